This is an optimization exercise on Yosys and OpenROAD, whose aim is small area, a short achievable clock period and few clock cycles per item, not a production implementation. The RTL was checked by simulation tests, not by an equivalence proof against the original design. The runs stand in the order in which they began. Some may have run side by side, so a run need not build on the results above it, and the first need not be the original design. Some runs may be left out. An edit can pass the tests and still lose a function that they never use. Power and IR drop assume default switching activity.

==> design/flow/design.v <==
package wrps_pkg;
	localparam int DEF_MAX_PEERS   = 64;
	localparam int DEF_WEIGHT_BITS = 16;
	localparam int PEER_IDX_BITS   = 6;
	localparam int IN_WEIGHT_BITS  = 16;
	localparam int FRAC_BITS       = 16;
	localparam int PEER_COUNT_BITS = 7;
	localparam int CFG_INDEX_BITS  = 1;
	localparam int CFG_DATA_BITS   = 7;
	localparam int S_TDATA_BITS    = 40;
	localparam int M_TDATA_BITS    = 8;
	localparam int STATUS_BITS     = 2;
	localparam int ONE_UNIT = 256;
	typedef enum logic {
		OP_UPDATE = 1'b0,
		OP_SELECT = 1'b1
	} opcode_t;
	typedef enum logic [STATUS_BITS-1:0] {
		STATUS_OK         = 2'd0,
		STATUS_OWN_RANK   = 2'd1,
		STATUS_ZERO_TOTAL = 2'd2
	} status_t;
	typedef enum logic [CFG_INDEX_BITS-1:0] {
		REG_PEER_COUNT = 1'b0,
		REG_OWN_RANK   = 1'b1
	} reg_index_t;
	typedef enum logic [2:0] {
		ST_IDLE,
		ST_SUM,
		ST_MUL,
		ST_SEARCH,
		ST_DONE
	} scan_state_t;
	typedef struct packed {
		logic [PEER_COUNT_BITS-1:0] peer_count;
		logic [PEER_IDX_BITS-1:0]   own_rank;
		logic                       own_rank_wr;
		logic                       any_wr;
	} cfg_state_t;
endpackage
module wrps_weight_store #(
	parameter int MAX_PEERS   = wrps_pkg::DEF_MAX_PEERS,
	parameter int WEIGHT_BITS = wrps_pkg::DEF_WEIGHT_BITS,
	localparam int IDX_W      = $clog2(MAX_PEERS),
	localparam int CNT_W      = $clog2(MAX_PEERS + 1)
) (
	input  logic                   clk,
	input  logic                   arst_n,
	input  logic                   wr_en,
	input  logic [IDX_W-1:0]       wr_addr,
	input  logic [WEIGHT_BITS-1:0] wr_data,
	input  logic                   rd_en,
	input  logic [IDX_W-1:0]       rd_addr,
	output logic [WEIGHT_BITS-1:0] rd_data,
	output logic                   init_done
);
	localparam logic [WEIGHT_BITS-1:0] RESET_WEIGHT = (WEIGHT_BITS > 8) ?
		WEIGHT_BITS'(wrps_pkg::ONE_UNIT) : {WEIGHT_BITS{1'b1}};
	logic [WEIGHT_BITS-1:0] mem [MAX_PEERS];
	logic [WEIGHT_BITS-1:0] rd_data_q;
	logic [CNT_W-1:0]       clr_cnt_q;
	logic                   init_done_q;
	logic                   mem_we;
	logic [IDX_W-1:0]       mem_addr;
	logic [WEIGHT_BITS-1:0] mem_wdata;
	always_ff @(posedge clk or negedge arst_n) begin
		if (!arst_n) begin
			clr_cnt_q   <= '0;
			init_done_q <= 1'b0;
		end else if (!init_done_q) begin
			if (clr_cnt_q == CNT_W'(MAX_PEERS - 1)) begin
				init_done_q <= 1'b1;
			end
			clr_cnt_q <= clr_cnt_q + 1'b1;
		end
	end
	always_comb begin
		mem_we    = !init_done_q || wr_en;
		mem_addr  = init_done_q ? wr_addr : clr_cnt_q[IDX_W-1:0];
		mem_wdata = init_done_q ? wr_data : RESET_WEIGHT;
	end
	always_ff @(posedge clk) begin
		if (mem_we) begin
			mem[mem_addr] <= mem_wdata;
		end
		if (rd_en) begin
			rd_data_q <= mem[rd_addr];
		end
	end
	assign rd_data   = rd_data_q;
	assign init_done = init_done_q;
endmodule
module wrps_scan_core #(
	parameter int MAX_PEERS   = wrps_pkg::DEF_MAX_PEERS,
	parameter int WEIGHT_BITS = wrps_pkg::DEF_WEIGHT_BITS,
	localparam int IDX_W      = $clog2(MAX_PEERS),
	localparam int CNT_W      = $clog2(MAX_PEERS + 1)
) (
	input  logic                                  clk,
	input  logic                                  arst_n,
	input  wrps_pkg::cfg_state_t                  cfg,
	input  logic                                  init_done,
	input  logic                                  in_valid,
	output logic                                  in_ready,
	input  logic                                  in_opcode,
	input  logic [wrps_pkg::PEER_IDX_BITS-1:0]    in_peer_index,
	input  logic [wrps_pkg::IN_WEIGHT_BITS-1:0]   in_weight,
	input  logic [wrps_pkg::FRAC_BITS-1:0]        in_fraction,
	output logic                                  res_valid,
	input  logic                                  res_ready,
	output logic [wrps_pkg::PEER_IDX_BITS-1:0]    res_chosen,
	output wrps_pkg::status_t                     res_status,
	output logic                                  wr_en,
	output logic [IDX_W-1:0]                      wr_addr,
	output logic [WEIGHT_BITS-1:0]                wr_data,
	output logic                                  rd_en,
	output logic [IDX_W-1:0]                      rd_addr,
	input  logic [WEIGHT_BITS-1:0]                rd_data
);
	localparam int TOT_W  = WEIGHT_BITS + IDX_W;
	localparam int PROD_W = TOT_W + wrps_pkg::FRAC_BITS;
	localparam int XW     = (IDX_W > wrps_pkg::PEER_IDX_BITS) ? IDX_W : wrps_pkg::PEER_IDX_BITS;
	localparam int WX     = (WEIGHT_BITS > wrps_pkg::IN_WEIGHT_BITS) ?
		WEIGHT_BITS : wrps_pkg::IN_WEIGHT_BITS;
	localparam int PC_W   = (CNT_W > wrps_pkg::PEER_COUNT_BITS) ? CNT_W : wrps_pkg::PEER_COUNT_BITS;
	wrps_pkg::scan_state_t state_q, state_d;
	logic                           own_written_q;
	logic                           total_valid_q;
	logic [TOT_W-1:0]               total_q;
	logic [TOT_W-1:0]               acc_q;
	logic [PROD_W-1:0]              prod_q;
	logic [wrps_pkg::FRAC_BITS-1:0] frac_q;
	logic [CNT_W-1:0]               issue_q;
	logic                           rd_vld_s1;
	logic [IDX_W-1:0]               rd_idx_s1;
	logic [wrps_pkg::PEER_IDX_BITS-1:0] chosen_q;
	wrps_pkg::status_t              status_q;
	logic [PC_W-1:0]        pc_x;
	logic [CNT_W-1:0]       n_use;
	logic [XW-1:0]          own_x;
	logic [XW-1:0]          pick_x;
	logic [XW-1:0]          idx_x;
	logic [WX-1:0]          w_x;
	logic [WEIGHT_BITS-1:0] w_sat;
	logic [WEIGHT_BITS-1:0] eff_weight;
	logic [TOT_W-1:0]       acc_next;
	logic [PROD_W-1:0]      acc_scaled;
	logic                   last;
	logic                   hit;
	logic                   in_fire;
	logic                   upd_fire;
	logic                   upd_in_range;
	always_comb begin
		pc_x = PC_W'(cfg.peer_count);
		if (pc_x == '0) begin
			n_use = CNT_W'(1);
		end else if (pc_x > PC_W'(MAX_PEERS)) begin
			n_use = CNT_W'(MAX_PEERS);
		end else begin
			n_use = pc_x[CNT_W-1:0];
		end
	end
	always_comb begin
		own_x        = XW'(cfg.own_rank);
		pick_x       = XW'(rd_idx_s1);
		idx_x        = XW'(in_peer_index);
		w_x          = WX'(in_weight);
		w_sat        = (w_x > WX'({WEIGHT_BITS{1'b1}})) ? {WEIGHT_BITS{1'b1}} :
			w_x[WEIGHT_BITS-1:0];
		upd_in_range = 32'(in_peer_index) < MAX_PEERS;
		eff_weight   = (pick_x == own_x && !own_written_q) ? '0 : rd_data;
		acc_next     = acc_q + TOT_W'(eff_weight);
		acc_scaled   = {acc_next, {wrps_pkg::FRAC_BITS{1'b0}}};
		last         = CNT_W'(rd_idx_s1) == n_use - 1'b1;
		hit          = acc_scaled > prod_q;
	end
	always_comb begin
		state_d   = state_q;
		in_ready  = (state_q == wrps_pkg::ST_IDLE) && init_done;
		res_valid = (state_q == wrps_pkg::ST_DONE);
		rd_en     = 1'b0;
		case (state_q)
			wrps_pkg::ST_IDLE: begin
				if (in_valid && in_ready) begin
					if (in_opcode == wrps_pkg::OP_UPDATE) begin
						state_d = wrps_pkg::ST_DONE;
					end else if (total_valid_q) begin
						state_d = wrps_pkg::ST_MUL;
					end else begin
						state_d = wrps_pkg::ST_SUM;
					end
				end
			end
			wrps_pkg::ST_SUM: begin
				rd_en = issue_q < n_use;
				if (rd_vld_s1 && last) begin
					state_d = wrps_pkg::ST_MUL;
				end
			end
			wrps_pkg::ST_MUL: begin
				state_d = (total_q == '0) ? wrps_pkg::ST_DONE : wrps_pkg::ST_SEARCH;
			end
			wrps_pkg::ST_SEARCH: begin
				rd_en = issue_q < n_use;
				if (rd_vld_s1 && (hit || last)) begin
					state_d = wrps_pkg::ST_DONE;
				end
			end
			wrps_pkg::ST_DONE: begin
				if (res_ready) begin
					state_d = wrps_pkg::ST_IDLE;
				end
			end
			default: begin
				state_d = wrps_pkg::ST_IDLE;
			end
		endcase
	end
	assign in_fire  = in_valid && in_ready;
	assign upd_fire = in_fire && (in_opcode == wrps_pkg::OP_UPDATE);
	assign rd_addr  = issue_q[IDX_W-1:0];
	assign wr_en    = upd_fire && upd_in_range;
	assign wr_addr  = idx_x[IDX_W-1:0];
	assign wr_data  = w_sat;
	always_ff @(posedge clk or negedge arst_n) begin
		if (!arst_n) begin
			state_q       <= wrps_pkg::ST_IDLE;
			own_written_q <= 1'b0;
			total_valid_q <= 1'b0;
			rd_vld_s1     <= 1'b0;
		end else begin
			state_q   <= state_d;
			rd_vld_s1 <= rd_en;
			if (cfg.own_rank_wr) begin
				own_written_q <= 1'b0;
			end else if (wr_en && in_peer_index == cfg.own_rank) begin
				own_written_q <= 1'b1;
			end
			if (cfg.any_wr || wr_en) begin
				total_valid_q <= 1'b0;
			end else if (state_q == wrps_pkg::ST_SUM && rd_vld_s1 && last) begin
				total_valid_q <= 1'b1;
			end
		end
	end
	always_ff @(posedge clk) begin
		rd_idx_s1 <= rd_addr;
		if (rd_en) begin
			issue_q <= issue_q + 1'b1;
		end
		case (state_q)
			wrps_pkg::ST_IDLE: begin
				if (in_fire) begin
					frac_q   <= in_fraction;
					issue_q  <= '0;
					acc_q    <= '0;
					chosen_q <= '0;
					status_q <= wrps_pkg::STATUS_OK;
				end
			end
			wrps_pkg::ST_SUM: begin
				if (rd_vld_s1) begin
					acc_q <= acc_next;
					if (last) begin
						total_q <= acc_next;
					end
				end
			end
			wrps_pkg::ST_MUL: begin
				issue_q <= '0;
				acc_q   <= '0;
				prod_q  <= PROD_W'(frac_q) * PROD_W'(total_q);
				if (total_q == '0) begin
					status_q <= wrps_pkg::STATUS_ZERO_TOTAL;
				end
			end
			wrps_pkg::ST_SEARCH: begin
				if (rd_vld_s1) begin
					acc_q <= acc_next;
					if (hit || last) begin
						if (pick_x == own_x) begin
							status_q <= wrps_pkg::STATUS_OWN_RANK;
						end else begin
							chosen_q <= pick_x[wrps_pkg::PEER_IDX_BITS-1:0];
						end
					end
				end
			end
			default: begin
			end
		endcase
	end
	assign res_chosen = chosen_q;
	assign res_status = status_q;
endmodule
module weighted_random_peer_select #(
	parameter int MAX_PEERS   = wrps_pkg::DEF_MAX_PEERS,
	parameter int WEIGHT_BITS = wrps_pkg::DEF_WEIGHT_BITS
) (
	input  logic                                clk,
	input  logic                                arst_n,
	input  logic                                s_tvalid,
	output logic                                s_tready,
	input  logic [wrps_pkg::S_TDATA_BITS-1:0]   s_tdata,
	input  logic [0:0]                          s_tuser,
	output logic                                m_tvalid,
	input  logic                                m_tready,
	output logic [wrps_pkg::M_TDATA_BITS-1:0]   m_tdata,
	output logic [wrps_pkg::STATUS_BITS-1:0]    m_tuser,
	input  logic                                cfg_valid,
	output logic                                cfg_ready,
	input  logic [wrps_pkg::CFG_INDEX_BITS-1:0] cfg_index,
	input  logic [wrps_pkg::CFG_DATA_BITS-1:0]  cfg_data
);
	localparam int IDX_W = $clog2(MAX_PEERS);
	logic [wrps_pkg::PEER_COUNT_BITS-1:0] peer_count_q;
	logic [wrps_pkg::PEER_IDX_BITS-1:0]   own_rank_q;
	logic                                 cfg_fire;
	wrps_pkg::cfg_state_t                 cfg;
	logic                                 init_done;
	logic                                 res_valid;
	logic                                 res_ready;
	logic [wrps_pkg::PEER_IDX_BITS-1:0]   res_chosen;
	wrps_pkg::status_t                    res_status;
	logic                                 wr_en;
	logic [IDX_W-1:0]                     wr_addr;
	logic [WEIGHT_BITS-1:0]               wr_data;
	logic                                 rd_en;
	logic [IDX_W-1:0]                     rd_addr;
	logic [WEIGHT_BITS-1:0]               rd_data;
	logic                                 m_tvalid_q;
	logic [wrps_pkg::PEER_IDX_BITS-1:0]   m_chosen_q;
	logic [wrps_pkg::STATUS_BITS-1:0]     m_status_q;
	assign cfg_ready = 1'b1;
	assign cfg_fire  = cfg_valid && cfg_ready;
	always_ff @(posedge clk or negedge arst_n) begin
		if (!arst_n) begin
			peer_count_q <= wrps_pkg::PEER_COUNT_BITS'(64);
			own_rank_q   <= '0;
		end else if (cfg_fire) begin
			case (cfg_index)
				wrps_pkg::REG_PEER_COUNT: peer_count_q <= cfg_data;
				wrps_pkg::REG_OWN_RANK:   own_rank_q <= cfg_data[wrps_pkg::PEER_IDX_BITS-1:0];
				default: begin
				end
			endcase
		end
	end
	always_comb begin
		cfg.peer_count  = peer_count_q;
		cfg.own_rank    = own_rank_q;
		cfg.own_rank_wr = cfg_fire && (cfg_index == wrps_pkg::REG_OWN_RANK);
		cfg.any_wr      = cfg_fire;
	end
	wrps_weight_store #(
		.MAX_PEERS  (MAX_PEERS),
		.WEIGHT_BITS(WEIGHT_BITS)
	) u_store (
		.clk      (clk),
		.arst_n   (arst_n),
		.wr_en    (wr_en),
		.wr_addr  (wr_addr),
		.wr_data  (wr_data),
		.rd_en    (rd_en),
		.rd_addr  (rd_addr),
		.rd_data  (rd_data),
		.init_done(init_done)
	);
	wrps_scan_core #(
		.MAX_PEERS  (MAX_PEERS),
		.WEIGHT_BITS(WEIGHT_BITS)
	) u_core (
		.clk          (clk),
		.arst_n       (arst_n),
		.cfg          (cfg),
		.init_done    (init_done),
		.in_valid     (s_tvalid),
		.in_ready     (s_tready),
		.in_opcode    (s_tuser[0]),
		.in_peer_index(s_tdata[5:0]),
		.in_weight    (s_tdata[21:6]),
		.in_fraction  (s_tdata[37:22]),
		.res_valid    (res_valid),
		.res_ready    (res_ready),
		.res_chosen   (res_chosen),
		.res_status   (res_status),
		.wr_en        (wr_en),
		.wr_addr      (wr_addr),
		.wr_data      (wr_data),
		.rd_en        (rd_en),
		.rd_addr      (rd_addr),
		.rd_data      (rd_data)
	);
	assign res_ready = !m_tvalid_q || m_tready;
	always_ff @(posedge clk or negedge arst_n) begin
		if (!arst_n) begin
			m_tvalid_q <= 1'b0;
		end else if (res_valid && res_ready) begin
			m_tvalid_q <= 1'b1;
		end else if (m_tready) begin
			m_tvalid_q <= 1'b0;
		end
	end
	always_ff @(posedge clk) begin
		if (res_valid && res_ready) begin
			m_chosen_q <= res_chosen;
			m_status_q <= res_status;
		end
	end
	assign m_tvalid = m_tvalid_q;
	assign m_tdata  = {2'b00, m_chosen_q};
	assign m_tuser  = m_status_q;
endmodule
==> design/flow/run.sh <==
#!/bin/bash
# synth_recipe.tcl (not shown) runs the flow's synth.tcl, then flattens the netlist and writes it again
# the make line also repeats each setting of config.mk as NAME=value (left out here)
make -C /OpenROAD-flow-scripts/flow DESIGN_CONFIG=/design/flow/config.mk WORK_HOME=/design/flow/orfs CLKGATE_MAP_FILE= SYNTH_SCRIPT=/design/flow/synth_recipe.tcl finish
==> design/flow/config.mk <==
export PLATFORM = sky130hd
export DESIGN_NAME = weighted_random_peer_select
export DESIGN_NICKNAME = weighted_random_peer_select
export VERILOG_FILES = /design/flow/design.v
export SDC_FILE = /design/flow/constraint.sdc
export NUM_CORES = 4
export LEC_CHECK = 0
export CAP_MARGIN = 20
export CORE_MARGIN = 2
export CORE_UTILIZATION = 40
export SLEW_MARGIN = 20
==> design/flow/constraint.sdc <==
create_clock -name core_clock -period 10.0 [get_ports {clk}]
set_input_delay 2.0000 -clock core_clock [delete_from_list [all_inputs] [get_ports {clk}]]
set_output_delay 2.0000 -clock core_clock [all_outputs]
set_load 0.01 [all_outputs]
==> results of run 1 <==
## area by class of cell
| cell class | instances | share of cell area, % |
|---|---|---|
| flip-flops and latches | 1195 | 54.3 |
| multi-input cells | 1805 | 31.9 |
| clock buffers | 142 | 4.70 |
| well taps | 1917 | 3.66 |
| repair buffers | 169 | 2.22 |
| inverters | 368 | 2.11 |
| clock inverters | 72 | 1.07 |
| diodes | 1 | 0.00381 |
## kinds of logic after synthesis
kind of cell | count (synthesis) | synth area share (%)
mux | 355 | 13.3
fa+ha+maj | 436 | 12.9
simple gates | 727 | 6.01
flops | 1195 | 60.8
xor+xnor | 70 | 1.05
other cells | 2 | 0.0128
buf+inv | 530 | 3.58
compound gates | 214 | 2.44
## how the worst max path moves through the flow
stage | depth (start not counted) | slack [ps] | from | to
3_5_place_dp | 19 | 2800 | u_core.total_q[7] | u_core.prod_q[34]
5_1_grt | 19 | 2420 | u_core.total_q[7] | u_core.prod_q[34]
3_3_place_gp | 19 | 2790 | u_core.total_q[7] | u_core.prod_q[34]
2_1_floorplan | 22 | 3810 | u_core.total_q[10] | u_core.prod_q[34]
4_1_cts | 19 | 2750 | u_core.total_q[7] | u_core.prod_q[34]
6_report | 19 | 2810 | u_core.total_q[7] | u_core.prod_q[34]
## where the power goes
group | switching (mW) | internal [mW] | total, mW
combinational | 1.52 | 1.17 | 2.69
clock | 1.91 | 2.41 | 4.32
sequential | 0.215 | 5.70 | 5.91
## flip-flops by register name (all words and copies together) (netlist names)
signal	cells
u_store.mem	1024
u_core.prod_q	38
u_core.acc_q	22
u_core.total_q	22
u_core.frac_q	16
u_store.rd_data_q	16
peer_count_q	7
u_core.issue_q	7
u_store.clr_cnt_q	7
m_chosen_q	6
own_rank_q	6
u_core.chosen_q	6
u_core.rd_idx_s1	6
u_core.state_q	3
m_status_q	2
u_core.status_q	2
m_tvalid_q	1
u_core.own_written_q	1
u_core.rd_vld_s1	1
u_core.total_valid_q	1
u_store.init_done_q	1
## metal layers
metal	routed length [um]	part of all wire (%)	global-route usage (%)
met1	58200	43	24.8
met2	67500	50	31.0
met3	5560	4.1	2.22
met4	2960	2.2	4.43
met5	0	0	0
## cells in the final DEF, fill, tap and decap left out, types with 10 or more instances in the layout
cell             netlist  layout
clkbuf_16              0     118
ha_1                 157     157
edfxtp_1            1154    1154
nand2_1              298     298
nor3_1                11      11
nor2_1               111     105
o21ai_0               32      32
mux2_2                15      15
clkdlybuf4s50_1        0      61
and2_1               159     144
nor4_1                11      11
xor2_1                32      32
clkbuf_1             115      20
clkinv_2               0      20
a21oi_1               62      62
dfrtp_1               27      27
xnor2_1               38      38
buf_4                 18     105
nand2b_1              18      17
nand3_1               37      37
a21o_1                29      29
fa_1                 279     279
clkinv_1               1      26
and3_1                14      14
mux4_2               336     336
a211o_1               10      10
inv_1                367     367
nor2b_1               27      27
## worst register-to-register path, cell delays in order (launching register included)
cell      delay (ps)
edfxtp_1         990
nand2_1          190
fa_1             530
inv_1             50
fa_1             490
inv_1             50
fa_1             550
inv_1             50
fa_1             480
fa_1             530
fa_1             420
ha_1             380
a21o_1           240
a31oi_1          160
o21ai_0          210
o31a_1           390
a221oi_1         650
o221ai_1         220
o22ai_1          250
xnor2_1          110
==> metrics.cfg, run 1 <==
[final_layout]
fillers=12600
utilization_pct=45.1
drive_above_1_share_pct=17.8
seqCellArea_um2=35600
multi_input_area_um2=21000
areaGrowthSynthToFinish_pct=12.0
design_area_um2=65600
fin_nets=4145
stdcell_count=5669

[clock_network]
cts.sinks=1195
hold_buffers=0
cts_max_level=3
cts_tree=done
path_clk_slew_ps=60
postCtsResizedCells=0
cts_buffers=116
clock_tree.buffer_depth=3
clock_latency_ps=750
cts-root-buf=clkbuf_16
cts_setup_buffers=0

[synth]
synth.distinct_cells=75
yosysWarningCount=3
yosysMostFrequentCell=edfxtp_1
syn_avg_cell_area_um2=16.6
syn_inst=3529
async_reset_ff_share_pct=2.34
synth-edff-count=1154
synth_top_area_cell=edfxtp_1
ys.flop_type=edfxtp_1
netlist_top_cells_area=edfxtp_1, mux4_2, fa_1
ys_ff_latch=1195
syn_area_um2=58600
synth_top_area_share_pct=59.1
yosysSeqAreaShare_pct=60.8
yosys-top-cells-count=edfxtp_1, inv_1, mux4_2, nand2_1, fa_1

[timing]
finalSetupViolCount=0
slew_headroom_pct=17.3
min_period_over_period_pct=71.9
hold_viol=0
holdWs_ps=423
fin_skew_ps=96.4
rsz0062_at_grt=no
layout_min_cycle_time_ps=7190
setup_slack_ps=2810
fmaxAchievable_mhz=139
fin_tns_setup_ps=0
maxSlewViolCount=0
tightest_slew_ps=1240

[setup_path]
crit_slowest_cell=edfxtp_1
crit_arrival_ps=7600
critPathBufInv=3
cpPeakStageDelay_ps=990
critPathTopFamily=adder cells
endpoint_kind=register
cp_max_fo=17
critPathKind=reg2reg
crit_chain=nand2_1 > fa_1 > inv_1 > fa_1 > inv_1 > fa_1 > inv_1 > fa_1 > fa_1 > fa_1 > ha_1 > a21o_1 > a31oi_1 > o21ai_0 > o31a_1 > a221oi_1 > o221ai_1 > o22ai_1 > xnor2_1
rr_worst_depth=19
reg2reg_to=u_core.prod_q[34]
worstPathRequired_ps=10410
timing.rr.start=u_core.total_q[7]
cp_common_cell=fa_1
ff2ff_setup_slack_ps=2810
cp-start-kind=register

[power_and_ir_drop]
leakage_nw=20.5
p_per_area_nw_per_um2=197
peakVddDrop_v=0.000188
total_power_mw=12.9

[detailed_routing]
drc=0
vias=30200
first_iter_violations=2089
routed_wl_um=134000
vias_per_cell=5.33
first_pass_iters=5
final_antenna_net_count=0
drt-wirelength-per-cell_um=23.7

[floorplan]
io_pins=67
placementRows=140
core_area_um2=146000
die_w_um=387
dieArea_um2=150000
floorplan.die.height_um=387
start_util_pct=40.3

[placement]
place_area_um2=61800
routabilityCongestion=0.782
place_ws_ps=2800
hpwl_um=83200
place_inst=5454
io_buffers=61

[grt]
grt_pass1_vias=31900
gr-usage-all-layers_pct=18.1
grt_max_degree=106
grt_pass1_wl_um=203000
antenna_found_initial=2
gr-total-overflow=0

[worst_hold_path]
hp-start=u_core.chosen_q[2]
whs_path_depth=0
hp-class=reg2reg
min_to=m_chosen_q[2]

[job]
drv_cap=0

[run_status]
outcome=finished clean

Testbench counts, summed over its fixed seeds: cycles 102,938, items 3,712.
==> run 2: changes to the inputs <==
==> design/flow/design.v (replaced) <==
package wrps_pkg;
	localparam int DEF_MAX_PEERS   = 64;
	localparam int DEF_WEIGHT_BITS = 16;
	localparam int PEER_IDX_BITS   = 6;
	localparam int IN_WEIGHT_BITS  = 16;
	localparam int FRAC_BITS       = 16;
	localparam int PEER_COUNT_BITS = 7;
	localparam int CFG_INDEX_BITS  = 1;
	localparam int CFG_DATA_BITS   = 7;
	localparam int S_TDATA_BITS    = 40;
	localparam int M_TDATA_BITS    = 8;
	localparam int STATUS_BITS     = 2;
	localparam int ONE_UNIT = 256;
	localparam logic [STATUS_BITS-1:0] STATUS_OK         = 2'd0;
	localparam logic [STATUS_BITS-1:0] STATUS_OWN_RANK   = 2'd1;
	localparam logic [STATUS_BITS-1:0] STATUS_ZERO_TOTAL = 2'd2;
endpackage
module weighted_random_peer_select #(
	parameter int MAX_PEERS   = wrps_pkg::DEF_MAX_PEERS,
	parameter int WEIGHT_BITS = wrps_pkg::DEF_WEIGHT_BITS
) (
	input  logic                                clk,
	input  logic                                arst_n,
	input  logic                                s_tvalid,
	output logic                                s_tready,
	input  logic [wrps_pkg::S_TDATA_BITS-1:0]   s_tdata,
	input  logic [0:0]                          s_tuser,
	output logic                                m_tvalid,
	input  logic                                m_tready,
	output logic [wrps_pkg::M_TDATA_BITS-1:0]   m_tdata,
	output logic [wrps_pkg::STATUS_BITS-1:0]    m_tuser,
	input  logic                                cfg_valid,
	output logic                                cfg_ready,
	input  logic [wrps_pkg::CFG_INDEX_BITS-1:0] cfg_index,
	input  logic [wrps_pkg::CFG_DATA_BITS-1:0]  cfg_data
);
	localparam int CAP = 10;    
	localparam int QD  = 10;    
	logic [6:0]  pc_q;
	logic [5:0]  own_q;
	logic [6:0]  n_use;
	logic [63:0] nmask;
	logic [63:0] own_dec;
	assign cfg_ready = 1'b1;
	always_ff @(posedge clk or negedge arst_n) begin
		if (!arst_n) begin
			pc_q  <= 7'd64;
			own_q <= 6'd0;
		end else if (cfg_valid) begin
			if (cfg_index[0]) own_q <= cfg_data[5:0];
			else              pc_q  <= cfg_data;
		end
	end
	always_comb begin
		if (pc_q == 7'd0)      n_use = 7'd1;
		else if (pc_q > 7'd64) n_use = 7'd64;
		else                   n_use = pc_q;
		for (int i = 0; i < 64; i++) begin
			nmask[i]   = 7'(i) < n_use;
			own_dec[i] = own_q == 6'(i);
		end
	end
	logic       init_q;       
	logic       rc_busy_q;    
	logic [3:0] rc_cnt_q;     
	logic       rc_clr;       
	logic       rc_issue;
	logic       rc_acc;       
	logic [4:0] owed_q;
	logic [4:0] owed_d;
	logic       s_tready_q;
	logic       acc_fire;
	logic       take;
	assign rc_issue = rc_busy_q && !rc_cnt_q[3] && !init_q;
	logic rc_busy_d;
	logic rc_done;
	always_comb begin
		rc_busy_d = rc_busy_q;
		if (cfg_valid)    rc_busy_d = 1'b1;
		else if (rc_done) rc_busy_d = 1'b0;
	end
	always_ff @(posedge clk or negedge arst_n) begin
		if (!arst_n) begin
			init_q    <= 1'b1;
			rc_busy_q <= 1'b1;
			rc_cnt_q  <= 4'd0;
		end else begin
			init_q    <= 1'b0;
			rc_busy_q <= rc_busy_d;
			if (cfg_valid)     rc_cnt_q <= 4'd0;
			else if (rc_issue) rc_cnt_q <= rc_cnt_q + 4'd1;
		end
	end
	assign rc_clr = cfg_valid || init_q;
	assign acc_fire = s_tvalid && s_tready_q;
	assign take     = m_tvalid && m_tready;
	assign owed_d   = owed_q + 5'(acc_fire) - 5'(take);
	always_ff @(posedge clk or negedge arst_n) begin
		if (!arst_n) begin
			owed_q     <= 5'd0;
			s_tready_q <= 1'b0;
		end else begin
			owed_q     <= owed_d;
			s_tready_q <= !rc_busy_d && (owed_d < 5'(CAP));
		end
	end
	assign s_tready = s_tready_q;
	logic [63:0][15:0] w_q;
	logic              wr_en;
	logic [5:0]        wr_k;
	logic [15:0]       wr_d;
	for (genvar i = 0; i < 64; i++) begin : g_w
		always_ff @(posedge clk) begin
			if (init_q || (wr_en && wr_k == 6'(i))) begin
				w_q[i] <= init_q ? 16'(wrps_pkg::ONE_UNIT) : wr_d;
			end
		end
	end
	logic        c0_v, c0_op;
	logic [5:0]  c0_k;
	logic [15:0] c0_w, c0_r;
	always_ff @(posedge clk or negedge arst_n) begin
		if (!arst_n) c0_v <= 1'b0;
		else         c0_v <= acc_fire;
	end
	always_ff @(posedge clk) begin
		c0_op <= s_tuser[0];
		c0_k  <= s_tdata[5:0];
		c0_w  <= s_tdata[21:6];
		c0_r  <= s_tdata[37:22];
	end
	logic        c1_v, c1_op, c1_inr;
	logic [5:0]  c1_k;
	logic [15:0] c1_w, c1_r, c1_eold;
	logic        c2_v, c2_op;
	logic [5:0]  c2_k;
	logic [15:0] c2_w;
	logic        c3_v, c3_op;
	logic [5:0]  c3_k;
	logic [15:0] c3_w;
	logic        c4_v, c4_op;
	logic [5:0]  c4_k;
	logic [15:0] c4_w;
	logic        own_wr_a_q;
	logic        own_wr_g_q;
	logic [15:0] s1_wold;
	logic        c0_upd;
	assign c0_upd = c0_v && !c0_op;
	always_comb begin
		if (c1_v && !c1_op && c1_k == c0_k)      s1_wold = c1_w;
		else if (c2_v && !c2_op && c2_k == c0_k) s1_wold = c2_w;
		else if (c3_v && !c3_op && c3_k == c0_k) s1_wold = c3_w;
		else if (c4_v && !c4_op && c4_k == c0_k) s1_wold = c4_w;
		else                                     s1_wold = w_q[c0_k];
	end
	always_ff @(posedge clk or negedge arst_n) begin
		if (!arst_n) begin
			c1_v       <= 1'b0;
			own_wr_a_q <= 1'b0;
		end else begin
			c1_v <= c0_v;
			if (cfg_valid && cfg_index[0]) own_wr_a_q <= 1'b0;
			else if (c0_upd && c0_k == own_q) own_wr_a_q <= 1'b1;
		end
	end
	always_ff @(posedge clk) begin
		c1_op   <= c0_op;
		c1_k    <= c0_k;
		c1_w    <= c0_w;
		c1_r    <= c0_r;
		c1_eold <= (c0_k == own_q && !own_wr_a_q) ? 16'd0 : s1_wold;
		c1_inr  <= {1'b0, c0_k} < n_use;
	end
	logic [21:0] tot_q;
	logic [16:0] s2_delta;
	logic [37:0] s2_s, s2_c;
	logic        c2_zero;
	logic [16:0] c2_delta;
	logic [37:0] c2_s, c2_c;
	logic [19:0] rc_gs;         
	logic [2:0]  rc_g;
	assign s2_delta = c1_inr ? ({1'b0, c1_w} - {1'b0, c1_eold}) : 17'd0;
	always_ff @(posedge clk) begin
		if (rc_clr)                tot_q <= 22'd0;
		else if (rc_acc)           tot_q <= tot_q + 22'(rc_gs);
		else if (c1_v && !c1_op)   tot_q <= tot_q + {{5{s2_delta[16]}}, s2_delta};
	end
	wrps_booth_csa u_mul (
		.a (tot_q),
		.b (c1_r),
		.s (s2_s),
		.c (s2_c)
	);
	always_ff @(posedge clk or negedge arst_n) begin
		if (!arst_n) c2_v <= 1'b0;
		else         c2_v <= c1_v;
	end
	always_ff @(posedge clk) begin
		c2_op    <= c1_op;
		c2_k     <= c1_k;
		c2_w     <= c1_w;
		c2_delta <= s2_delta;
		c2_s     <= s2_s;
		c2_c     <= s2_c;
		c2_zero  <= tot_q == 22'd0;
	end
	logic [37:0] s3_prod;
	logic [21:0] c3_q;
	logic [16:0] c3_delta;
	logic        c3_zero;
	assign s3_prod = c2_s + c2_c;
	always_ff @(posedge clk or negedge arst_n) begin
		if (!arst_n) c3_v <= 1'b0;
		else         c3_v <= c2_v;
	end
	always_ff @(posedge clk) begin
		c3_op    <= c2_op;
		c3_k     <= c2_k;
		c3_w     <= c2_w;
		c3_delta <= c2_delta;
		c3_q     <= s3_prod[37:16];
		c3_zero  <= c2_zero;
	end
	logic [7:0][21:0] pg_q;
	logic [7:0]       s4_cmp;
	logic [7:0]       s4_h;
	logic [21:0]      s4_prev;
	logic [7:0]       c4_h;
	logic [21:0]      c4_q, c4_prev;
	logic             c4_zero;
	always_comb begin
		for (int g = 0; g < 8; g++) s4_cmp[g] = pg_q[g] > c3_q;
		s4_h    = s4_cmp & ~{s4_cmp[6:0], 1'b0};
		s4_prev = 22'd0;
		for (int g = 1; g < 8; g++) s4_prev = s4_prev | (s4_h[g] ? pg_q[g-1] : 22'd0);
	end
	for (genvar g = 0; g < 8; g++) begin : g_pg
		always_ff @(posedge clk) begin
			if (rc_clr) begin
				pg_q[g] <= 22'd0;
			end else if (rc_acc) begin
				if (3'(g) >= rc_g) pg_q[g] <= pg_q[g] + 22'(rc_gs);
			end else if (c3_v && !c3_op && 3'(g) >= c3_k[5:3]) begin
				pg_q[g] <= pg_q[g] + {{5{c3_delta[16]}}, c3_delta};
			end
		end
	end
	always_ff @(posedge clk or negedge arst_n) begin
		if (!arst_n) c4_v <= 1'b0;
		else         c4_v <= c3_v;
	end
	always_ff @(posedge clk) begin
		c4_op   <= c3_op;
		c4_k    <= c3_k;
		c4_w    <= c3_w;
		c4_h    <= s4_h;
		c4_q    <= c3_q;
		c4_prev <= s4_prev;
		c4_zero <= c3_zero;
	end
	logic [7:0]        s5_gsel;
	logic [63:0]       s5_line;
	logic [7:0][15:0]  s5_e;
	logic [2:0]        s5_g;
	logic              c5_v, c5_op, c5_zero, c5_rc;
	logic [7:0][15:0]  c5_e;
	logic [18:0]       c5_qp;
	logic [2:0]        c5_g;
	assign wr_en = c4_v && !c4_op;
	assign wr_k  = c4_k;
	assign wr_d  = c4_w;
	always_comb begin
		s5_gsel = rc_issue ? (8'd1 << rc_cnt_q[2:0]) : c4_h;
		for (int i = 0; i < 64; i++)
			s5_line[i] = s5_gsel[i / 8] && nmask[i] && !(own_dec[i] && !own_wr_g_q);
		for (int j = 0; j < 8; j++) begin
			s5_e[j] = 16'd0;
			for (int g = 0; g < 8; g++) s5_e[j] = s5_e[j] | (s5_line[8*g+j] ? w_q[8*g+j] : 16'd0);
		end
		s5_g = rc_issue ? rc_cnt_q[2:0] : 3'd0;
		if (!rc_issue) begin
			for (int g = 0; g < 8; g++) if (c4_h[g]) s5_g = s5_g | 3'(g);
		end
	end
	always_ff @(posedge clk or negedge arst_n) begin
		if (!arst_n) begin
			c5_v       <= 1'b0;
			c5_rc      <= 1'b0;
			own_wr_g_q <= 1'b0;
		end else begin
			c5_v  <= c4_v;
			c5_rc <= rc_issue && !cfg_valid;
			if (cfg_valid && cfg_index[0]) own_wr_g_q <= 1'b0;
			else if (wr_en && c4_k == own_q) own_wr_g_q <= 1'b1;
		end
	end
	always_ff @(posedge clk) begin
		c5_op   <= c4_op;
		c5_e    <= s5_e;
		c5_qp   <= 19'(c4_q - c4_prev);
		c5_g    <= s5_g;
		c5_zero <= c4_zero;
	end
	logic [16:0] s6_s01, s6_s23, s6_s45, s6_s67;
	logic        c6_v, c6_op, c6_zero, c6_rc, c6_c0, c6_c1;
	logic [17:0] c6_p2, c6_q0, c6_u2, c6_q1;
	logic [15:0] c6_e4;
	logic [16:0] c6_s45;
	logic [18:0] c6_qp;
	logic [2:0]  c6_g;
	assign s6_s01 = {1'b0, c5_e[0]} + {1'b0, c5_e[1]};
	assign s6_s23 = {1'b0, c5_e[2]} + {1'b0, c5_e[3]};
	assign s6_s45 = {1'b0, c5_e[4]} + {1'b0, c5_e[5]};
	assign s6_s67 = {1'b0, c5_e[6]} + {1'b0, c5_e[7]};
	always_ff @(posedge clk or negedge arst_n) begin
		if (!arst_n) begin
			c6_v  <= 1'b0;
			c6_rc <= 1'b0;
		end else begin
			c6_v  <= c5_v;
			c6_rc <= c5_rc && !cfg_valid;
		end
	end
	always_ff @(posedge clk) begin
		c6_op   <= c5_op;
		c6_zero <= c5_zero;
		c6_g    <= c5_g;
		c6_qp   <= c5_qp;
		c6_c0   <= {3'd0, c5_e[0]} > c5_qp;
		c6_c1   <= {2'd0, s6_s01} > c5_qp;
		c6_p2   <= 18'(s6_s01) + 18'(c5_e[2]);
		c6_q0   <= 18'(s6_s01) + 18'(s6_s23);
		c6_e4   <= c5_e[4];
		c6_s45  <= s6_s45;
		c6_u2   <= 18'(s6_s45) + 18'(c5_e[6]);
		c6_q1   <= 18'(s6_s45) + 18'(s6_s67);
	end
	logic [19:0] s7_a, s7_r;
	logic [6:0]  s7_c;
	logic [2:0]  s7_j;
	logic [5:0]  s7_p;
	logic [7:0]  s7_res;
	logic        c7_v;
	logic [7:0]  c7_res;
	logic        c7_rc;
	logic [19:0] c7_gs;
	logic [2:0]  c7_g;
	always_comb begin
		s7_a = c6_rc ? ~{2'b00, c6_q1} : {1'b0, c6_qp};
		s7_r = s7_a - {2'b00, c6_q0};
		s7_c[0] = c6_c0;
		s7_c[1] = c6_c1;
		s7_c[2] = {1'b0, c6_p2} > c6_qp;
		s7_c[3] = s7_r[19];
		s7_c[4] = {3'd0, c6_e4} > s7_r[18:0];
		s7_c[5] = {2'd0, c6_s45} > s7_r[18:0];
		s7_c[6] = {1'b0, c6_u2} > s7_r[18:0];
		if (s7_c[0])      s7_j = 3'd0;
		else if (s7_c[1]) s7_j = 3'd1;
		else if (s7_c[2]) s7_j = 3'd2;
		else if (s7_c[3]) s7_j = 3'd3;
		else if (s7_c[4]) s7_j = 3'd4;
		else if (s7_c[5]) s7_j = 3'd5;
		else if (s7_c[6]) s7_j = 3'd6;
		else              s7_j = 3'd7;
		s7_p = {c6_g, s7_j};
		if (c6_op == 1'b0)    s7_res = {wrps_pkg::STATUS_OK, 6'd0};
		else if (c6_zero)     s7_res = {wrps_pkg::STATUS_ZERO_TOTAL, 6'd0};
		else if (s7_p == own_q) s7_res = {wrps_pkg::STATUS_OWN_RANK, 6'd0};
		else                  s7_res = {wrps_pkg::STATUS_OK, s7_p};
	end
	always_ff @(posedge clk or negedge arst_n) begin
		if (!arst_n) begin
			c7_v  <= 1'b0;
			c7_rc <= 1'b0;
		end else begin
			c7_v  <= c6_v;
			c7_rc <= c6_rc && !cfg_valid;
		end
	end
	always_ff @(posedge clk) begin
		c7_res <= s7_res;
		c7_gs  <= ~s7_r;
		c7_g   <= c6_g;
	end
	assign rc_acc  = c7_rc;
	assign rc_gs   = c7_gs;
	assign rc_g    = c7_g;
	assign rc_done = c5_rc && c5_g == 3'd7;
	logic [QD-1:0][7:0] q_d;
	logic [3:0]         q_wp, q_rp;
	logic [4:0]         q_n;
	logic               out_v;
	logic [7:0]         out_d;
	logic               out_load;
	logic               q_push, q_pop;
	assign out_load = !out_v || m_tready;
	assign q_pop    = out_load && q_n != 5'd0;
	assign q_push   = c7_v && !(out_load && q_n == 5'd0);
	always_ff @(posedge clk or negedge arst_n) begin
		if (!arst_n) begin
			out_v <= 1'b0;
			q_wp  <= 4'd0;
			q_rp  <= 4'd0;
			q_n   <= 5'd0;
		end else begin
			if (out_load) out_v <= (q_n != 5'd0) || c7_v;
			if (q_push) q_wp <= (q_wp == 4'(QD - 1)) ? 4'd0 : q_wp + 4'd1;
			if (q_pop)  q_rp <= (q_rp == 4'(QD - 1)) ? 4'd0 : q_rp + 4'd1;
			q_n <= q_n + 5'(q_push) - 5'(q_pop);
		end
	end
	always_ff @(posedge clk) begin
		if (out_load) out_d <= (q_n != 5'd0) ? q_d[q_rp] : c7_res;
		if (q_push) q_d[q_wp] <= c7_res;
	end
	assign m_tvalid = out_v;
	assign m_tdata  = {2'b00, out_d[5:0]};
	assign m_tuser  = out_d[7:6];
endmodule
module wrps_booth_csa (
	input  logic [21:0] a,
	input  logic [15:0] b,
	output logic [37:0] s,
	output logic [37:0] c
);
	logic [17:0]      bx;
	logic [8:0]       neg;
	logic [8:0][37:0] row;
	logic [37:0]      l1s0, l1c0, l1s1, l1c1, l1s2, l1c2;
	logic [37:0]      l2s0, l2c0, l2s1, l2c1;
	logic [37:0]      l3s, l3c;
	assign bx = {2'b00, b};
	for (genvar i = 0; i < 9; i++) begin : g_row
		logic        b2, b1, b0, one, two;
		logic [22:0] mag, x;
		logic [37:0] base;
		assign b2  = bx[2*i+1];
		assign b1  = bx[2*i];
		assign one = b1 ^ b0;
		assign two = (b2 & ~b1 & ~b0) | (~b2 & b1 & b0);
		assign neg[i] = b2 & ~(b1 & b0);
		assign mag = one ? {1'b0, a} : (two ? {a, 1'b0} : 23'd0);
		assign x   = mag ^ {23{neg[i]}};
		if (i == 0) begin : g_first
			assign b0   = 1'b0;
			assign base = {12'd0, ~neg[i], neg[i], neg[i], x};
			assign row[i] = base;
		end else begin : g_rest
			assign b0 = bx[2*i-1];
			if (i < 7) begin : g_mid
				assign base = 38'({1'b1, ~neg[i], x}) << (2 * i);
			end else if (i == 7) begin : g_7
				assign base = 38'({~neg[i], x}) << (2 * i);
			end else begin : g_8
				assign base = 38'(x) << (2 * i);
			end
			assign row[i] = base | (38'(neg[i-1]) << (2 * i - 2));
		end
	end
	function automatic logic [75:0] csa(input logic [37:0] x, input logic [37:0] y,
		input logic [37:0] z);
		logic [37:0] maj;
		maj = (x & y) | (x & z) | (y & z);
		csa = {x ^ y ^ z, maj[36:0], 1'b0};
	endfunction
	assign {l1s0, l1c0} = csa(row[0], row[1], row[2]);
	assign {l1s1, l1c1} = csa(row[3], row[4], row[5]);
	assign {l1s2, l1c2} = csa(row[6], row[7], row[8]);
	assign {l2s0, l2c0} = csa(l1s0, l1c0, l1s1);
	assign {l2s1, l2c1} = csa(l1c1, l1s2, l1c2);
	assign {l3s, l3c}   = csa(l2s0, l2c0, l2s1);
	assign {s, c}       = csa(l3s, l3c, l2c1);
endmodule
==> metrics.cfg, run 2 <==
[clock_network]
cts_setup_buffers=0  ; unchanged
cts_tree=done
cts_max_level=4  ; +1
clock_latency_ps=960  ; +210 ps
clock_tree.buffer_depth=4  ; +1
hold_buffers=0  ; unchanged
cts-root-buf=clkbuf_16
postCtsResizedCells=0  ; unchanged
cts_buffers=218  ; +88%
cts.sinks=2012  ; +68%
path_clk_slew_ps=60  ; about the same

[detailed_routing]
vias=79200  ; +160%
routed_wl_um=397000  ; +200%
final_antenna_net_count=0  ; unchanged
first_pass_iters=12  ; +7
drt-wirelength-per-cell_um=31.2  ; +32%
first_iter_violations=10900  ; +420%
drc=0  ; unchanged
vias_per_cell=6.23  ; +17%

[timing]
fin_skew_ps=103  ; +6.37 ps
finalSetupViolCount=0  ; unchanged
slew_headroom_pct=18.9  ; +1.6 points
hold_viol=0  ; unchanged
maxSlewViolCount=0  ; unchanged
min_period_over_period_pct=58.3  ; -14 points
layout_min_cycle_time_ps=5830  ; -1360 ps
fin_tns_setup_ps=0  ; unchanged
tightest_slew_ps=1210  ; -23.0 ps
fmaxAchievable_mhz=171  ; +23%
rsz0062_at_grt=no

[floorplan]
start_util_pct=40.1  ; -0.16 points
io_pins=67  ; unchanged
die_w_um=519  ; +34%
core_area_um2=264000  ; +82%
placementRows=189  ; +35%
floorplan.die.height_um=519  ; +34%
dieArea_um2=269000  ; +80%

[synth]
ys.flop_type=edfxtp_1
yosysMostFrequentCell=edfxtp_1
ys_ff_latch=2012  ; +68%
netlist_top_cells_area=edfxtp_1, dfxtp_1, ha_1
yosys-top-cells-count=edfxtp_1, dfxtp_1, ha_1, inv_1, nand2_1
yosysWarningCount=2  ; -1
syn_area_um2=106000  ; +81%
yosysSeqAreaShare_pct=48.7  ; -12 points
synth_top_area_share_pct=31.5  ; -28 points
async_reset_ff_share_pct=2.58  ; +0.24 points
synth_top_area_cell=edfxtp_1
syn_inst=8880  ; +150%
synth.distinct_cells=100  ; +33%
syn_avg_cell_area_um2=11.9  ; -28%
synth-edff-count=1112  ; -3.6%

[final_layout]
fillers=24000  ; +91%
design_area_um2=120000  ; +82%
seqCellArea_um2=51700  ; +45%
stdcell_count=12700  ; +120%
areaGrowthSynthToFinish_pct=12.8
drive_above_1_share_pct=13.0  ; -4.8 points
fin_nets=9929  ; +140%
multi_input_area_um2=51100  ; +140%
final_cell_mix=edfxtp_1, dfxtp_1, ha_1
top_register=w_q
largest_register_ff_count=1024  ; unchanged
mostFrequentLayoutCell=edfxtp_1
largestRegisters=w_q: 1024 flops, pg_q: 176 flops, c5_e: 128 flops

[grt]
grt_pass1_vias=77500  ; +140%
gr-usage-all-layers_pct=28.6  ; +10 points
antenna_found_initial=30  ; +28
grt_pass1_wl_um=556000  ; +170%
grt_max_degree=95  ; -10%
gr-total-overflow=0  ; unchanged

[run_status]
outcome=finished clean

[placement]
io_buffers=61  ; unchanged
routabilityCongestion=0.998  ; +28%
place_inst=12300  ; +130%
hpwl_um=270000  ; +220%
place_area_um2=112000  ; +81%

[setup_path]
critPathKind=reg2reg
crit_arrival_ps=6590  ; -1010 ps
endpoint_kind=register
cp_max_fo=21  ; +4
worstPathRequired_ps=10760  ; +350 ps
cp-start-kind=register

[power_and_ir_drop]
leakage_nw=47.3  ; +130%
peakVddDrop_v=0.000195  ; +4.0%
p_per_area_nw_per_um2=243  ; +23%

[worst_hold_path]
hp-class=reg2reg

[job]
drv_cap=0  ; unchanged

[run 2: changes by cell type after synthesis, sizes merged, moves of 205 or more]
cell and delta:
dfxtp +835, ha +547, a21oi +373, a22oi +338, inv +310, xnor2 +287
nand2 +267, nor2 +259, clkbuf +238, o21ai +205
[run 2: critical path: stages (launching register included)]
cell       delay [ps]
dfrtp_1           320
buf_4             340
mux2i_1           240
ha_1              180
inv_1              60
fa_1              460
a211oi_1          380
o21ai_0           270
o21ai_0           160
xor2_1            430
ha_1              350
and3_1            180
nand3_1           130
a21oi_1            50
a2111oi_0         570
a221oi_1          170
nor3_1            270
o21ai_0           120
o2bb2ai_1         130
a31o_1            290
xor2_2            230
a31oi_2           140
and2_1            200
[run 2: per-stage QoR]
step                      power (mW)  util [%]  hold slack, ps  setup slack, ps
after floorplan                 17.0         -             310             4730
after global routing            30.4      45.2             316             3800
after CTS                       29.0      45.2             301             4250
after global placement          20.3      42.4             310             4350
after detailed placement        20.5      42.4             312             4280
final                           29.0      45.2             278             4170
[run 2: worst paths after layout]
path / start / endpoint / slack [ps] / depth (start not counted)
worst min-delay path: c2_w[15] / c3_w[15] / 280 / 0
worst max-delay path: c6_rc / c7_res[2] / 4170 / 22
min in group asynchronous: arst_n / own_q[1] / 1200 / 2
worst min register to register: c2_w[15] / c3_w[15] / 280 / 0
max in group asynchronous: arst_n / c7_rc / 8220 / 2
worst max register to register: c6_rc / c7_res[2] / 4170 / 22
[run 2: cell families after synthesis]
group | count (synthesis) | share of synthesized area, %
AOI/OAI and AO/OA | 2094 | 14.2
DFF | 2012 | 48.7
and+or+nand+nor | 1773 | 7.93
buffers and inverters | 1096 | 3.93
adders and majority gates | 907 | 12.1
xor gates and xnor gates | 503 | 4.19
muxes | 493 | 8.86
other | 2 | 0.00708
[run 2: cell type report]
type	instances	area share, %
flip-flops and latches	2012	43.2
clock inverters	113	1.12
multi-input cells	5774	42.7
clock buffers	292	5.05
well taps	3533	3.70
inverters	679	2.13
repair buffers	285	1.98
diodes	22	0.0460
[run 2: layer usage]
metal / wire, um / GRT usage [%] / vias to the layer above
met1: 144000 / 34.5 / 39200
met3: 45100 / 8.48 / 1328
met2: 172000 / 43.3 / 4987
li1: - / - / 33600
met4: 35800 / 21.3 / 14
met5: 138 / 0.160 / -
[run 2: report_power, final]
part           switching (mW)  total [mW]  internal, mW  leakage, nW
Combinational            6.17        9.90          3.73         24.9
Sequential              0.770        10.7          9.89         18.8
Clock                    3.58        8.46          4.88         3.58
Testbench counts for the RTL of run 2, summed over its fixed seeds: cycles 3,856, items 3,712.
==> run 3: changes to the inputs <==
--- a/design/flow/design.v
+++ b/design/flow/design.v
@@ -37,3 +37,3 @@
 	localparam int CAP = 10;    
-	localparam int QD  = 10;    
+	localparam int QD  = 9;     
 	logic [6:0]  pc_q;
@@ -67,5 +67,3 @@
 	logic       rc_issue;
-	logic       rc_acc;       
 	logic [4:0] owed_q;
-	logic [4:0] owed_d;
 	logic       s_tready_q;
@@ -96,3 +94,2 @@
 	assign take     = m_tvalid && m_tready;
-	assign owed_d   = owed_q + 5'(acc_fire) - 5'(take);
 	always_ff @(posedge clk or negedge arst_n) begin
@@ -102,4 +99,6 @@
 		end else begin
-			owed_q     <= owed_d;
-			s_tready_q <= !rc_busy_d && (owed_d < 5'(CAP));
+			if (acc_fire && !take)      owed_q <= owed_q + 5'd1;
+			else if (!acc_fire && take) owed_q <= owed_q - 5'd1;
+			s_tready_q <= !rc_busy_d && ((acc_fire && !take) ? (owed_q < 5'(CAP - 1)) :
+				(!acc_fire && take) ? (owed_q < 5'(CAP + 1)) : (owed_q < 5'(CAP)));
 		end
@@ -121,2 +120,3 @@
 	logic [15:0] c0_w, c0_r;
+	logic [7:0]  c0_kh, c0_kl;    
 	always_ff @(posedge clk or negedge arst_n) begin
@@ -128,2 +128,4 @@
 		c0_k  <= s_tdata[5:0];
+		c0_kh <= 8'd1 << s_tdata[5:3];
+		c0_kl <= 8'd1 << s_tdata[2:0];
 		c0_w  <= s_tdata[21:6];
@@ -131,6 +133,8 @@
 	end
-	logic        c1_v, c1_op, c1_inr;
+	logic        c1_v, c1_op, c1_add;
 	logic [5:0]  c1_k;
-	logic [15:0] c1_w, c1_r, c1_eold;
-	logic        c2_v, c2_op;
+	logic [15:0] c1_w, c1_eold;
+	logic [8:0]  c1_bone, c1_btwo, c1_bneg;    
+	logic [3:0]  c1_wh;
+	logic        c2_v, c2_op, c2_add;
 	logic [5:0]  c2_k;
@@ -138,2 +142,3 @@
 	logic        c3_v, c3_op;
+	logic [7:0]  c3_ge;
 	logic [5:0]  c3_k;
@@ -146,5 +151,13 @@
 	logic [15:0] s1_wold;
+	logic [15:0] s1_mem;
+	logic [63:0] s1_dec;
 	logic        c0_upd;
+	logic        rc_inj;        
+	logic [19:0] rc_gs;
+	logic [2:0]  rc_g;
 	assign c0_upd = c0_v && !c0_op;
 	always_comb begin
+		for (int i = 0; i < 64; i++) s1_dec[i] = c0_kh[i / 8] && c0_kl[i % 8];
+		s1_mem = 16'd0;
+		for (int i = 0; i < 64; i++) s1_mem = s1_mem | (s1_dec[i] ? w_q[i] : 16'd0);
 		if (c1_v && !c1_op && c1_k == c0_k)      s1_wold = c1_w;
@@ -153,3 +166,3 @@
 		else if (c4_v && !c4_op && c4_k == c0_k) s1_wold = c4_w;
-		else                                     s1_wold = w_q[c0_k];
+		else                                     s1_wold = s1_mem;
 	end
@@ -158,5 +171,7 @@
 			c1_v       <= 1'b0;
+			c1_add     <= 1'b0;
 			own_wr_a_q <= 1'b0;
 		end else begin
-			c1_v <= c0_v;
+			c1_v   <= c0_v;
+			c1_add <= rc_inj || (c0_upd && {1'b0, c0_k} < n_use);
 			if (cfg_valid && cfg_index[0]) own_wr_a_q <= 1'b0;
@@ -167,21 +182,51 @@
 		c1_op   <= c0_op;
-		c1_k    <= c0_k;
-		c1_w    <= c0_w;
-		c1_r    <= c0_r;
-		c1_eold <= (c0_k == own_q && !own_wr_a_q) ? 16'd0 : s1_wold;
-		c1_inr  <= {1'b0, c0_k} < n_use;
+		for (int i = 0; i < 9; i++) begin
+			logic [17:0] rx;
+			logic        b2, b1, b0;
+			rx = {2'b00, c0_r};
+			b2 = rx[2*i+1];
+			b1 = rx[2*i];
+			b0 = (i == 0) ? 1'b0 : rx[2*i-1];
+			c1_bone[i] <= b1 ^ b0;
+			c1_btwo[i] <= (b2 & ~b1 & ~b0) | (~b2 & b1 & b0);
+			c1_bneg[i] <= b2 & ~(b1 & b0);
+		end
+		if (rc_inj) begin
+			c1_k    <= {rc_g, 3'd0};
+			c1_w    <= rc_gs[15:0];
+			c1_wh   <= rc_gs[19:16];
+			c1_eold <= 16'd0;
+		end else begin
+			c1_k    <= c0_k;
+			c1_w    <= c0_w;
+			c1_wh   <= 4'd0;
+			if (!(c0_upd && {1'b0, c0_k} < n_use)) c1_eold <= c0_w;
+			else if (c0_k == own_q && !own_wr_a_q) c1_eold <= 16'd0;
+			else                                   c1_eold <= s1_wold;
+		end
 	end
 	logic [21:0] tot_q;
-	logic [16:0] s2_delta;
-	logic [37:0] s2_s, s2_c;
+	logic [19:0] s2_w;
+	logic [15:0] s2_e;
+	logic [20:0] s2_delta;
+	logic [21:0] s2_ts, s2_tc;
+	logic [37:0] s2_s, s2_c, s2_d;
 	logic        c2_zero;
-	logic [16:0] c2_delta;
-	logic [37:0] c2_s, c2_c;
-	logic [19:0] rc_gs;         
-	logic [2:0]  rc_g;
-	assign s2_delta = c1_inr ? ({1'b0, c1_w} - {1'b0, c1_eold}) : 17'd0;
+	logic [20:0] c2_delta;
+	logic [37:0] c2_s, c2_c, c2_d;
+	always_comb begin
+		logic [21:0] x, y, z, maj;
+		s2_w     = {c1_wh, c1_w};
+		s2_e     = c1_eold;
+		s2_delta = {1'b0, s2_w} - {5'd0, s2_e};
+		x     = tot_q;
+		y     = {2'd0, s2_w};
+		z     = ~{6'd0, s2_e};
+		maj   = (x & y) | (x & z) | (y & z);
+		s2_ts = x ^ y ^ z;
+		s2_tc = {maj[20:0], 1'b1};
+	end
 	always_ff @(posedge clk) begin
-		if (rc_clr)                tot_q <= 22'd0;
-		else if (rc_acc)           tot_q <= tot_q + 22'(rc_gs);
-		else if (c1_v && !c1_op)   tot_q <= tot_q + {{5{s2_delta[16]}}, s2_delta};
+		if (rc_clr) tot_q <= 22'd0;
+		else        tot_q <= s2_ts + s2_tc;
 	end
@@ -189,9 +234,17 @@
 		.a (tot_q),
-		.b (c1_r),
+		.one(c1_bone),
+		.two(c1_btwo),
+		.neg(c1_bneg),
 		.s (s2_s),
-		.c (s2_c)
+		.c (s2_c),
+		.d (s2_d)
 	);
 	always_ff @(posedge clk or negedge arst_n) begin
-		if (!arst_n) c2_v <= 1'b0;
-		else         c2_v <= c1_v;
+		if (!arst_n) begin
+			c2_v   <= 1'b0;
+			c2_add <= 1'b0;
+		end else begin
+			c2_v   <= c1_v;
+			c2_add <= c1_add && !cfg_valid;
+		end
 	end
@@ -204,2 +257,3 @@
 		c2_c     <= s2_c;
+		c2_d     <= s2_d;
 		c2_zero  <= tot_q == 22'd0;
@@ -208,8 +262,19 @@
 	logic [21:0] c3_q;
-	logic [16:0] c3_delta;
+	logic [20:0] c3_delta;
 	logic        c3_zero;
-	assign s3_prod = c2_s + c2_c;
+	always_comb begin
+		logic [37:0] maj, x, y;
+		maj     = (c2_s & c2_c) | (c2_s & c2_d) | (c2_c & c2_d);
+		x       = c2_s ^ c2_c ^ c2_d;
+		y       = {maj[36:0], 1'b0};
+		s3_prod = x + y;
+	end
 	always_ff @(posedge clk or negedge arst_n) begin
-		if (!arst_n) c3_v <= 1'b0;
-		else         c3_v <= c2_v;
+		if (!arst_n) begin
+			c3_v  <= 1'b0;
+			c3_ge <= 8'd0;
+		end else begin
+			c3_v <= c2_v;
+			for (int g = 0; g < 8; g++) c3_ge[g] <= c2_add && !cfg_valid && 3'(g) >= c2_k[5:3];
+		end
 	end
@@ -238,9 +303,4 @@
 		always_ff @(posedge clk) begin
-			if (rc_clr) begin
-				pg_q[g] <= 22'd0;
-			end else if (rc_acc) begin
-				if (3'(g) >= rc_g) pg_q[g] <= pg_q[g] + 22'(rc_gs);
-			end else if (c3_v && !c3_op && 3'(g) >= c3_k[5:3]) begin
-				pg_q[g] <= pg_q[g] + {{5{c3_delta[16]}}, c3_delta};
-			end
+			if (rc_clr)        pg_q[g] <= 22'd0;
+			else if (c3_ge[g]) pg_q[g] <= pg_q[g] + {c3_delta[20], c3_delta};
 		end
@@ -264,5 +324,6 @@
 	logic [2:0]        s5_g;
-	logic              c5_v, c5_op, c5_zero, c5_rc;
+	logic [18:0]       s5_qp;
+	logic              c5_v, c5_op, c5_zero, c5_rc, c5_own;
 	logic [7:0][15:0]  c5_e;
-	logic [18:0]       c5_qp;
+	logic [18:0]       c5_nq;
 	logic [2:0]        c5_g;
@@ -283,2 +344,3 @@
 		end
+		s5_qp = 19'(c4_q - c4_prev);
 	end
@@ -299,17 +361,32 @@
 		c5_e    <= s5_e;
-		c5_qp   <= 19'(c4_q - c4_prev);
+		c5_nq   <= rc_issue ? {3'd0, s5_e[7]} : ~s5_qp;
 		c5_g    <= s5_g;
+		c5_own  <= s5_g == own_q[5:3];
 		c5_zero <= c4_zero;
 	end
-	logic [16:0] s6_s01, s6_s23, s6_s45, s6_s67;
-	logic        c6_v, c6_op, c6_zero, c6_rc, c6_c0, c6_c1;
-	logic [17:0] c6_p2, c6_q0, c6_u2, c6_q1;
+	function automatic logic [39:0] csa20(input logic [19:0] x, input logic [19:0] y,
+		input logic [19:0] z);
+		logic [19:0] maj;
+		maj   = (x & y) | (x & z) | (y & z);
+		csa20 = {x ^ y ^ z, maj[18:0], 1'b0};
+	endfunction
+	logic [19:0] s6_a1, s6_b1, s6_a2, s6_b2, s6_x, s6_y, s6_qa, s6_qb, s6_ua, s6_ub;
+	logic [19:0] s6_f0, s6_f1, s6_f2;
+	logic        c6_v, c6_op, c6_zero, c6_rc, c6_own;
+	logic [2:0]  c6_c;
+	logic [18:0] c6_nq;
+	logic [17:0] c6_q0, c6_u2;
+	logic [16:0] c6_u1;
 	logic [15:0] c6_e4;
-	logic [16:0] c6_s45;
-	logic [18:0] c6_qp;
 	logic [2:0]  c6_g;
-	assign s6_s01 = {1'b0, c5_e[0]} + {1'b0, c5_e[1]};
-	assign s6_s23 = {1'b0, c5_e[2]} + {1'b0, c5_e[3]};
-	assign s6_s45 = {1'b0, c5_e[4]} + {1'b0, c5_e[5]};
-	assign s6_s67 = {1'b0, c5_e[6]} + {1'b0, c5_e[7]};
+	always_comb begin
+		s6_f0 = {1'b0, c5_nq} + {4'd0, c5_e[0]};
+		{s6_a1, s6_b1} = csa20({1'b0, c5_nq}, {4'd0, c5_e[0]}, {4'd0, c5_e[1]});
+		s6_f1 = s6_a1 + s6_b1;
+		{s6_a2, s6_b2} = csa20(s6_a1, s6_b1, {4'd0, c5_e[2]});
+		s6_f2 = s6_a2 + s6_b2;
+		{s6_x, s6_y}   = csa20({4'd0, c5_e[0]}, {4'd0, c5_e[1]}, {4'd0, c5_e[2]});
+		{s6_qa, s6_qb} = csa20(s6_x, s6_y, {4'd0, c5_e[3]});
+		{s6_ua, s6_ub} = csa20({4'd0, c5_e[4]}, {4'd0, c5_e[5]}, {4'd0, c5_e[6]});
+	end
 	always_ff @(posedge clk or negedge arst_n) begin
@@ -326,17 +403,14 @@
 		c6_zero <= c5_zero;
+		c6_own  <= c5_own;
 		c6_g    <= c5_g;
-		c6_qp   <= c5_qp;
-		c6_c0   <= {3'd0, c5_e[0]} > c5_qp;
-		c6_c1   <= {2'd0, s6_s01} > c5_qp;
-		c6_p2   <= 18'(s6_s01) + 18'(c5_e[2]);
-		c6_q0   <= 18'(s6_s01) + 18'(s6_s23);
+		c6_c    <= {s6_f2[19], s6_f1[19], s6_f0[19]};
+		c6_nq   <= c5_nq;
+		c6_q0   <= 18'(s6_qa + s6_qb);
 		c6_e4   <= c5_e[4];
-		c6_s45  <= s6_s45;
-		c6_u2   <= 18'(s6_s45) + 18'(c5_e[6]);
-		c6_q1   <= 18'(s6_s45) + 18'(s6_s67);
+		c6_u1   <= {1'b0, c5_e[4]} + {1'b0, c5_e[5]};
+		c6_u2   <= 18'(s6_ua + s6_ub);
 	end
-	logic [19:0] s7_a, s7_r;
+	logic [19:0] s7_f3, s7_a4, s7_b4, s7_f4, s7_a5, s7_b5, s7_f5, s7_a6, s7_b6, s7_f6;
 	logic [6:0]  s7_c;
 	logic [2:0]  s7_j;
-	logic [5:0]  s7_p;
 	logic [7:0]  s7_res;
@@ -344,15 +418,11 @@
 	logic [7:0]  c7_res;
-	logic        c7_rc;
-	logic [19:0] c7_gs;
-	logic [2:0]  c7_g;
 	always_comb begin
-		s7_a = c6_rc ? ~{2'b00, c6_q1} : {1'b0, c6_qp};
-		s7_r = s7_a - {2'b00, c6_q0};
-		s7_c[0] = c6_c0;
-		s7_c[1] = c6_c1;
-		s7_c[2] = {1'b0, c6_p2} > c6_qp;
-		s7_c[3] = s7_r[19];
-		s7_c[4] = {3'd0, c6_e4} > s7_r[18:0];
-		s7_c[5] = {2'd0, c6_s45} > s7_r[18:0];
-		s7_c[6] = {1'b0, c6_u2} > s7_r[18:0];
+		s7_f3 = {1'b0, c6_nq} + {2'd0, c6_q0};
+		{s7_a4, s7_b4} = csa20({1'b0, c6_nq}, {2'd0, c6_q0}, {4'd0, c6_e4});
+		s7_f4 = s7_a4 + s7_b4;
+		{s7_a5, s7_b5} = csa20({1'b0, c6_nq}, {2'd0, c6_q0}, {3'd0, c6_u1});
+		s7_f5 = s7_a5 + s7_b5;
+		{s7_a6, s7_b6} = csa20({1'b0, c6_nq}, {2'd0, c6_q0}, {2'd0, c6_u2});
+		s7_f6 = s7_a6 + s7_b6;
+		s7_c = {s7_f6[19], s7_f5[19], s7_f4[19], s7_f3[19], c6_c};
 		if (s7_c[0])      s7_j = 3'd0;
@@ -365,7 +435,6 @@
 		else              s7_j = 3'd7;
-		s7_p = {c6_g, s7_j};
-		if (c6_op == 1'b0)    s7_res = {wrps_pkg::STATUS_OK, 6'd0};
-		else if (c6_zero)     s7_res = {wrps_pkg::STATUS_ZERO_TOTAL, 6'd0};
-		else if (s7_p == own_q) s7_res = {wrps_pkg::STATUS_OWN_RANK, 6'd0};
-		else                  s7_res = {wrps_pkg::STATUS_OK, s7_p};
+		if (c6_op == 1'b0)                      s7_res = {wrps_pkg::STATUS_OK, 6'd0};
+		else if (c6_zero)                       s7_res = {wrps_pkg::STATUS_ZERO_TOTAL, 6'd0};
+		else if (c6_own && s7_j == own_q[2:0])  s7_res = {wrps_pkg::STATUS_OWN_RANK, 6'd0};
+		else                                    s7_res = {wrps_pkg::STATUS_OK, c6_g, s7_j};
 	end
@@ -374,6 +443,4 @@
 			c7_v  <= 1'b0;
-			c7_rc <= 1'b0;
 		end else begin
 			c7_v  <= c6_v;
-			c7_rc <= c6_rc && !cfg_valid;
 		end
@@ -382,9 +449,18 @@
 		c7_res <= s7_res;
-		c7_gs  <= ~s7_r;
-		c7_g   <= c6_g;
 	end
-	assign rc_acc  = c7_rc;
+	logic        c7_rc;
+	logic [19:0] c7_gs;
+	logic [2:0]  c7_g;
+	always_ff @(posedge clk or negedge arst_n) begin
+		if (!arst_n) c7_rc <= 1'b0;
+		else         c7_rc <= c6_rc && !cfg_valid;
+	end
+	always_ff @(posedge clk) begin
+		c7_gs <= s7_f6;
+		c7_g  <= c6_g;
+	end
+	assign rc_inj  = c7_rc && !cfg_valid;
 	assign rc_gs   = c7_gs;
 	assign rc_g    = c7_g;
-	assign rc_done = c5_rc && c5_g == 3'd7;
+	assign rc_done = c6_rc && c6_g == 3'd7;
 	logic [QD-1:0][7:0] q_d;
@@ -409,3 +485,4 @@
 			if (q_pop)  q_rp <= (q_rp == 4'(QD - 1)) ? 4'd0 : q_rp + 4'd1;
-			q_n <= q_n + 5'(q_push) - 5'(q_pop);
+			if (q_push && !q_pop)      q_n <= q_n + 5'd1;
+			else if (!q_push && q_pop) q_n <= q_n - 5'd1;
 		end
@@ -414,3 +491,3 @@
 		if (out_load) out_d <= (q_n != 5'd0) ? q_d[q_rp] : c7_res;
-		if (q_push) q_d[q_wp] <= c7_res;
+		if (c7_v) q_d[q_wp] <= c7_res;
 	end
@@ -422,8 +499,9 @@
 	input  logic [21:0] a,
-	input  logic [15:0] b,
+	input  logic [8:0]  one,
+	input  logic [8:0]  two,
+	input  logic [8:0]  neg,
 	output logic [37:0] s,
-	output logic [37:0] c
+	output logic [37:0] c,
+	output logic [37:0] d
 );
-	logic [17:0]      bx;
-	logic [8:0]       neg;
 	logic [8:0][37:0] row;
@@ -431,17 +509,8 @@
 	logic [37:0]      l2s0, l2c0, l2s1, l2c1;
-	logic [37:0]      l3s, l3c;
-	assign bx = {2'b00, b};
 	for (genvar i = 0; i < 9; i++) begin : g_row
-		logic        b2, b1, b0, one, two;
 		logic [22:0] mag, x;
 		logic [37:0] base;
-		assign b2  = bx[2*i+1];
-		assign b1  = bx[2*i];
-		assign one = b1 ^ b0;
-		assign two = (b2 & ~b1 & ~b0) | (~b2 & b1 & b0);
-		assign neg[i] = b2 & ~(b1 & b0);
-		assign mag = one ? {1'b0, a} : (two ? {a, 1'b0} : 23'd0);
+		assign mag = one[i] ? {1'b0, a} : (two[i] ? {a, 1'b0} : 23'd0);
 		assign x   = mag ^ {23{neg[i]}};
 		if (i == 0) begin : g_first
-			assign b0   = 1'b0;
 			assign base = {12'd0, ~neg[i], neg[i], neg[i], x};
@@ -449,3 +518,2 @@
 		end else begin : g_rest
-			assign b0 = bx[2*i-1];
 			if (i < 7) begin : g_mid
@@ -471,4 +539,4 @@
 	assign {l2s1, l2c1} = csa(l1c1, l1s2, l1c2);
-	assign {l3s, l3c}   = csa(l2s0, l2c0, l2s1);
-	assign {s, c}       = csa(l3s, l3c, l2c1);
+	assign {s, c}       = csa(l2s0, l2c0, l2s1);
+	assign d            = l2c1;
 endmodule
--- a/design/flow/config.mk
+++ b/design/flow/config.mk
@@ -9,3 +9,4 @@
 export CORE_MARGIN = 2
-export CORE_UTILIZATION = 40
+export CORE_UTILIZATION = 30
+export SETUP_SLACK_MARGIN = 5
 export SLEW_MARGIN = 20
==> metrics.cfg, run 3 <==
[final_layout]
areaGrowthSynthToFinish_pct=14.4
design_area_um2=120000  ; +0.74%
mostFrequentLayoutCell=edfxtp_1
drive_above_1_share_pct=9.86  ; -3.1 points
largest_register_ff_count=1024  ; unchanged
fillers=34400  ; +44%
stdcell_count=14200  ; +12%
top_register=w_q
largestRegisters=w_q: 1024 flops, pg_q: 176 flops, c5_e: 112 flops
final_cell_mix=edfxtp_1, dfxtp_1, nand2_1
fin_nets=10300  ; +4.2%

[placement]
routabilityCongestion=1.05  ; +5.1%
place_area_um2=112000  ; about the same
io_buffers=61  ; unchanged
place_inst=13700  ; +12%
hpwl_um=319000  ; +18%

[clock_network]
cts_setup_buffers=0  ; unchanged
postCtsResizedCells=0  ; unchanged
hold_buffers=0  ; unchanged
cts_buffers=224  ; +2.8%
clock_latency_ps=1010  ; +50 ps
cts-root-buf=clkbuf_16
path_clk_slew_ps=70  ; about the same
cts_max_level=4  ; unchanged
cts.sinks=2027  ; +0.75%
clock_tree.buffer_depth=4  ; unchanged
cts_tree=done

[setup_path]
ff2ff_setup_slack_ps=4890  ; +720 ps
worstPathRequired_ps=10820  ; +60 ps
reg2reg_to=c1_eold[4]
cpPeakStageDelay_ps=1000  ; +430 ps
crit_chain=buf_4 > buf_4 > and2_1 > a22oi_1 > nand4_1 > a2111oi_1 > a31oi_1 > mux2_2 > mux2i_1 > o221ai_1
crit_arrival_ps=5940  ; -650 ps
crit_slowest_cell=a2111oi_1
critPathKind=reg2reg
endpoint_kind=register
cp_max_fo=33  ; +57%
rr_worst_depth=10  ; -55%
cp-start-kind=register
cp_common_cell=buf_4
timing.rr.start=c0_kl[1]

[timing]
maxSlewViolCount=0  ; unchanged
fmaxAchievable_mhz=196  ; +14%
tightest_slew_ps=1450  ; +239 ps
fin_skew_ps=138  ; +35.6 ps
slew_headroom_pct=3.19  ; -16 points
finalSetupViolCount=0  ; unchanged
rsz0062_at_grt=no
layout_min_cycle_time_ps=5110  ; -722 ps
holdWs_ps=254  ; -24.2 ps
hold_viol=0  ; unchanged
min_period_over_period_pct=51.1  ; -7.2 points
fin_tns_setup_ps=0  ; unchanged

[detailed_routing]
vias_per_cell=5.95  ; -4.5%
final_antenna_net_count=0  ; unchanged
top_layer_used=met5
drt-wirelength-per-cell_um=31.7  ; +1.5%
routed_wl_um=450000  ; +13%
route.met2.wl_um=185000  ; +7.8%
drt-met1-wl_um=163000  ; +14%
vias=84400  ; +6.7%
drc=0  ; unchanged
wl_met3_um=66500  ; +47%
first_iter_violations=13300  ; +22%
first_pass_iters=12  ; unchanged

[power_and_ir_drop]
p_per_area_nw_per_um2=254  ; +4.8%
leakage_nw=46.1  ; -2.4%
peakVddDrop_v=0.000161  ; -18%
total_power_mw=30.6  ; +5.5%

[synth]
yosysWarningCount=2  ; unchanged
ys.flop_type=edfxtp_1
synth.distinct_cells=102  ; +2.0%
syn_area_um2=105000  ; -0.67%
yosysMostFrequentCell=edfxtp_1
yosysSeqAreaShare_pct=49.3  ; +0.58 points
syn_avg_cell_area_um2=11.4  ; -4.8%
ys_ff_latch=2027  ; +0.75%
netlist_top_cells_area=edfxtp_1, dfxtp_1, ha_1
synth_top_area_cell=edfxtp_1
synth_top_area_share_pct=31.5  ; about the same
yosys-top-cells-count=edfxtp_1, dfxtp_1, nand2_1, ha_1, nor2_1
syn_inst=9269  ; +4.4%
synth-edff-count=1104  ; -0.72%
async_reset_ff_share_pct=3.06  ; +0.47 points

[grt]
grt_max_degree=76  ; -20%
grt_pass1_vias=78600  ; +1.4%
antenna_found_initial=75  ; +150%
gr-total-overflow=0  ; unchanged
gr-usage-all-layers_pct=24.3  ; -4.4 points
grt_pass1_wl_um=613000  ; +10%

[worst_hold_path]
hp-class=reg2reg
hp-start=c3_k[3]
whs_path_depth=0  ; unchanged
min_to=c4_k[3]

[floorplan]
floorplan.die.height_um=596  ; +15%
core_area_um2=349000  ; +32%
start_util_pct=30.1  ; -10 points
die_w_um=596  ; +15%
dieArea_um2=356000  ; +32%
placementRows=217  ; +15%
io_pins=67  ; unchanged

[job]
drv_cap=0  ; unchanged

[run_status]
outcome=finished clean

-- run 3: cell types whose count changed after synthesis, moves of 46 or more --
cell	before	now
a32oi_1	0	92
mux2_2	43	89
o21ai_0	232	359
fa_1	201	310
a21oi_1	433	369
nor2_1	370	515
mux4_2	352	16
a22oi_1	337	501
buf_1	31	77
inv_1	675	455
nand2_1	565	666
-- run 3: logic make-up (layout without fill, tap and decap cells) --
| group | count (synthesis) | count (layout) | synth area share, % |
|---|---|---|---|
| AOI/OAI and AO/OA | 2532 | 2532 | 17.6 |
| xor gates and xnor gates | 490 | 490 | 4.07 |
| adders and majority gates | 970 | 970 | 13.7 |
| buffers and inverters | 942 | 1189 | 3.47 |
| DFF | 2027 | 2027 | 49.3 |
| muxes | 226 | 226 | 2.44 |
| other | 2 | 88 | 0.00713 |
| and+or+nand+nor | 2080 | 2080 | 9.35 |
-- run 3: report_power, final --
part,internal (mW),switching (mW),leakage [nW]
registers,9.97,1.43,18.8
logic,3.87,6.25,23.5
clock network,5.31,3.79,3.86
-- run 3: routing by layer --
metal,vias to the layer above,global-route usage [%]
met5,-,2.80
met4,70,14.0
met3,1759,11.6
met2,6096,35.7
met1,41400,28.5
li1,35100,-
-- run 3: layout make-up --
cell class                      count  area [um2]  share of cell area (%)
Tap cell                         4599        5750                    4.78
Inverter                          464        1740                    1.45
Antenna cell                       84         210                   0.174
Sequential cell                  2027       52000                    43.1
Clock inverter                    146        1910                    1.58
Clock buffer                      274        6140                    5.10
Timing Repair Buffer              305        2460                    2.04
Multi-Input combinational cell   6302       50300                    41.7
-- run 3: stage by stage --
step	worst slack, ps	util [%]
floorplan	6320	-
global route	5050	34.5
finish	4890	34.5
CTS	5210	34.4
global placement	4970	32.1
detailed placement	4960	32.1
-- run 3: how the worst max path moves through the flow --
stage                     startpoint           to  slack (ps)
final                       c0_kl[1]   c1_eold[4]        4890
after global routing        c3_q[16]  c4_prev[14]        5050
after CTS                   c3_q[16]  c4_prev[14]        5210
after detailed placement   cfg_valid    pg_q[152]        4960
after global placement     cfg_valid    pg_q[152]        4970
after floorplan             m_tready       q_n[4]        6320
-- run 3: worst max-delay path: cells and delay by family (launching register included) --
family	cells	cell delay, ps
buffers and inverters	2	690
flip-flops	1	310
AO/OA/AOI/OAI	4	2470
AND/OR/NAND/NOR	2	770
multiplexers	2	600
Testbench counts for the RTL of run 3, summed over its fixed seeds: cycles 3,864, items 3,712.
==> run 4: changes to the inputs <==
==> design/flow/flow/run.sh (new file) <==
#!/bin/bash
set -euo pipefail
bash standard.sh SETUP_SLACK_MARGIN=6.3 finish > orfs_make.log 2>&1
==> design/flow/standard.sh (new file) <==
#!/bin/bash
# synth_recipe.tcl (not shown) runs the flow's synth.tcl, then flattens the netlist and writes it again
# the make line also repeats each setting of config.mk as NAME=value (left out here)
make -C /OpenROAD-flow-scripts/flow DESIGN_CONFIG=/design/flow/config.mk WORK_HOME=/design/flow/orfs CLKGATE_MAP_FILE= SYNTH_SCRIPT=/design/flow/synth_recipe.tcl "${@:-finish}"
--- a/design/flow/config.mk
+++ b/design/flow/config.mk
@@ -10,3 +10,3 @@
 export CORE_UTILIZATION = 30
-export SETUP_SLACK_MARGIN = 5
+export PLACE_DENSITY = 0.45
 export SLEW_MARGIN = 20
removed: design/flow/run.sh
==> metrics.cfg, run 4 <==
[run_status]
outcome=finished clean

[timing]
layout_min_cycle_time_ps=3820  ; -1290 ps
finalSetupViolCount=0  ; unchanged
rsz0062_at_grt=yes
fin_tns_setup_ps=0  ; unchanged
setup_slack_ps=6180  ; +1290 ps
holdWs_ps=324  ; +70.1 ps
fmaxAchievable_mhz=262  ; +34%
slew_headroom_pct=15.1  ; +12 points
fin_skew_ps=135  ; -3.78 ps
min_period_over_period_pct=38.2  ; -13 points
hold_viol=0  ; unchanged
tightest_slew_ps=1270  ; -178 ps
maxSlewViolCount=0  ; unchanged

[placement]
place_ws_ps=5150  ; +186 ps
hpwl_um=348000  ; +9.2%
io_buffers=61  ; unchanged
routabilityCongestion=1.07  ; +2.3%

[floorplan]
io_pins=67  ; unchanged
floorplan.die.height_um=596  ; unchanged
start_util_pct=30.1  ; unchanged
dieArea_um2=356000  ; unchanged
placementRows=217  ; unchanged
core_area_um2=349000  ; unchanged
die_w_um=596  ; unchanged

[setup_path]
worstPathRequired_ps=10810  ; about the same
ff2ff_setup_slack_ps=6180  ; +1290 ps
crit_slowest_cell=a22oi_1
cp_common_cell=a21oi_1
crit_arrival_ps=4630  ; -1310 ps
cpPeakStageDelay_ps=590  ; -410 ps
critPathKind=reg2reg
timing.rr.start=c0_kh[6]
critPathBufInv=2  ; unchanged
cp-start-kind=register
crit_chain=buf_8 > buf_4 > a22oi_1 > o22ai_1 > a21oi_1 > nand4_1 > nor3_2 > a31o_2 > nor2_1 > a21oi_1 > a211oi_1 > a221o_1
crit_path_start=c0_kh[6]
cp_max_fo=23  ; -30%
endpoint_kind=register
critPathTopFamily=compound AO/OA/AOI/OAI gates

[synth]
ys_ff_latch=2027  ; unchanged
syn_area_um2=105000  ; unchanged
yosysSeqAreaShare_pct=49.3  ; unchanged
ys.flop_type=edfxtp_1
yosysWarningCount=2  ; unchanged
yosys-top-cells-count=edfxtp_1, dfxtp_1, nand2_1, ha_1, nor2_1
netlist_top_cells_area=edfxtp_1, dfxtp_1, ha_1
yosysMostFrequentCell=edfxtp_1
synth_top_area_share_pct=31.5  ; unchanged
syn_inst=9269  ; unchanged
syn_avg_cell_area_um2=11.4  ; unchanged
synth.distinct_cells=102  ; unchanged
synth-edff-count=1104  ; unchanged
async_reset_ff_share_pct=3.06  ; unchanged
synth_top_area_cell=edfxtp_1

[grt]
grt_max_degree=78  ; +2.6%
antenna_found_initial=69  ; -8.0%
grt_pass1_wl_um=667000  ; +8.8%
gr-usage-all-layers_pct=26.8  ; +2.5 points
grt_pass1_vias=80700  ; +2.7%
gr-total-overflow=0  ; unchanged

[final_layout]
drive_above_1_share_pct=12.9  ; +3.0 points
largestRegisters=w_q: 1024 flops, pg_q: 176 flops, c5_e: 112 flops
mostFrequentLayoutCell=edfxtp_1
final_cell_mix=edfxtp_1, dfxtp_1, nand2_1
fin_nets=10400  ; +0.82%
areaGrowthSynthToFinish_pct=15.9
utilization_pct=34.9  ; +0.45 points
largest_register_ff_count=1024  ; unchanged
top_register=w_q

[job]
drv_cap=0  ; unchanged

[detailed_routing]
vias_per_cell=5.93  ; -0.24%
drc=0  ; unchanged
first_iter_violations=12200  ; -8.1%
routed_wl_um=495000  ; +10%
drt-wirelength-per-cell_um=34.7  ; +9.5%
final_antenna_net_count=0  ; unchanged
first_pass_iters=10  ; -2
vias=84600  ; +0.20%

[power_and_ir_drop]
peakVddDrop_v=0.000422  ; +160%
total_power_mw=31.9  ; +4.0%
p_per_area_nw_per_um2=261  ; +2.7%
leakage_nw=46.7  ; +1.1%

[clock_network]
cts_tree=done
cts.sinks=2027  ; unchanged
cts-root-buf=clkbuf_16
cts_max_level=4  ; unchanged
clock_latency_ps=980  ; -30 ps
cts_buffers=228  ; +1.8%
clock_tree.buffer_depth=4  ; unchanged
path_clk_slew_ps=60  ; about the same

[worst_hold_path]
hp-start=c2_zero
hp-class=reg2reg

-- run 4: kinds of logic (layout without fill, tap and decap cells) --
logic type / count (synthesis) / in the layout / share of synthesized area, %
xor gates and xnor gates: 490 / 490 / 4.07
other: 2 / 62 / 0.00713
DFF: 2027 / 2027 / 49.3
muxes: 226 / 226 / 2.44
and+or+nand+nor: 2080 / 2085 / 9.35
adders and majority gates: 970 / 970 / 13.7
buffers and inverters: 942 / 1272 / 3.47
AOI/OAI and AO/OA: 2532 / 2533 / 17.6
-- run 4: path summary, 6_finish.rpt --
path,to,depth (start not counted)
setup / recovery,c1_eold[3],12
setup reg to reg,c1_eold[3],12
hold / removal,c3_zero,0
min in group asynchronous,c3_ge[1],1
max in group asynchronous,c7_rc,2
hold reg to reg,c3_zero,0
-- run 4: where the power goes --
| group | switching [mW] | internal, mW |
|---|---|---|
| Clock | 3.82 | 4.96 |
| Sequential | 1.37 | 9.99 |
| Combinational | 7.38 | 4.32 |
-- run 4: area by class of cell --
cell class	instances	area [um2]
Multi-Input combinational cell	6308	51300
Timing Repair Buffer	380	3370
Inverter	464	1780
Sequential cell	2027	52100
Tap cell	4599	5750
Fill cell	34300	227000
Clock inverter	134	1420
Clock buffer	294	6240
Antenna cell	58	145
-- run 4: routing by layer --
metal | GRT usage [%] | vias up | routed length [um]
met1 | 31.7 | 42200 | 183000
met2 | 41.6 | 5609 | 216000
met4 | 14.9 | 40 | 34200
met5 | 0.784 | - | 550
met3 | 10.4 | 1520 | 61500
li1 | - | 35300 | -
-- run 4: per-stage QoR --
stage	cell area (um2)	cells
floorplan	105000	9271
global placement	112000	13700
detailed placement	112000	13700
CTS	121000	14200
global route	122000	14200
finish	122000	14300
-- run 4: worst reg2reg max path, cell delays in order (launching register included) --
cell	delay, ps
dfxtp_4	450
buf_8	250
buf_4	380
a22oi_1	590
o22ai_1	330
a21oi_1	190
nand4_1	130
nor3_2	490
a31o_2	300
nor2_1	60
a21oi_1	160
a211oi_1	120
a221o_1	280
-- run 4: timing repair --
item                       4_1_cts  5_1_grt
setup endpoints to repair      201       80
hold buffers                     0        0
setup buffers                   51       11
resized for setup              236      113
pin swaps                       47       52
gates cloned                     4        4
==> run 5: changes to the inputs <==
--- a/design/flow/design.v
+++ b/design/flow/design.v
@@ -71,3 +71,5 @@
 	logic       take;
-	assign rc_issue = rc_busy_q && !rc_cnt_q[3] && !init_q;
+	logic [2:0] rc_last_g;
+	assign rc_last_g = 3'((n_use - 7'd1) >> 3);
+	assign rc_issue  = rc_busy_q && rc_cnt_q <= {1'b0, rc_last_g} && !init_q;
 	logic rc_busy_d;
@@ -142,3 +144,3 @@
 	logic        c3_v, c3_op;
-	logic [7:0]  c3_ge;
+	logic [6:0]  c3_ge;
 	logic [5:0]  c3_k;
@@ -274,6 +276,6 @@
 			c3_v  <= 1'b0;
-			c3_ge <= 8'd0;
+			c3_ge <= 7'd0;
 		end else begin
 			c3_v <= c2_v;
-			for (int g = 0; g < 8; g++) c3_ge[g] <= c2_add && !cfg_valid && 3'(g) >= c2_k[5:3];
+			for (int g = 0; g < 7; g++) c3_ge[g] <= c2_add && !cfg_valid && 3'(g) >= c2_k[5:3];
 		end
@@ -288,3 +290,3 @@
 	end
-	logic [7:0][21:0] pg_q;
+	logic [6:0][21:0] pg_q;
 	logic [7:0]       s4_cmp;
@@ -296,3 +298,4 @@
 	always_comb begin
-		for (int g = 0; g < 8; g++) s4_cmp[g] = pg_q[g] > c3_q;
+		for (int g = 0; g < 7; g++) s4_cmp[g] = pg_q[g] > c3_q;
+		s4_cmp[7] = 1'b1;
 		s4_h    = s4_cmp & ~{s4_cmp[6:0], 1'b0};
@@ -301,3 +304,3 @@
 	end
-	for (genvar g = 0; g < 8; g++) begin : g_pg
+	for (genvar g = 0; g < 7; g++) begin : g_pg
 		always_ff @(posedge clk) begin
@@ -464,3 +467,3 @@
 	assign rc_g    = c7_g;
-	assign rc_done = c6_rc && c6_g == 3'd7;
+	assign rc_done = c6_rc && c6_g == rc_last_g;
 	logic [QD-1:0][7:0] q_d;
==> metrics.cfg, run 5 <==
[run_status]
outcome=finished clean

[clock_network]
clock_tree.buffer_depth=4  ; unchanged
cts_max_level=4  ; unchanged
cts.sinks=2004  ; -1.1%
cts_buffers=234  ; +2.6%
path_clk_slew_ps=60  ; about the same
cts-root-buf=clkbuf_16
clock_latency_ps=1060  ; +80 ps
cts_tree=done

[synth]
synth_top_area_cell=edfxtp_1
async_reset_ff_share_pct=3.04  ; -0.015 points
synth_compound_area_share_pct=17.0  ; -0.64 points
synth_xor_area_share_pct=3.86  ; -0.22 points
syn_avg_cell_area_um2=11.3  ; -0.70%
yosysMostFrequentCell=edfxtp_1
synth-edff-count=1104  ; unchanged
syn_area_um2=104000  ; -0.79%
ys.flop_type=edfxtp_1
yosys-top-cells-count=edfxtp_1, dfxtp_1, nand2_1, ha_1, nor2_1
yosysSeqAreaShare_pct=49.3  ; -0.054 points
post_synth_fa_ha_maj_area_fraction_pct=13.3  ; -0.39 points
synth_comb_area_leader=compound AO/OA/AOI/OAI gates
synth_top_area_share_pct=31.7  ; +0.25 points
yosysWarningCount=2  ; unchanged
synth.distinct_cells=100  ; -2.0%
synthMuxAreaShare_pct=2.56  ; +0.11 points
synthSimpleGateAreaFrac_pct=10.5  ; +1.2 points
netlist_top_cells_area=edfxtp_1, dfxtp_1, ha_1
ys_ff_latch=2004  ; -1.1%
syn_inst=9261  ; -0.086%

[final_layout]
final_cell_mix=edfxtp_1, dfxtp_1, nand2_1
stdcell_count=14500  ; +1.7%
largestRegisters=w_q: 1024 flops, pg_q: 154 flops, c5_e: 112 flops
fin_nets=10600  ; +2.0%
areaGrowthSynthToFinish_pct=21.8
top_register=w_q
largest_register_ff_count=1024  ; unchanged
mostFrequentLayoutCell=edfxtp_1
drive_above_1_share_pct=17.0  ; +4.1 points

[detailed_routing]
vias=87100  ; +2.9%
first_pass_iters=9  ; -1
first_iter_violations=12500  ; +2.6%
routed_wl_um=558000  ; +13%
drt-wirelength-per-cell_um=38.5  ; +11%
vias_per_cell=6.00  ; +1.2%
drc=0  ; unchanged
final_antenna_net_count=0  ; unchanged

[power_and_ir_drop]
p_clk_share_pct=26.8  ; -0.8 points
combPwrFrac_pct=38.4  ; +1.7 points
p_per_area_nw_per_um2=269  ; +3.0%
p_switching_mw=13.6  ; +8.0%
peakVddDrop_v=0.000236  ; -44%
internal-power_mw=20.6  ; +7.0%
pwr-share-seq_pct=34.9  ; -0.8 points
leakage_nw=49.2  ; +5.5%
switching_share_pct=39.7  ; +0.23 points

[worst_hold_path]
hp-class=reg2reg

[setup_path]
crit_arrival_ps=4890  ; +260 ps
crit_chain=buf_4 > inv_1 > buf_4 > nor2_1 > nor3_4 > nand4_1 > mux2i_1 > o211ai_1 > nor3b_1 > a221o_1
endpoint_kind=register
crit_slowest_cell=nand4_1
critPathBufInv=3  ; +1
worstPathRequired_ps=10820  ; about the same
critPathTopFamily=simple AND/OR/NAND/NOR gates
critPathKind=reg2reg
cp-start-kind=register
cp_max_fo=19  ; -17%
cpPeakStageDelay_ps=740  ; +150 ps
cp_common_cell=buf_4

[grt]
gr-total-overflow=0  ; unchanged
grt_pass1_vias=82600  ; +2.4%
gr-usage-all-layers_pct=30.2  ; +3.4 points
grt_max_degree=83  ; +6.4%
grt_pass1_wl_um=731000  ; +9.6%
antenna_found_initial=76  ; +10%

[floorplan]
floorplan.die.height_um=594  ; -0.39%
dieArea_um2=353000  ; -0.78%
io_pins=67  ; unchanged
die_w_um=594  ; -0.39%
start_util_pct=30.2  ; about the same
placementRows=216  ; -0.46%
core_area_um2=346000  ; -0.85%

[timing]
min_period_over_period_pct=40.7  ; +2.5 points
fmaxAchievable_mhz=246  ; -6.0%
finalSetupViolCount=0  ; unchanged
holdWs_ps=319  ; -5.30 ps
hold_viol=0  ; unchanged
tightest_slew_ps=1330  ; +53.2 ps
maxSlewViolCount=0  ; unchanged
slew_headroom_pct=11.5  ; -3.5 points
fin_skew_ps=173  ; +38.8 ps
layout_min_cycle_time_ps=4070  ; +245 ps
fin_tns_setup_ps=0  ; unchanged
rsz0062_at_grt=yes

[placement]
hpwl_um=388000  ; +11%
io_buffers=61  ; unchanged
routabilityCongestion=1.10  ; +2.8%
place_inst=13700  ; -0.15%

[job]
drv_cap=0  ; unchanged

[run 5: cell count changes in the layout (fill, tap and decap cells not counted), sizes merged, moves of 40 or more]
cell	before	now
a22oi	501	409
nand2	666	621
buf	317	555
a21oi	370	314
nor2	518	472
nand3	215	380
ha	660	620
[run 5: timing repair]
action / 4_1_cts / 5_1_grt
pin swaps: 90 / 211
cloned: 20 / 13
resized for setup: 401 / 412
setup buffers: 105 / 168
hold buffers: 0 / 0
endpoints found under the setup margin: 231 / 197
[run 5: final timing paths]
path	start	end	slack, ps	depth (start not counted)
worst max-delay path	c0_kl[0]	c1_eold[12]	5930	10
worst min-delay path	c2_delta[17]	c3_delta[17]	320	0
worst max register to register	c0_kl[0]	c1_eold[12]	5930	10
worst min register to register	c2_delta[17]	c3_delta[17]	320	0
max in group asynchronous	arst_n	pc_q[4]	8150	1
min in group asynchronous	arst_n	owed_q[0]	1150	1
[run 5: layer usage]
| metal | global-route usage, % | vias to the layer above | share of wire, % |
|---|---|---|---|
| li1 | - | 35800 | - |
| met1 | 36.3 | 44100 | 37 |
| met2 | 44.5 | 5639 | 42 |
| met3 | 10.3 | 1540 | 11 |
| met4 | 22.8 | 22 | 9.3 |
| met5 | 0 | - | 0.024 |
[run 5: power by group through the flow]
stage	Combinational, mW	Sequential [mW]	Clock [mW]
floorplan	8.01	10.8	0
global placement	11.9	12.0	0
detailed placement	12.0	12.0	0
CTS	12.6	11.9	9.23
global route	14.5	12.0	9.54
finish	13.1	11.9	9.15
[run 5: cell type report]
| cell class | instances | area (um2) |
|---|---|---|
| fill | 33600 | 219000 |
| multi-input combinational | 6319 | 52700 |
| sequential | 2004 | 51600 |
| timing repair buffer | 650 | 7310 |
| clock buffer | 299 | 6510 |
| tap | 4578 | 5730 |
| inverter | 447 | 1710 |
| clock inverter | 140 | 1540 |
| antenna | 70 | 175 |
[run 5: per-stage QoR]
stage                     total power [mW]  cell area (um2)  worst slack, ps  util, %
after floorplan                       18.8           104000             6310        -
after global placement                23.9           112000             4980     32.3
after detailed placement              24.0           112000             4930     32.3
after CTS                             33.7           123000             6150     35.5
after global routing                  36.0           127000             6060     36.7
final                                 34.2           127000             5930     36.7
[run 5: cells by family (layout without fill, tap and decap cells)]
group                      Yosys count  in the layout
AOI/OAI and AO/OA                 2416           2418
adders and majority gates          929            929
muxes                              237            237
buffers and inverters              945           1536
and+or+nand+nor                   2268           2271
DFF                               2004           2004
xor gates and xnor gates           460            460
other                                2             74
Testbench counts for the RTL of run 5, summed over its fixed seeds: cycles 3,852, items 3,712.
==> run 6: changes to the inputs <==
--- a/design/flow/config.mk
+++ b/design/flow/config.mk
@@ -10,2 +10,4 @@
 export CORE_UTILIZATION = 30
+export CTS_CLUSTER_DIAMETER = 110
+export CTS_CLUSTER_SIZE = 22
 export PLACE_DENSITY = 0.45
==> metrics.cfg, run 6 <==
[clock_network]
cts_buffers=118  ; -50%
cts.sinks=2004  ; unchanged
path_clk_slew_ps=100  ; +40 ps
cts_tree=done
clock_tree.buffer_depth=4  ; unchanged
cts-root-buf=clkbuf_16
cts_max_level=3  ; -1
clock_latency_ps=1040  ; -20 ps
hold_buffers=0  ; unchanged

[final_layout]
largestRegisters=w_q: 1024 flops, pg_q: 154 flops, c5_e: 112 flops
final_cell_mix=edfxtp_1, dfxtp_1, nand2_1
top_register=w_q
fin_nets=10500  ; -1.4%
design_area_um2=122000  ; -3.9%
mostFrequentLayoutCell=edfxtp_1
areaGrowthSynthToFinish_pct=17.1
drive_above_1_share_pct=14.7  ; -2.3 points
largest_register_ff_count=1024  ; unchanged

[synth]
post_synth_fa_ha_maj_area_fraction_pct=13.3  ; unchanged
synth.distinct_cells=100  ; unchanged
syn_area_um2=104000  ; unchanged
async_reset_ff_share_pct=3.04  ; unchanged
synthMuxAreaShare_pct=2.56  ; unchanged
ys_ff_latch=2004  ; unchanged
synth_top_area_cell=edfxtp_1
yosysWarningCount=2  ; unchanged
synth_xor_area_share_pct=3.86  ; unchanged
ys.flop_type=edfxtp_1
synth_comb_area_leader=compound AO/OA/AOI/OAI gates
yosys-top-cells-count=edfxtp_1, dfxtp_1, nand2_1, ha_1, nor2_1
yosysMostFrequentCell=edfxtp_1
netlist_top_cells_area=edfxtp_1, dfxtp_1, ha_1
synth_compound_area_share_pct=17.0  ; unchanged
synth-edff-count=1104  ; unchanged
synth_top_area_share_pct=31.7  ; unchanged
syn_avg_cell_area_um2=11.3  ; unchanged
synthSimpleGateAreaFrac_pct=10.5  ; unchanged
yosysSeqAreaShare_pct=49.3  ; unchanged
syn_inst=9261  ; unchanged

[setup_path]
cp_max_fo=17  ; -2
crit_path_start=c0_kh[0]
rr_worst_depth=12  ; +2
crit_slowest_cell=nor4_4
endpoint_kind=register
cp.depth=12  ; +2
critPathKind=reg2reg
cp-start-kind=register
critPathBufInv=3  ; unchanged
crit_arrival_ps=5100  ; +210 ps
reg2reg_to=c1_eold[9]
critPathTopFamily=simple AND/OR/NAND/NOR gates
cpPeakStageDelay_ps=830  ; +90 ps
ff2ff_setup_slack_ps=5720  ; -210 ps
timing.rr.start=c0_kh[0]
worstPathRequired_ps=10820  ; about the same
worstSetupEndpoint=c1_eold[9]
crit_chain=buf_6 > buf_16 > nand3_1 > nand4_1 > nor4_4 > o2111ai_1 > nor3_1 > buf_4 > a21oi_1 > mux2i_1 > a211oi_1 > a221o_2

[placement]
place_area_um2=112000  ; unchanged
routabilityCongestion=1.10  ; unchanged
io_buffers=61  ; unchanged
hpwl_um=388000  ; unchanged

[floorplan]
io_pins=67  ; unchanged
dieArea_um2=353000  ; unchanged
start_util_pct=30.2  ; unchanged
placementRows=216  ; unchanged
die_w_um=594  ; unchanged
floorplan.die.height_um=594  ; unchanged
core_area_um2=346000  ; unchanged

[timing]
fin_tns_setup_ps=0  ; unchanged
maxSlewViolCount=0  ; unchanged
hold_viol=0  ; unchanged
fin_skew_ps=171  ; -2.63 ps
rsz0062_at_grt=yes
slew_headroom_pct=10.6  ; -0.86 points
tightest_slew_ps=1340  ; +12.9 ps
min_period_over_period_pct=42.8  ; +2.1 points
finalSetupViolCount=0  ; unchanged
layout_min_cycle_time_ps=4280  ; +213 ps
fmaxAchievable_mhz=234  ; -5.0%

[detailed_routing]
vias=85700  ; -1.6%
drc=0  ; unchanged
routed_wl_um=554000  ; -0.68%
first_iter_violations=12700  ; +0.82%
vias_per_cell=6.02  ; +0.21%
final_antenna_net_count=0  ; unchanged
first_pass_iters=9  ; unchanged
drt-wirelength-per-cell_um=38.9  ; +1.2%

[grt]
grt_pass1_vias=81200  ; -1.7%
antenna_found_initial=75  ; -1.3%
gr-total-overflow=0  ; unchanged
grt_pass1_wl_um=720000  ; -1.5%
grt_max_degree=83  ; unchanged
gr-usage-all-layers_pct=29.8  ; -0.45 points

[power_and_ir_drop]
p_per_area_nw_per_um2=250  ; -7.0%
peakVddDrop_v=0.000226  ; -4.4%
leakage_nw=46.8  ; -5.0%

[worst_hold_path]
hp-class=reg2reg

[run_status]
outcome=finished clean

[job]
drv_cap=0  ; unchanged

-- run 6: cell counts after synthesis --
Identical to the previous run, type by type.
-- run 6: cell families after synthesis --
group                      Yosys count
AOI/OAI and AO/OA                 2416
and+or+nand+nor                   2268
DFF                               2004
buffers and inverters              945
adders and majority gates          929
xor gates and xnor gates           460
muxes                              237
other                                2
-- run 6: layer usage --
layer | wire (um) | share of wire [%] | track usage [%]
met1 | 207000 | 37 | 36.3
met2 | 232000 | 42 | 44.1
met3 | 63100 | 11 | 9.35
met4 | 51200 | 9.2 | 22.1
met5 | 723 | 0.13 | 0
-- run 6: worst min path at each step --
| stage | cells after the start | from | endpoint |
|---|---|---|---|
| global placement | 0 | c2_delta[18] | c3_delta[18] |
| finish | 0 | c2_delta[19] | c3_delta[19] |
| detailed placement | 0 | c2_delta[18] | c3_delta[18] |
| global route | 0 | c2_delta[10] | c3_delta[10] |
| CTS | 0 | c2_delta[10] | c3_delta[10] |
| floorplan | 0 | c2_delta[0] | c3_delta[0] |
-- run 6: layout make-up --
cell class / count / area (um2)
diodes: 69 / 173
clock buffers: 176 / 3270
clock inverters: 31 / 497
fillers: 34000 / 224000
inverters: 447 / 1730
multi-input cells: 6318 / 52600
flip-flops and latches: 2004 / 51600
well taps: 4578 / 5730
repair buffers: 616 / 6720
-- run 6: timing repair --
item	CTS	global route
setup endpoints to repair	234	201
cloned	13	15
setup buffers	74	170
pin swaps	83	171
gates resized for setup	373	382
-- run 6: power breakdown --
group	internal, mW	leakage [nW]	switching, mW	total (mW)
registers	10.0	18.7	1.89	11.9
logic	5.21	26.2	7.79	13.0
clock network	2.49	1.81	3.17	5.66
-- run 6: metrics by stage --
step / utilization (%) / hold WS [ps] / setup slack [ps] / instances / power, mW
6_report: 35.3 / 331 / 5720 / 14200 / 30.6
5_1_grt: 35.3 / 322 / 5920 / 14200 / 32.3
4_1_cts: 34.1 / 330 / 6180 / 14000 / 30.1
3_5_place_dp: 32.3 / 313 / 4930 / 13700 / 24.0
3_3_place_gp: 32.3 / 311 / 4980 / 13700 / 23.9
2_1_floorplan: - / 310 / 6310 / 9263 / 18.8
==> run 7: changes to the inputs <==
==> design/flow/flow/run.sh (replaced) <==
#!/bin/bash
set -euo pipefail
bash standard.sh SETUP_SLACK_MARGIN=6.1 finish > orfs_make.log 2>&1
==> metrics.cfg, run 7 <==
[run_status]
outcome=finished clean

[floorplan]
die_w_um=594  ; unchanged
start_util_pct=30.2  ; unchanged
placementRows=216  ; unchanged
core_area_um2=346000  ; unchanged
floorplan.die.height_um=594  ; unchanged
io_pins=67  ; unchanged
dieArea_um2=353000  ; unchanged

[final_layout]
multi_input_area_um2=51400  ; -2.2%
fin_nets=10300  ; -1.5%
drive_above_1_share_pct=11.3  ; -3.4 points
largestRegisters=w_q: 1024 flops, pg_q: 154 flops, c5_e: 112 flops
final_cell_mix=edfxtp_1, dfxtp_1, nand2_1
top_register=w_q
areaGrowthSynthToFinish_pct=13.7
largest_register_ff_count=1024  ; unchanged
seqCellArea_um2=51600  ; about the same
fillers=34300  ; +0.77%
mostFrequentLayoutCell=edfxtp_1

[clock_network]
cts.sinks=2004  ; unchanged
clock_latency_ps=1030  ; about the same
cts_max_level=3  ; unchanged
cts_tree=done
path_clk_slew_ps=100  ; about the same
clock_tree.buffer_depth=4  ; unchanged
cts_buffers=118  ; unchanged
cts-root-buf=clkbuf_16

[setup_path]
reg2reg_to=c1_eold[9]
cp.depth=12  ; unchanged
critPathBufInv=3  ; unchanged
critPathTopFamily=simple AND/OR/NAND/NOR gates
ff2ff_setup_slack_ps=5810  ; +90 ps
rr_worst_depth=12  ; unchanged
crit_chain=buf_12 > buf_16 > nand3_1 > nand4_1 > nor4_4 > o2111ai_1 > nor3_1 > buf_4 > a21oi_1 > mux2i_1 > a211oi_1 > a221o_2
worstSetupEndpoint=c1_eold[9]
critPathKind=reg2reg
crit_path_start=c0_kh[7]
crit_arrival_ps=5010  ; -90 ps
worstPathRequired_ps=10820  ; about the same
cp_max_fo=20  ; +3
cp-start-kind=register
timing.rr.start=c0_kh[7]
crit_slowest_cell=nor4_4
cpPeakStageDelay_ps=870  ; +40 ps
endpoint_kind=register

[power_and_ir_drop]
p_per_area_nw_per_um2=253  ; +1.1%
leakage_nw=45.3  ; -3.1%
peakVddDrop_v=0.000218  ; -3.6%

[synth]
syn_area_um2=104000  ; unchanged
syn_avg_cell_area_um2=11.3  ; unchanged
ys_ff_latch=2004  ; unchanged
yosysSeqAreaShare_pct=49.3  ; unchanged
ys.flop_type=edfxtp_1
yosys-top-cells-count=edfxtp_1, dfxtp_1, nand2_1, ha_1, nor2_1
synth_top_area_share_pct=31.7  ; unchanged
syn_inst=9261  ; unchanged
netlist_top_cells_area=edfxtp_1, dfxtp_1, ha_1
yosysWarningCount=2  ; unchanged
synth.distinct_cells=100  ; unchanged
synth_top_area_cell=edfxtp_1
synth-edff-count=1104  ; unchanged
yosysMostFrequentCell=edfxtp_1
async_reset_ff_share_pct=3.04  ; unchanged

[timing]
finalSetupViolCount=0  ; unchanged
fin_skew_ps=164  ; -7.30 ps
fmaxAchievable_mhz=239  ; +2.2%
rsz0062_at_grt=yes
setup_slack_ps=5810  ; +91.8 ps
hold_viol=0  ; unchanged
tightest_slew_ps=1360  ; +20.1 ps
min_period_over_period_pct=41.9  ; -0.92 points
fin_tns_setup_ps=0  ; unchanged
maxSlewViolCount=0  ; unchanged
layout_min_cycle_time_ps=4190  ; -91.8 ps
slew_headroom_pct=9.31  ; -1.3 points

[grt]
antenna_found_initial=70  ; -6.7%
grt_max_degree=164  ; +98%
grt_pass1_wl_um=714000  ; -0.91%
gr-total-overflow=0  ; unchanged
grt_pass1_vias=80800  ; -0.43%
gr-usage-all-layers_pct=29.4  ; -0.33 points

[detailed_routing]
drt-wirelength-per-cell_um=38.5  ; -1.2%
routed_wl_um=541000  ; -2.4%
vias_per_cell=6.01  ; about the same
drc=0  ; unchanged
final_antenna_net_count=0  ; unchanged
first_iter_violations=12100  ; -4.2%
vias=84600  ; -1.2%
first_pass_iters=10  ; +1

[worst_hold_path]
hp-class=reg2reg

[placement]
io_buffers=61  ; unchanged
routabilityCongestion=1.10  ; unchanged
hpwl_um=388000  ; unchanged
place_ws_ps=4930  ; unchanged

[job]
drv_cap=0  ; unchanged

run 7: cell families (layout without fill, tap and decap cells):
logic type / after synthesis / in the layout / synth area share [%]
AO/OA/AOI/OAI: 2416 / 2418 / 17.0
XOR/XNOR: 460 / 460 / 3.86
adder cells (fa/ha/maj): 929 / 929 / 13.3
buffers and inverters: 945 / 1110 / 3.47
flip-flops: 2004 / 2004 / 49.3
multiplexers: 237 / 237 / 2.56
other: 2 / 61 / 0.00719
AND/OR/NAND/NOR: 2268 / 2271 / 10.5
run 7: worst min path at each step:
stage	endpoint	from	cells past startpoint
CTS	c3_delta[10]	c2_delta[10]	0
floorplan	c3_delta[0]	c2_delta[0]	0
detailed placement	c3_delta[18]	c2_delta[18]	0
global route	c3_delta[10]	c2_delta[10]	0
finish	c6_op	c5_op	0
global placement	c3_delta[18]	c2_delta[18]	0
run 7: repair_timing:
action                                 CTS  global route
hold buffers                             0             0
endpoints found under the hold margin    0             0
setup buffers                           29            67
resized for setup                      234           150
pin swaps                               39            72
gates cloned                             8             8
setup endpoints to repair              196           182
run 7: layout make-up:
class | count | share of cell area [%]
antenna | 57 | 0.120
clock buffer | 176 | 2.76
clock inverter | 31 | 0.418
inverter | 447 | 1.43
multi-input combinational | 6319 | 43.3
sequential | 2004 | 43.4
tap | 4578 | 4.82
timing repair buffer | 456 | 3.78
run 7: power by group:
part           internal (mW)  switching (mW)  leakage [nW]
Sequential              10.0            1.87          18.7
Clock                   2.49            3.17          1.81
Combinational           4.93            7.56          24.8
Total                   17.4            12.6          45.3
run 7: per-layer routing:
layer / vias to the layer above / part of all wire [%] / track usage (%)
met5: - / 0.086 / 0.636
met4: 24 / 9.3 / 22.6
met3: 1333 / 11 / 8.84
met2: 5198 / 42 / 43.4
met1: 43000 / 38 / 35.9
li1: 35000 / - / -
run 7: per-stage QoR:
step | instance area (um2) | power, mW | hold WS [ps] | cells | util [%]
floorplan | 104000 | 18.8 | 310 | 9263 | -
global placement | 112000 | 23.9 | 311 | 13700 | 32.3
detailed placement | 112000 | 24.0 | 313 | 13700 | 32.3
CTS | 117000 | 29.9 | 330 | 13900 | 33.8
global route | 119000 | 31.8 | 322 | 14000 | 34.3
finish | 119000 | 30.0 | 333 | 14100 | 34.3

-- port drivers added, routing unchanged --
How much do the figures lean on ideal ports? The routed layouts below were timed once more, with nothing changed but the port constraints. Step 1, drivers: a clkbuf_16 drives clk and a buf_2 each remaining input, both assumed. Step 2, shift: input delay + t, output delay - t, t = (earliest + latest rising clock arrival at the registers) / 2. This alone moves slack from input paths to output paths. Slacks: no drivers / after step 1 / after step 2; pairs: no drivers / after step 1.
run	t, ns	setup WS [ns]	worst slew at a driven data input, ns
run 1	0.773	2.807 / 2.807 / 2.807	0.05
run 2	1.010	4.165 / 4.165 / 4.165	0.08
run 3	1.039	4.887 / 4.887 / 4.834	0.18
run 4	1.029	6.179 / 6.179 / 5.432	0.18
run 5	1.071	5.934 / 5.934 / 5.414	0.07
run 6	1.047	5.721 / 5.721 / 5.370	0.07
run 7	1.046	5.813 / 5.813 / 5.176	0.07
After both steps setup and hold are still met in every run listed. The setup slack of run 4, which loses most, moves by 0.000 ns with the drivers and by -0.747 ns with both steps.
